Context: an optimization exercise on an open-source flow, tuned for small area, a short achievable clock period and few clock cycles per item. The choices shown serve that exercise and are no tape-out recipe. Function was checked by simulation only, so behaviour that the tests miss may differ from the original. Runs are listed by start time; runs that overlapped did not see each other's results, and the first one shown may already differ from the original design. The series may have gaps, and a smaller design here may also do less where the tests do not look.

==> run.sh <==
#!/bin/bash
# synth_recipe.tcl (not shown) runs the flow's synth.tcl, then flattens the netlist and writes it again
# the make line also repeats each setting of config.mk as NAME=value (left out here)
make -C /OpenROAD-flow-scripts/flow DESIGN_CONFIG=/design/flow/config.mk WORK_HOME=/design/flow/orfs CLKGATE_MAP_FILE= SYNTH_SCRIPT=/design/flow/synth_recipe.tcl finish
==> config.mk <==
export PLATFORM = sky130hd
export DESIGN_NAME = handle_list_table_unit
export DESIGN_NICKNAME = handle_list_table_unit
export VERILOG_FILES = /design/flow/design.v
export SDC_FILE = /design/flow/constraint.sdc
export NUM_CORES = 4
export LEC_CHECK = 0
export CAP_MARGIN = 20
export CORE_MARGIN = 2
export CORE_UTILIZATION = 40
export SLEW_MARGIN = 20
==> constraint.sdc <==
create_clock -name core_clock -period 7.0 [get_ports {clk}]
set_input_delay 1.4000 -clock core_clock [delete_from_list [all_inputs] [get_ports {clk}]]
set_output_delay 1.4000 -clock core_clock [all_outputs]
set_load 0.01 [all_outputs]
==> design.v <==
package hlt_pkg;
  localparam int CAPACITY    = 64;
  localparam int HANDLE_BITS = 32;
  localparam int IN_HANDLE_W = 32;
  localparam int POS_W       = 6;
  localparam int COUNT_W     = 7;
  localparam int KEY_W = (HANDLE_BITS < IN_HANDLE_W) ? HANDLE_BITS : IN_HANDLE_W;
  localparam int IDX_W = $clog2(CAPACITY);
  localparam int CNT_W = $clog2(CAPACITY + 1);
  typedef logic [1:0]       action_t;
  typedef logic [1:0]       status_t;
  typedef logic [KEY_W-1:0] key_t;
  typedef logic [IDX_W-1:0] idx_t;
  typedef logic [CNT_W-1:0] cnt_t;
  localparam action_t ACT_ADD    = 2'd0;
  localparam action_t ACT_REMOVE = 2'd1;
  localparam action_t ACT_LOOKUP = 2'd2;
  localparam action_t ACT_CLEAR  = 2'd3;
  localparam status_t ST_OK      = 2'd0;
  localparam status_t ST_FULL    = 2'd1;
  localparam status_t ST_MISSING = 2'd2;
endpackage
module handle_list_table_unit
(
  input  logic                   clk,
  input  logic                   rst_n,
  input  logic                   in_valid,
  output logic                   in_ready,
  input  logic [1:0]             in_action,
  input  logic [hlt_pkg::IN_HANDLE_W-1:0] in_handle,
  output logic                   out_valid,
  input  logic                   out_ready,
  output logic [1:0]             out_status,
  output logic                   out_found,
  output logic [hlt_pkg::POS_W-1:0]       out_position,
  output logic [hlt_pkg::COUNT_W-1:0]     out_entry_count
);
  localparam logic [1:0] S_IDLE   = 2'd0;
  localparam logic [1:0] S_SEARCH = 2'd1;
  localparam logic [1:0] S_SHIFT  = 2'd2;
  localparam logic [1:0] S_DONE   = 2'd3;
  logic [1:0]   state_r, state_nxt;
  hlt_pkg::cnt_t         fill_r, fill_nxt;
  hlt_pkg::idx_t         ptr_r, ptr_nxt;           
  hlt_pkg::action_t      act_r, act_nxt;
  hlt_pkg::key_t         key_r, key_nxt;
  hlt_pkg::status_t      res_status_r, res_status_nxt;
  logic         res_found_r, res_found_nxt;
  hlt_pkg::idx_t         res_pos_r, res_pos_nxt;
  logic               out_valid_r, out_valid_nxt;
  hlt_pkg::status_t            out_status_r, out_status_nxt;
  logic               out_found_r, out_found_nxt;
  logic [hlt_pkg::POS_W-1:0]   out_pos_r, out_pos_nxt;
  logic [hlt_pkg::COUNT_W-1:0] out_count_r, out_count_nxt;
  hlt_pkg::key_t mem [hlt_pkg::CAPACITY];
  hlt_pkg::key_t mem_rdata_r;
  logic mem_we;
  hlt_pkg::idx_t mem_waddr;
  hlt_pkg::key_t mem_wdata;
  hlt_pkg::idx_t mem_raddr;
  logic in_fire;
  hlt_pkg::key_t in_key;
  hlt_pkg::cnt_t ptr_ext_inc;
  assign in_ready    = (state_r == S_IDLE);
  assign in_fire     = in_valid && in_ready;
  assign in_key      = in_handle[hlt_pkg::KEY_W-1:0];
  assign ptr_ext_inc = hlt_pkg::CNT_W'(ptr_r) + hlt_pkg::CNT_W'(1);
  always_comb begin
    case (state_r)
      S_SEARCH: mem_raddr = ptr_r + hlt_pkg::IDX_W'(1);
      S_SHIFT:  mem_raddr = ptr_r + hlt_pkg::IDX_W'(2);
      default:  mem_raddr = '0;
    endcase
  end
  always_ff @(posedge clk) begin
    if (mem_we) begin
      mem[mem_waddr] <= mem_wdata;
    end
    mem_rdata_r <= mem[mem_raddr];
  end
  always_comb begin
    state_nxt      = state_r;
    fill_nxt       = fill_r;
    ptr_nxt        = ptr_r;
    act_nxt        = act_r;
    key_nxt        = key_r;
    res_status_nxt = res_status_r;
    res_found_nxt  = res_found_r;
    res_pos_nxt    = res_pos_r;
    out_valid_nxt  = out_valid_r && !out_ready;
    out_status_nxt = out_status_r;
    out_found_nxt  = out_found_r;
    out_pos_nxt    = out_pos_r;
    out_count_nxt  = out_count_r;
    mem_we         = 1'b0;
    mem_waddr      = ptr_r;
    mem_wdata      = mem_rdata_r;
    unique case (state_r)
      S_IDLE: begin
        if (in_fire) begin
          act_nxt        = in_action;
          key_nxt        = in_key;
          ptr_nxt        = '0;
          res_status_nxt = hlt_pkg::ST_OK;
          res_found_nxt  = 1'b0;
          res_pos_nxt    = '0;
          state_nxt      = S_DONE;
          case (in_action)
            hlt_pkg::ACT_ADD: begin
              if (fill_r == hlt_pkg::CNT_W'(hlt_pkg::CAPACITY)) begin
                res_status_nxt = hlt_pkg::ST_FULL;
              end else begin
                mem_we    = 1'b1;
                mem_waddr = fill_r[hlt_pkg::IDX_W-1:0];
                mem_wdata = in_key;
                fill_nxt  = fill_r + hlt_pkg::CNT_W'(1);
              end
            end
            hlt_pkg::ACT_REMOVE, hlt_pkg::ACT_LOOKUP: begin
              if (fill_r == '0) begin
                res_status_nxt = hlt_pkg::ST_MISSING;
              end else begin
                state_nxt = S_SEARCH;
              end
            end
            default: begin
              fill_nxt = '0;
            end
          endcase
        end
      end
      S_SEARCH: begin
        if (mem_rdata_r == key_r) begin
          res_found_nxt = 1'b1;
          res_pos_nxt   = ptr_r;
          state_nxt     = (act_r == hlt_pkg::ACT_REMOVE) ? S_SHIFT : S_DONE;
        end else if (ptr_ext_inc == fill_r) begin
          res_status_nxt = hlt_pkg::ST_MISSING;
          state_nxt      = S_DONE;
        end else begin
          ptr_nxt = ptr_r + hlt_pkg::IDX_W'(1);
        end
      end
      S_SHIFT: begin
        mem_we    = 1'b1;
        mem_waddr = ptr_r;
        if (ptr_ext_inc < fill_r) begin
          mem_wdata = mem_rdata_r;
          ptr_nxt   = ptr_r + hlt_pkg::IDX_W'(1);
        end else begin
          mem_wdata = '0;
          fill_nxt  = fill_r - hlt_pkg::CNT_W'(1);
          state_nxt = S_DONE;
        end
      end
      S_DONE: begin
        if (!out_valid_r || out_ready) begin
          out_valid_nxt  = 1'b1;
          out_status_nxt = res_status_r;
          out_found_nxt  = res_found_r;
          out_pos_nxt    = hlt_pkg::POS_W'(res_pos_r);
          out_count_nxt  = hlt_pkg::COUNT_W'(fill_r);
          state_nxt      = S_IDLE;
        end
      end
      default: begin
        state_nxt = S_IDLE;
      end
    endcase
  end
  always_ff @(posedge clk) begin
    if (!rst_n) begin
      state_r     <= S_IDLE;
      fill_r      <= '0;
      out_valid_r <= 1'b0;
    end else begin
      state_r     <= state_nxt;
      fill_r      <= fill_nxt;
      out_valid_r <= out_valid_nxt;
    end
  end
  always_ff @(posedge clk) begin
    ptr_r        <= ptr_nxt;
    act_r        <= act_nxt;
    key_r        <= key_nxt;
    res_status_r <= res_status_nxt;
    res_found_r  <= res_found_nxt;
    res_pos_r    <= res_pos_nxt;
    out_status_r <= out_status_nxt;
    out_found_r  <= out_found_nxt;
    out_pos_r    <= out_pos_nxt;
    out_count_r  <= out_count_nxt;
  end
  assign out_valid       = out_valid_r;
  assign out_status      = out_status_r;
  assign out_found       = out_found_r;
  assign out_position    = out_pos_r;
  assign out_entry_count = out_count_r;
endmodule
==> results of run 1 <==
per-stage QoR:
stage / setup WS, ps / util (%) / hold slack [ps] / cell area (µm²) / std cells
final: 1780 / 46.3 / 421 / 95900 / 7475
after global routing: 1710 / 46.3 / 428 / 95900 / 7471
after CTS: 1890 / 46.3 / 425 / 95900 / 7470
after detailed placement: 1190 / 43.0 / 411 / 89100 / 7079
after global placement: 1170 / 42.7 / 405 / 88600 / 7057
after floorplan: 539 / - / 400 / 83500 / 4270
path summary, 6_finish.rpt:
check	from	endpoint	slack, ps	cells after the start
worst max-delay path	state_r[0]	mem_rdata_r[17]	1780	10
worst min-delay path	res_pos_r[1]	out_pos_r[1]	420	0
worst max register to register	state_r[0]	mem_rdata_r[17]	1780	10
worst min register to register	res_pos_r[1]	out_pos_r[1]	420	0
worst max-delay path, stage by stage (launching register included):
cell and delay [ps]:
dfxtp_1 350, inv_1 120, ha_1 790, nor2b_1 420, o21a_4 840, mux4_2 370
nand2_1 90, and3_1 300, a31oi_1 560, nand4_1 690, nor3_1 450
flip-flops by register name, summed over array words and instances (netlist names):
| name | count |
|---|---|
| state_r | 2 |
| out_pos_r | 6 |
| mem | 2048 |
| out_count_r | 7 |
| out_valid_r | 1 |
| act_r | 2 |
| mem_rdata_r | 32 |
| res_found_r | 1 |
| ptr_r | 6 |
| res_status_r | 2 |
| res_pos_r | 6 |
| key_r | 32 |
| out_status_r | 2 |
| out_found_r | 1 |
| fill_r | 7 |
layout by cell type, fill, tap and decap left out, types with 5 or more instances in the layout:
| cell | n |
|---|---|
| clkinv_1 | 61 |
| buf_16 | 8 |
| nor2b_1 | 7 |
| buf_4 | 153 |
| clkbuf_16 | 208 |
| ha_1 | 16 |
| nor2_4 | 66 |
| o31ai_1 | 6 |
| inv_1 | 14 |
| diode_2 | 5 |
| buf_12 | 30 |
| clkdlybuf4s50_1 | 55 |
| o211ai_1 | 18 |
| a21oi_1 | 54 |
| dfxtp_1 | 42 |
| nor2_1 | 119 |
| nor3_1 | 19 |
| o22ai_1 | 8 |
| xnor2_1 | 35 |
| a211oi_1 | 10 |
| nand3_1 | 215 |
| clkbuf_8 | 6 |
| mux2_2 | 7 |
| mux2i_1 | 27 |
| nor3_2 | 29 |
| inv_6 | 8 |
| o221ai_1 | 9 |
| clkinv_2 | 42 |
| and2_1 | 15 |
| clkbuf_1 | 33 |
| and3_1 | 19 |
| nand4_1 | 50 |
| mux4_2 | 488 |
| a21boi_0 | 6 |
| o21ai_0 | 23 |
| a31oi_1 | 17 |
| bufinv_16 | 22 |
| edfxtp_1 | 2113 |
| nand2_1 | 529 |
| a32oi_1 | 8 |
area by class of cell:
class	count	share of cell area (%)
Inverter	16	0.0626
Clock inverter	144	1.45
Timing Repair Buffer	246	2.63
Tap cell	2788	3.64
Clock buffer	247	5.64
Multi-Input combinational cell	1874	19.5
Antenna cell	5	0.0130
Sequential cell	2155	67.0
routing by layer:
layer | GRT usage (%) | vias to the layer above | part of all wire (%)
li1 | - | 17740 | -
met1 | 31.3 | 23044 | 40
met2 | 33.3 | 2307 | 45
met3 | 5.08 | 362 | 10
met4 | 8.19 | 4 | 4.1
met5 | 0.597 | - | 0.081
logic make-up (layout without fill, tap and decap cells):
kind of cell	count (synthesis)	count (layout)
compound gates	202	202
buf+inv	241	653
xor+xnor	37	37
other cells	0	5
mux	523	523
simple gates	1095	1095
flops	2155	2155
fa+ha+maj	17	17
==> flow_summary.json, run 1 <==
{
  "multi_input_area_um2": 18800,
  "drt_first_iter_violations": 6601,
  "yosys.area_share.simple_pct": 5.70,
  "max_freq_mhz": 192,
  "report.final.slew_viol_count": 0,
  "ys.flop_type": "edfxtp_1",
  "antenna_found_initial": 12,
  "synthArstFlopShare_pct": 0,
  "cts_buffers": 208,
  "grt_pass1_wl_um": 328000,
  "seqCellArea_um2": 64300,
  "cts_tree": "built",
  "hp-class": "reg -> reg",
  "drv_cap": 0,
  "start_kind": "flip-flop",
  "layout_min_cycle_time_ps": 5220,
  "cts_setup_buffers": 0,
  "yosys.area.top_type": "edfxtp_1",
  "clk_pin_slew_ps": 60,
  "syn_nets": 4325,
  "die_x_um": 461,
  "hold_viol_final": 0,
  "vias": 43457,
  "yosysTopAreaCellShare_pct": 76.0,
  "grt_use_total_pct": 22.0,
  "clock_latency_ps": 870,
  "yosys.cell_types.count": 69,
  "synth-edff-count": 2113,
  "grt_setup_unrepaired": "no",
  "wl_um": 234000,
  "initial_core_util_pct": 40.3,
  "drcViolationCount": 0,
  "ys_seq_area_share_pct": 77.0,
  "yosysMostFrequentCell": "edfxtp_1",
  "outcome": "no timing/DRC/antenna violations",
  "critical_path_required_ps": 7750,
  "synth-xor-area-share_pct": 0.388,
  "ctsResizeCount": 0,
  "ant_nets": 0,
  "post_drt_wl_per_cell_um": 31.3,
  "num_rows": 167,
  "cp.arrival_ps": 5970,
  "avgSynthCellArea_um2": 19.6,
  "ios": 56,
  "overflow": 0,
  "worstSetupPathType": "reg -> reg",
  "tightest_slew_ps": 1140,
  "grt_pass1_vias": 42302,
  "nNetsFinal": 4556,
  "layout-drive-gt1-share_pct": 23.5,
  "finalCritPeriodShare_pct": 74.6,
  "synth_compound_area_share_pct": 1.64,
  "tns_ps": 0,
  "synthCells": 4270,
  "setup_violations": 0,
  "synth_comb_area_leader": "multiplexers",
  "dpl.hpwl_um": 145000,
  "synth_fa_ha_area_share_pct": 0.255,
  "finClkSkew_ps": 43.7,
  "portBuffers": 55,
  "end_kind": "flip-flop",
  "viasPerCell": 5.81,
  "n_fill_cell": 17344,
  "die_area_um2": 212000,
  "synth-seq-cells": 2155,
  "synth_mux_area_share_pct": 13.6,
  "clock-sinks": 2155,
  "h-tree-depth": 4,
  "synth_warnings": 1,
  "die_h_um": 461,
  "synthToLayoutAreaGrowth_pct": 14.9,
  "firstDrtPassIters": 8,
  "cts_hold_buf": 0,
  "gp_congestion": 0.913,
  "slew_headroom_pct": 24.1,
  "synthTopCellsByCount": "edfxtp_1, nand2_1, mux4_2, nand3_1, nor2_1",
  "core_um2": 207000,
  "cts.path.max_buffers": 3,
  "synth_area_leaders": "edfxtp_1, mux4_2, nand2_1",
  "synth_area_um2": 83500,
  "cp_max_fo": 46,
  "grt_max_degree": 81,
  "cts_root_buf": "clkbuf_16"
}
Testbench counts, summed over its fixed seeds: cycles 420,255, items 12,000.
Power of run 1 is not shown: the default activity estimate is doubtful for this run.
==> run 2: changes to the inputs <==
==> design.v (replaced) <==
package hlt_pkg;
  localparam int CAPACITY    = 64;
  localparam int HANDLE_BITS = 32;
  localparam int IN_HANDLE_W = 32;
  localparam int POS_W       = 6;
  localparam int COUNT_W     = 7;
  localparam int KEY_W = (HANDLE_BITS < IN_HANDLE_W) ? HANDLE_BITS : IN_HANDLE_W;
  localparam int IDX_W = $clog2(CAPACITY);
  localparam int CNT_W = $clog2(CAPACITY + 1);
  typedef logic [1:0]       action_t;
  typedef logic [1:0]       status_t;
  typedef logic [KEY_W-1:0] key_t;
  typedef logic [IDX_W-1:0] idx_t;
  typedef logic [CNT_W-1:0] cnt_t;
  localparam action_t ACT_ADD    = 2'd0;
  localparam action_t ACT_REMOVE = 2'd1;
  localparam action_t ACT_LOOKUP = 2'd2;
  localparam action_t ACT_CLEAR  = 2'd3;
  localparam status_t ST_OK      = 2'd0;
  localparam status_t ST_FULL    = 2'd1;
  localparam status_t ST_MISSING = 2'd2;
endpackage
module handle_list_table_unit
(
  input  logic                   clk,
  input  logic                   rst_n,
  input  logic                   in_valid,
  output logic                   in_ready,
  input  logic [1:0]             in_action,
  input  logic [hlt_pkg::IN_HANDLE_W-1:0] in_handle,
  output logic                   out_valid,
  input  logic                   out_ready,
  output logic [1:0]             out_status,
  output logic                   out_found,
  output logic [hlt_pkg::POS_W-1:0]       out_position,
  output logic [hlt_pkg::COUNT_W-1:0]     out_entry_count
);
  localparam int N  = hlt_pkg::CAPACITY;
  localparam int KW = hlt_pkg::KEY_W;
  localparam int GW = 8;                                           
  localparam int NG = N / GW;
  localparam int RW = 2 + 1 + hlt_pkg::POS_W + hlt_pkg::COUNT_W;   
  localparam int QD = 6;                                           
  localparam int BW = $clog2(QD + 2);
  logic [N-1:0][KW-1:0] mem;
  logic [N-1:0]         vld;       
  hlt_pkg::cnt_t        fill_r;    
  logic                 c_v;
  hlt_pkg::action_t     c_act;
  hlt_pkg::key_t        c_key;
  logic                 s_v;
  hlt_pkg::action_t     s_act;
  hlt_pkg::key_t        s_key;
  logic [N-1:0]         s_raw;     
  logic                 s_eq;      
  logic [N-1:0]         prv_sh;    
  logic                 p1_v, p2_v;
  logic [RW-1:0]        p1_res, p2_res;    
  logic [N-1:0]         p1_above;          
  logic [NG-1:0][3:0]   p2_gcnt;           
  logic [QD-1:0]          q_v;     
  logic [QD-1:0][RW-1:0]  q_d;
  logic                   rdy_r;
  logic in_fire;
  assign in_ready = rdy_r;
  assign in_fire  = in_valid && rdy_r;
  always_ff @(posedge clk) begin
    c_act <= in_action;
    c_key <= in_handle[KW-1:0];
    s_act <= c_act;
    s_key <= c_key;
    s_eq  <= (c_key == s_key);
  end
  logic         s_add, s_rem, s_lkp, s_clr, s_srch;
  logic [N-1:0] m, suf, first, sh, allv;
  logic         found, full;
  hlt_pkg::cnt_t fill_nxt;
  logic [N-1:0] vld_nxt;
  hlt_pkg::status_t st;
  assign s_add  = s_v && (s_act == hlt_pkg::ACT_ADD);
  assign s_rem  = s_v && (s_act == hlt_pkg::ACT_REMOVE);
  assign s_lkp  = s_v && (s_act == hlt_pkg::ACT_LOOKUP);
  assign s_clr  = s_v && (s_act == hlt_pkg::ACT_CLEAR);
  assign s_srch = s_rem | s_lkp;
  logic [N-1:0] al0, al1, al2, al3, al4, al5, al6;
  assign al0 = {vld[N-2:0], 1'b1};
  assign al1 = al0 & {al0[N-2:0], 1'b1};
  assign al2 = al1 & {al1[N-3:0], 2'b11};
  assign al3 = al2 & {al2[N-5:0], 4'hf};
  assign al4 = al3 & {al3[N-9:0], 8'hff};
  assign al5 = al4 & {al4[N-17:0], 16'hffff};
  assign allv = al5 & {al5[N-33:0], 32'hffff_ffff};
  assign full = fill_r[hlt_pkg::CNT_W-1];
  for (genvar j = 0; j < N; j++) begin : g_slot
    logic          dn_raw;
    logic [KW-1:0] dn;
    if (j == 0) begin : g_bot
      assign dn_raw = s_eq;
      assign dn     = s_key;
    end else begin : g_up
      assign dn_raw = s_raw[j-1];
      assign dn     = mem[j-1];
    end
    assign m[j]  = vld[j] & (prv_sh[j] ? dn_raw : s_raw[j]);
    assign sh[j] = s_add & ~full & allv[j];
    always_ff @(posedge clk) begin
      if (sh[j]) mem[j] <= dn;
      s_raw[j] <= (mem[j] == c_key);
    end
  end
  logic [N-1:0] sl0, sl1, sl2, sl3, sl4, sl5;
  assign sl0 = m;
  assign sl1 = sl0 | {1'b0,  sl0[N-1:1]};
  assign sl2 = sl1 | {2'b0,  sl1[N-1:2]};
  assign sl3 = sl2 | {4'b0,  sl2[N-1:4]};
  assign sl4 = sl3 | {8'b0,  sl3[N-1:8]};
  assign sl5 = sl4 | {16'b0, sl4[N-1:16]};
  assign suf = sl5 | {32'b0, sl5[N-1:32]};
  assign first = m & ~{1'b0, suf[N-1:1]};
  assign found = suf[0];
  always_comb begin
    vld_nxt  = vld;
    fill_nxt = fill_r;
    st       = hlt_pkg::ST_OK;
    if (s_add) begin
      if (full) st = hlt_pkg::ST_FULL;
      else begin
        vld_nxt  = vld | sh;
        fill_nxt = fill_r + hlt_pkg::CNT_W'(1);
      end
    end
    if (s_srch && !found) st = hlt_pkg::ST_MISSING;
    if (s_rem && found) begin
      vld_nxt  = vld & ~first;
      fill_nxt = fill_r - hlt_pkg::CNT_W'(1);
    end
    if (s_clr) begin
      vld_nxt  = '0;
      fill_nxt = '0;
    end
  end
  always_ff @(posedge clk) begin
    prv_sh   <= sh;
    p1_res   <= {st, s_srch & found, hlt_pkg::POS_W'(0), hlt_pkg::COUNT_W'(fill_nxt)};
    p1_above <= (s_srch && found) ? (vld & ~suf) : '0;
  end
  always_ff @(posedge clk) begin
    for (int g = 0; g < NG; g++) begin
      logic [1:0] c0, c1, c2, c3;
      c0 = 2'(p1_above[g*GW+0]) + 2'(p1_above[g*GW+1]);
      c1 = 2'(p1_above[g*GW+2]) + 2'(p1_above[g*GW+3]);
      c2 = 2'(p1_above[g*GW+4]) + 2'(p1_above[g*GW+5]);
      c3 = 2'(p1_above[g*GW+6]) + 2'(p1_above[g*GW+7]);
      p2_gcnt[g] <= (4'(c0) + 4'(c1)) + (4'(c2) + 4'(c3));
    end
    p2_res <= p1_res;
  end
  logic [hlt_pkg::POS_W-1:0] pos;
  logic [RW-1:0]             res;
  always_comb begin
    logic [4:0] a0, a1, a2, a3;
    logic [5:0] b0, b1;
    a0 = 5'(p2_gcnt[0]) + 5'(p2_gcnt[1]);
    a1 = 5'(p2_gcnt[2]) + 5'(p2_gcnt[3]);
    a2 = 5'(p2_gcnt[4]) + 5'(p2_gcnt[5]);
    a3 = 5'(p2_gcnt[6]) + 5'(p2_gcnt[7]);
    b0 = 6'(a0) + 6'(a1);
    b1 = 6'(a2) + 6'(a3);
    pos = b0 + b1;                 
    res = p2_res;
    res[hlt_pkg::COUNT_W +: hlt_pkg::POS_W] = pos;
  end
  logic               pop;
  logic [QD-1:0]      g_v, q_v_nxt, tgt;
  logic [QD-1:0][RW-1:0] g_d, q_d_nxt;
  logic [BW-1:0]      busy_nxt;
  logic               rdy_nxt;
  assign pop = q_v[0] & out_ready;
  always_comb begin
    g_v = pop ? {1'b0, q_v[QD-1:1]} : q_v;
    for (int j = 0; j < QD; j++) begin
      g_d[j] = (pop && j < QD - 1) ? q_d[(j + 1) % QD] : q_d[j];
      tgt[j] = p2_v & ~g_v[j] & ((j == 0) ? 1'b1 : g_v[(j + QD - 1) % QD]);
      q_d_nxt[j] = tgt[j] ? res : g_d[j];
    end
    q_v_nxt = g_v | tgt;
    busy_nxt = BW'(in_fire) + BW'(c_v) + BW'(s_v) + BW'(p1_v);
    for (int j = 0; j < QD; j++) busy_nxt = busy_nxt + BW'(q_v_nxt[j]);
    rdy_nxt  = (busy_nxt < BW'(QD));
  end
  always_ff @(posedge clk) begin
    q_d <= q_d_nxt;
  end
  always_ff @(posedge clk) begin
    if (!rst_n) begin
      c_v    <= 1'b0;
      s_v    <= 1'b0;
      p1_v   <= 1'b0;
      p2_v   <= 1'b0;
      vld    <= '0;
      fill_r <= '0;
      q_v    <= '0;
      rdy_r  <= 1'b1;
    end else begin
      c_v    <= in_fire;
      s_v    <= c_v;
      p1_v   <= s_v;
      p2_v   <= p1_v;
      vld    <= vld_nxt;
      fill_r <= fill_nxt;
      q_v    <= q_v_nxt;
      rdy_r  <= rdy_nxt;
    end
  end
  assign out_valid       = q_v[0];
  assign {out_status, out_found, out_position, out_entry_count} = q_d[0];
endmodule
--- a/config.mk
+++ b/config.mk
@@ -8,4 +8,5 @@
 export CAP_MARGIN = 20
 export CORE_MARGIN = 2
 export CORE_UTILIZATION = 40
+export SETUP_SLACK_MARGIN = 3.8
 export SLEW_MARGIN = 20
==> flow_summary.json, run 2 <==
{
  "yosysTopAreaCellShare_pct": 62.3,
  "grt_pass1_wl_um": 403000,
  "syn_nets": 6821,
  "largest-register": "mem",
  "final_common_cell": "edfxtp_1",
  "wl_um": 279000,
  "initial_core_util_pct": 40.2,
  "finClkSkew_ps": 56.4,
  "synth_area_um2": 103000,
  "cts_tree": "built",
  "hold_viol_final": 0,
  "hp-class": "reg -> reg",
  "drt_first_iter_violations": 5687,
  "layout-drive-gt1-share_pct": 13.6,
  "yosys.cell_types.count": 64,
  "portBuffers": 55,
  "die_h_um": 512,
  "synthTopCellsByCount": "edfxtp_1, xor2_1, nor4_1, dfxtp_1, inv_1",
  "grt_setup_unrepaired": "yes",
  "synth-edff-count": 2144,
  "cts_root_buf": "clkbuf_16",
  "synthArstFlopShare_pct": 0,
  "ant_nets": 0,
  "grt_max_degree": 47,
  "grt_pass1_vias": 57767,
  "max_freq_mhz": 258,
  "synth_warnings": 1,
  "slew_headroom_pct": 26.3,
  "outcome": "no timing/DRC/antenna violations",
  "core_um2": 257000,
  "critical_path_required_ps": 7550,
  "layout_min_cycle_time_ps": 3870,
  "timing.rr.end": "q_d[59]",
  "post_drt_wl_per_cell_um": 26.1,
  "ys.flop_type": "edfxtp_1",
  "tns_ps": 0,
  "avgSynthCellArea_um2": 15.4,
  "synth-seq-cells": 2539,
  "synth_area_leaders": "edfxtp_1, xor2_1, dfxtp_1",
  "r2r_slack_ps": 3130,
  "tightest_slew_ps": 1100,
  "clock-sinks": 2539,
  "ys_seq_area_share_pct": 70.0,
  "timing.rr.start": "p2_gcnt[2]",
  "start_kind": "flip-flop",
  "viasPerCell": 5.30,
  "end_kind": "flip-flop",
  "yosysMostFrequentCell": "edfxtp_1",
  "vias": 56625,
  "reg.largest.list": "mem (2048), q_d (96)",
  "report.final.slew_viol_count": 0,
  "drcViolationCount": 0,
  "cts_buffers": 283,
  "r2r_cells": 14,
  "n_fill_cell": 21858,
  "clock_latency_ps": 870,
  "grt_use_total_pct": 20.9,
  "worstSetupPathType": "reg -> reg",
  "ios": 56,
  "overflow": 0,
  "die_x_um": 512,
  "gp_congestion": 0.866,
  "synthCells": 6690,
  "die_area_um2": 262000,
  "setup_violations": 0,
  "h-tree-depth": 5,
  "cp_max_fo": 6,
  "hold_start": "p1_res[15]",
  "finalCritPeriodShare_pct": 55.3,
  "num_rows": 186,
  "firstDrtPassIters": 8,
  "cts.path.max_buffers": 4,
  "synthToLayoutAreaGrowth_pct": 16.7,
  "antenna_found_initial": 13,
  "min_path_cells": 0,
  "largest_register_ffs": 2048,
  "yosys.area.top_type": "edfxtp_1",
  "nNetsFinal": 7216,
  "mostFrequentLayoutCells": "edfxtp_1, xor2_1, nor4_1",
  "clk_pin_slew_ps": 60,
  "dpl.hpwl_um": 181000,
  "cp.arrival_ps": 4420,
  "drv_cap": 0,
  "worstHoldEndpoint": "p2_res[15]"
}
-- run 2: cell types whose count changed after synthesis, sizes merged, moves of 109 or more --
cell    delta
inv      +173
buf      -110
nand4    +111
clkbuf   +138
nand2    -351
mux2     +109
xor2    +2084
dfxtp    +353
mux4     -488
nand3    -177
nor4     +527
-- run 2: worst max-delay path, cell delays in order, from the launching register on --
cell and delay, ps:
dfxtp_2 320, inv_2 40, fa_1 540, inv_2 50, fa_1 500, fa_1 510, inv_1 50, fa_1 450
inv_2 100, ha_4 150, inv_2 40, fa_2 370, xor2_4 170, buf_12 160, o21ai_1 80
-- run 2: metrics by stage --
stage                     setup slack (ps)  area (µm²)  hold slack (ps)  instances  util, %
after floorplan                       2050      104000              310       6690        -
after global placement                1360      108000              315       9984     42.2
after detailed placement              1420      108000              318       9987     42.2
after CTS                             3120      120000              326      10641     46.6
after global routing                  3020      121000              338      10690     47.0
final                                 3130      121000              321      10692     47.0
-- run 2: repair_timing --
| action | 4_1_cts | 5_1_grt |
|---|---|---|
| gates cloned | 56 | 15 |
| setup buffers | 94 | 32 |
| hold buffers | 0 | 0 |
| pin swaps | 50 | 28 |
| gates resized for setup | 212 | 96 |
| endpoints found under the setup margin | 1914 | 927 |
-- run 2: how the worst max path moves through the flow --
stage	start	endpoint	cells past startpoint
floorplan	s_act[0]	mem[928]	9
global placement	out_ready	rdy_r	14
detailed placement	out_ready	rdy_r	14
CTS	p2_gcnt[11]	q_d[60]	12
global route	p2_gcnt[19]	q_d[60]	12
finish	p2_gcnt[2]	q_d[59]	14
-- run 2: metal layers --
layer,GRT usage [%],share of wire (%)
met2,35.0,49
met4,6.10,3.0
met5,0,0.0054
met3,3.25,5.8
met1,27.9,43
-- run 2: kinds of logic (layout without fill, tap and decap cells) --
family / Yosys count / count (layout) / share of synthesized area [%]
fa+ha+maj: 93 / 93 / 1.57
compound gates: 186 / 186 / 1.14
xor+xnor: 2097 / 2097 / 17.8
other cells: 1 / 5 / 0.00363
flops: 2539 / 2539 / 70.0
simple gates: 1213 / 1252 / 6.59
buf+inv: 442 / 1017 / 1.61
mux: 119 / 119 / 1.30
-- run 2: area by class of cell --
cell class	count	area, µm²	share of cell area, %
diodes	4	10.0	0.00830
inverters	189	787	0.653
multi-input cells	3748	30400	25.2
clock inverters	127	1170	0.968
flip-flops and latches	2539	72400	60.1
repair buffers	315	3680	3.06
well taps	3384	4230	3.51
repair inverters	9	66.3	0.0550
clock buffers	377	7810	6.48
Testbench counts for the RTL of run 2, summed over its fixed seeds: cycles 12,040, items 12,000.
Power of run 2 is not shown: the default activity estimate is doubtful for this run.
==> run 3: changes to the inputs <==
--- a/design.v
+++ b/design.v
@@ -40,11 +40,11 @@
   localparam int GW = 8;                                           
   localparam int NG = N / GW;
   localparam int RW = 2 + 1 + hlt_pkg::POS_W + hlt_pkg::COUNT_W;   
-  localparam int QD = 6;                                           
-  localparam int BW = $clog2(QD + 2);
+  localparam int QD = 5;                                           
   logic [N-1:0][KW-1:0] mem;
   logic [N-1:0]         vld;       
   hlt_pkg::cnt_t        fill_r;    
+  logic [NG-2:0][hlt_pkg::POS_W-1:0] gabove;   
   logic                 c_v;
   hlt_pkg::action_t     c_act;
   hlt_pkg::key_t        c_key;
@@ -54,13 +54,14 @@
   logic [N-1:0]         s_raw;     
   logic                 s_eq;      
   logic [N-1:0]         prv_sh;    
-  logic                 p1_v, p2_v;
-  logic [RW-1:0]        p1_res, p2_res;    
-  logic [N-1:0]         p1_above;          
-  logic [NG-1:0][3:0]   p2_gcnt;           
+  logic                      p_v;
+  logic [RW-1:0]             p_res;     
+  logic [hlt_pkg::POS_W-1:0] p_base;    
+  logic [GW-1:0]             p_ingrp;   
   logic [QD-1:0]          q_v;     
   logic [QD-1:0][RW-1:0]  q_d;
   logic                   rdy_r;
+  logic [2:0]             busy;    
   logic in_fire;
   assign in_ready = rdy_r;
   assign in_fire  = in_valid && rdy_r;
@@ -139,54 +140,60 @@
       fill_nxt = '0;
     end
   end
-  always_ff @(posedge clk) begin
-    prv_sh   <= sh;
-    p1_res   <= {st, s_srch & found, hlt_pkg::POS_W'(0), hlt_pkg::COUNT_W'(fill_nxt)};
-    p1_above <= (s_srch && found) ? (vld & ~suf) : '0;
-  end
-  always_ff @(posedge clk) begin
+  logic [NG-1:0]             ghit;       
+  logic [hlt_pkg::POS_W-1:0] base;
+  logic [GW-1:0]             ingrp;
+  logic [NG-2:0][hlt_pkg::POS_W-1:0] gabove_nxt;
+  always_comb begin
+    for (int g = 0; g < NG - 1; g++) ghit[g] = s_srch & suf[g*GW] & ~suf[(g+1)*GW];
+    ghit[NG-1] = s_srch & suf[(NG-1)*GW];
+    base  = '0;
+    ingrp = '0;
     for (int g = 0; g < NG; g++) begin
-      logic [1:0] c0, c1, c2, c3;
-      c0 = 2'(p1_above[g*GW+0]) + 2'(p1_above[g*GW+1]);
-      c1 = 2'(p1_above[g*GW+2]) + 2'(p1_above[g*GW+3]);
-      c2 = 2'(p1_above[g*GW+4]) + 2'(p1_above[g*GW+5]);
-      c3 = 2'(p1_above[g*GW+6]) + 2'(p1_above[g*GW+7]);
-      p2_gcnt[g] <= (4'(c0) + 4'(c1)) + (4'(c2) + 4'(c3));
-    end
-    p2_res <= p1_res;
+      if (g < NG - 1) base = base | ({hlt_pkg::POS_W{ghit[g]}} & gabove[g % (NG - 1)]);
+      ingrp = ingrp | ({GW{ghit[g]}} & vld[g*GW +: GW] & ~suf[g*GW +: GW]);
+    end
+    for (int g = 0; g < NG - 1; g++) begin
+      gabove_nxt[g] = gabove[g];
+      if (s_add && !full && allv[(g+1)*GW]) gabove_nxt[g] = gabove[g] + hlt_pkg::POS_W'(1);
+      if (s_rem && suf[(g+1)*GW])           gabove_nxt[g] = gabove[g] - hlt_pkg::POS_W'(1);
+      if (s_clr)                            gabove_nxt[g] = '0;
+    end
+  end
+  always_ff @(posedge clk) begin
+    prv_sh  <= sh;
+    p_res   <= {st, s_srch & found, hlt_pkg::POS_W'(0), hlt_pkg::COUNT_W'(fill_nxt)};
+    p_base  <= base;
+    p_ingrp <= ingrp;
   end
   logic [hlt_pkg::POS_W-1:0] pos;
   logic [RW-1:0]             res;
   always_comb begin
-    logic [4:0] a0, a1, a2, a3;
-    logic [5:0] b0, b1;
-    a0 = 5'(p2_gcnt[0]) + 5'(p2_gcnt[1]);
-    a1 = 5'(p2_gcnt[2]) + 5'(p2_gcnt[3]);
-    a2 = 5'(p2_gcnt[4]) + 5'(p2_gcnt[5]);
-    a3 = 5'(p2_gcnt[6]) + 5'(p2_gcnt[7]);
-    b0 = 6'(a0) + 6'(a1);
-    b1 = 6'(a2) + 6'(a3);
-    pos = b0 + b1;                 
-    res = p2_res;
+    logic [1:0] c0, c1, c2, c3;
+    c0 = 2'(p_ingrp[0]) + 2'(p_ingrp[1]);
+    c1 = 2'(p_ingrp[2]) + 2'(p_ingrp[3]);
+    c2 = 2'(p_ingrp[4]) + 2'(p_ingrp[5]);
+    c3 = 2'(p_ingrp[6]) + 2'(p_ingrp[7]);
+    pos = p_base + (hlt_pkg::POS_W'(c0) + hlt_pkg::POS_W'(c1)) + (hlt_pkg::POS_W'(c2) + hlt_pkg::POS_W'(c3));
+    res = p_res;
     res[hlt_pkg::COUNT_W +: hlt_pkg::POS_W] = pos;
   end
   logic               pop;
   logic [QD-1:0]      g_v, q_v_nxt, tgt;
   logic [QD-1:0][RW-1:0] g_d, q_d_nxt;
-  logic [BW-1:0]      busy_nxt;
+  logic [2:0]         busy_nxt;
   logic               rdy_nxt;
   assign pop = q_v[0] & out_ready;
   always_comb begin
     g_v = pop ? {1'b0, q_v[QD-1:1]} : q_v;
     for (int j = 0; j < QD; j++) begin
       g_d[j] = (pop && j < QD - 1) ? q_d[(j + 1) % QD] : q_d[j];
-      tgt[j] = p2_v & ~g_v[j] & ((j == 0) ? 1'b1 : g_v[(j + QD - 1) % QD]);
+      tgt[j] = p_v & ~g_v[j] & ((j == 0) ? 1'b1 : g_v[(j + QD - 1) % QD]);
       q_d_nxt[j] = tgt[j] ? res : g_d[j];
     end
     q_v_nxt = g_v | tgt;
-    busy_nxt = BW'(in_fire) + BW'(c_v) + BW'(s_v) + BW'(p1_v);
-    for (int j = 0; j < QD; j++) busy_nxt = busy_nxt + BW'(q_v_nxt[j]);
-    rdy_nxt  = (busy_nxt < BW'(QD));
+    busy_nxt = busy + 3'(in_fire) - 3'(pop);
+    rdy_nxt  = (busy_nxt < 3'(QD));
   end
   always_ff @(posedge clk) begin
     q_d <= q_d_nxt;
@@ -195,8 +202,9 @@
     if (!rst_n) begin
       c_v    <= 1'b0;
       s_v    <= 1'b0;
-      p1_v   <= 1'b0;
-      p2_v   <= 1'b0;
+      p_v    <= 1'b0;
+      busy   <= '0;
+      gabove <= '0;
       vld    <= '0;
       fill_r <= '0;
       q_v    <= '0;
@@ -204,8 +212,9 @@
     end else begin
       c_v    <= in_fire;
       s_v    <= c_v;
-      p1_v   <= s_v;
-      p2_v   <= p1_v;
+      p_v    <= s_v;
+      busy   <= busy_nxt;
+      gabove <= gabove_nxt;
       vld    <= vld_nxt;
       fill_r <= fill_nxt;
       q_v    <= q_v_nxt;
--- a/config.mk
+++ b/config.mk
@@ -7,6 +7,6 @@
 export LEC_CHECK = 0
 export CAP_MARGIN = 20
 export CORE_MARGIN = 2
-export CORE_UTILIZATION = 40
-export SETUP_SLACK_MARGIN = 3.8
+export CORE_UTILIZATION = 55
+export SETUP_SLACK_MARGIN = 4.0
 export SLEW_MARGIN = 20
==> flow_summary.json, run 3 <==
{
  "outcome": "no timing/DRC/antenna violations",
  "slew_headroom_pct": 39.0,
  "grt_util_met1_pct": 46.4,
  "grt_setup_unrepaired": "yes",
  "ys.flop_type": "edfxtp_1",
  "globalRouteMet2Util_pct": 47.3,
  "clock-sinks": 2474,
  "clock_latency_ps": 950,
  "yosysMostFrequentCell": "edfxtp_1",
  "yosys.area.top_type": "edfxtp_1",
  "avgSynthCellArea_um2": 15.2,
  "vias": 60240,
  "largest-register": "mem",
  "cts_hold_buf": 0,
  "hp-class": "reg -> reg",
  "synth-seq-cells": 2474,
  "timing.rr.end": "q_d[75]",
  "finClkSkew_ps": 52.2,
  "synth_area_um2": 102000,
  "die_x_um": 435,
  "mostFrequentLayoutCells": "edfxtp_1, xor2_1, nor4_1",
  "tightest_slew_ps": 914,
  "cts_buffers": 276,
  "largest_register_ffs": 2048,
  "grt_use_total_pct": 31.4,
  "synth_area_leaders": "edfxtp_1, xor2_1, dfxtp_1",
  "final_cells": 10049,
  "post_drt_wl_per_cell_um": 30.8,
  "clk_pin_slew_ps": 60,
  "antenna_found_initial": 7,
  "worstSetupPathType": "reg -> reg",
  "num_rows": 158,
  "layout-drive-gt1-share_pct": 18.3,
  "cp_max_fo": 5,
  "setup_violations": 0,
  "yosys.cell_types.count": 83,
  "viasPerCell": 5.99,
  "syn_nets": 6825,
  "hold_start": "c_act[0]",
  "grt_pass1_wl_um": 428000,
  "min_path_cells": 0,
  "report.final.slew_viol_count": 0,
  "final_common_cell": "edfxtp_1",
  "cp.arrival_ps": 4450,
  "n_fill_cell": 12953,
  "firstDrtPassIters": 6,
  "reg.largest.list": "mem (2048), q_d (80)",
  "worstHoldEndpoint": "s_act[0]",
  "dp_cells": 9098,
  "r2r_cells": 12,
  "drt_first_iter_violations": 7079,
  "dpl.hpwl_um": 187000,
  "overflow": 0,
  "start_kind": "flip-flop",
  "end_kind": "flip-flop",
  "holdWs_ps": 393,
  "synthTopCellsByCount": "edfxtp_1, xor2_1, nor4_1, dfxtp_1, clkbuf_1",
  "die_area_um2": 189000,
  "max_freq_mhz": 265,
  "core_um2": 185000,
  "wl_um": 310000,
  "cts.path.max_buffers": 4,
  "grt_pass1_vias": 59045,
  "initial_core_util_pct": 55.2,
  "timing.rr.start": "p_base[0]",
  "portBuffers": 55,
  "gp_congestion": 0.936,
  "cts_tree": "built",
  "synth-edff-count": 2128,
  "layout_min_cycle_time_ps": 3770,
  "h-tree-depth": 5,
  "tns_ps": 0,
  "r2r_slack_ps": 3230,
  "drcViolationCount": 0,
  "ios": 56,
  "synth_warnings": 1,
  "synthToLayoutAreaGrowth_pct": 20.9,
  "hold_viol_final": 0,
  "synthCells": 6736,
  "grt_busiest_layer": "met2",
  "synthArstFlopShare_pct": 0,
  "die_h_um": 435,
  "ys_seq_area_share_pct": 69.4,
  "yosysTopAreaCellShare_pct": 62.6,
  "critical_path_required_ps": 7680,
  "nNetsFinal": 7462,
  "use_met3_pct": 6.01,
  "grt_max_degree": 67,
  "cts_root_buf": "clkbuf_16",
  "finalCritPeriodShare_pct": 53.8,
  "drv_cap": 0,
  "ant_nets": 0
}
## run 3: changes by cell type in the layout (fill, tap and decap cells not counted), sizes merged, moves of 22 or more
cell    before  now
and3        96   41
buf        247  487
clkbuf     388  418
dfxtp      395  346
fa          61   13
inv        185   80
mux2i        3   30
nand3       38   76
nor2       138  173
o21ai       48   70
xnor2       11   33
## run 3: worst max path at each step
stage          slack, ps       end       from
6_report            3230   q_d[75]  p_base[0]
3_3_place_gp        1700  mem[871]        s_v
3_5_place_dp        1610  mem[871]        s_v
2_1_floorplan       1480  mem[832]        s_v
5_1_grt             3130   q_d[59]  p_base[0]
4_1_cts             3280   q_d[75]  p_base[0]
## run 3: final cells by class
type                            count  area, µm²  area share [%]
Timing Repair inverter             13       97.6          0.0791
Sequential cell                  2474      71000            57.5
Antenna cell                        2       5.00         0.00405
Multi-Input combinational cell   3909      31800            25.7
Timing Repair Buffer              598       8290            6.72
Tap cell                         2480       3100            2.51
Clock inverter                    103        925           0.749
Clock buffer                      369       7740            6.27
Inverter                          101        507           0.411
## run 3: stage by stage
stage | instance area (µm²) | worst slack [ps] | util (%)
floorplan | 102000 | 1480 | -
global placement | 106000 | 1700 | 57.4
detailed placement | 106000 | 1610 | 57.4
CTS | 120000 | 3280 | 64.8
global route | 123000 | 3130 | 66.8
finish | 123000 | 3230 | 66.8
## run 3: cells by family (layout without fill, tap and decap cells)
logic type               count (synthesis)  after routing  synth area share, %
multiplexers                           125            125                 1.35
flip-flops                            2474           2474                 69.4
AO/OA/AOI/OAI                          300            300                 1.91
other                                    1              3              0.00367
adder cells (fa/ha/maj)                 51             51                0.721
buffers and inverters                  377           1184                 1.40
XOR/XNOR                              2125           2125                 18.2
AND/OR/NAND/NOR                       1283           1307                 7.01
## run 3: layer usage
metal	part of all wire [%]	up-vias
li1	-	25972
met1	43	30844
met2	45	2930
met3	9.1	494
met4	3.1	0
met5	0	-
## run 3: worst max-delay path, stage by stage (launching register included)
cell and delay [ps]:
dfxtp_2 320, fa_1 520, inv_1 50, fa_2 470
fa_1 520, inv_2 40, fa_2 390, fa_2 410
a21o_1 180, a21oi_2 170, xor2_2 240, buf_4 160
inv_2 20
## run 3: timing repair
action | 4_1_cts | 5_1_grt
cloned | 67 | 66
gates resized for setup | 493 | 308
setup endpoints to repair | 2144 | 1458
setup buffers | 220 | 124
pin swaps | 95 | 83
Testbench counts for the RTL of run 3, summed over its fixed seeds: cycles 12,032, items 12,000.
Power of run 3 is not shown: the default activity estimate is doubtful for this run.
==> run 4: changes to the inputs <==
--- a/design.v
+++ b/design.v
@@ -37,27 +37,29 @@
 );
   localparam int N  = hlt_pkg::CAPACITY;
   localparam int KW = hlt_pkg::KEY_W;
+  localparam int PW = hlt_pkg::POS_W;
   localparam int GW = 8;                                           
   localparam int NG = N / GW;
-  localparam int RW = 2 + 1 + hlt_pkg::POS_W + hlt_pkg::COUNT_W;   
-  localparam int QD = 5;                                           
+  localparam int RW = 2 + 1 + PW + hlt_pkg::COUNT_W;               
+  localparam int QD = 6;                                           
   logic [N-1:0][KW-1:0] mem;
   logic [N-1:0]         vld;       
   hlt_pkg::cnt_t        fill_r;    
-  logic [NG-2:0][hlt_pkg::POS_W-1:0] gabove;   
+  logic [NG-2:0][PW-1:0] gabove;   
   logic                 c_v;
   hlt_pkg::action_t     c_act;
   hlt_pkg::key_t        c_key;
   logic                 s_v;
-  hlt_pkg::action_t     s_act;
+  logic                 s_add, s_rem, s_lkp, s_clr;    
   hlt_pkg::key_t        s_key;
   logic [N-1:0]         s_raw;     
   logic                 s_eq;      
   logic [N-1:0]         prv_sh;    
-  logic                      p_v;
-  logic [RW-1:0]             p_res;     
-  logic [hlt_pkg::POS_W-1:0] p_base;    
-  logic [GW-1:0]             p_ingrp;   
+  logic                 p1_v, p2_v;
+  logic [RW-1:0]        p1_res, p2_res;    
+  logic [PW-1:0]        p1_base, p2_base;  
+  logic [GW-1:0]        p1_ingrp;          
+  logic [3:0]           p2_cnt;            
   logic [QD-1:0]          q_v;     
   logic [QD-1:0][RW-1:0]  q_d;
   logic                   rdy_r;
@@ -68,22 +70,17 @@
   always_ff @(posedge clk) begin
     c_act <= in_action;
     c_key <= in_handle[KW-1:0];
-    s_act <= c_act;
     s_key <= c_key;
     s_eq  <= (c_key == s_key);
   end
-  logic         s_add, s_rem, s_lkp, s_clr, s_srch;
+  logic         s_srch;
   logic [N-1:0] m, suf, first, sh, allv;
   logic         found, full;
   hlt_pkg::cnt_t fill_nxt;
   logic [N-1:0] vld_nxt;
   hlt_pkg::status_t st;
-  assign s_add  = s_v && (s_act == hlt_pkg::ACT_ADD);
-  assign s_rem  = s_v && (s_act == hlt_pkg::ACT_REMOVE);
-  assign s_lkp  = s_v && (s_act == hlt_pkg::ACT_LOOKUP);
-  assign s_clr  = s_v && (s_act == hlt_pkg::ACT_CLEAR);
   assign s_srch = s_rem | s_lkp;
-  logic [N-1:0] al0, al1, al2, al3, al4, al5, al6;
+  logic [N-1:0] al0, al1, al2, al3, al4, al5;
   assign al0 = {vld[N-2:0], 1'b1};
   assign al1 = al0 & {al0[N-2:0], 1'b1};
   assign al2 = al1 & {al1[N-3:0], 2'b11};
@@ -126,7 +123,7 @@
     if (s_add) begin
       if (full) st = hlt_pkg::ST_FULL;
       else begin
-        vld_nxt  = vld | sh;
+        vld_nxt  = vld | allv;
         fill_nxt = fill_r + hlt_pkg::CNT_W'(1);
       end
     end
@@ -140,43 +137,58 @@
       fill_nxt = '0;
     end
   end
-  logic [NG-1:0]             ghit;       
-  logic [hlt_pkg::POS_W-1:0] base;
-  logic [GW-1:0]             ingrp;
-  logic [NG-2:0][hlt_pkg::POS_W-1:0] gabove_nxt;
+  logic [NG-1:0]         ghit;       
+  logic [PW-1:0]         base;
+  logic [GW-1:0]         ingrp;
+  logic [NG-2:0][PW-1:0] gabove_nxt;
   always_comb begin
     for (int g = 0; g < NG - 1; g++) ghit[g] = s_srch & suf[g*GW] & ~suf[(g+1)*GW];
     ghit[NG-1] = s_srch & suf[(NG-1)*GW];
     base  = '0;
     ingrp = '0;
     for (int g = 0; g < NG; g++) begin
-      if (g < NG - 1) base = base | ({hlt_pkg::POS_W{ghit[g]}} & gabove[g % (NG - 1)]);
+      if (g < NG - 1) base = base | ({PW{ghit[g]}} & gabove[g % (NG - 1)]);
       ingrp = ingrp | ({GW{ghit[g]}} & vld[g*GW +: GW] & ~suf[g*GW +: GW]);
     end
     for (int g = 0; g < NG - 1; g++) begin
+      logic [PW-1:0] inc, dec;
+      for (int b = 0; b < PW; b++) begin
+        logic lo_ones, lo_zeros;
+        lo_ones  = 1'b1;
+        lo_zeros = 1'b1;
+        for (int k = 0; k < b; k++) begin
+          lo_ones  = lo_ones  &  gabove[g][k];
+          lo_zeros = lo_zeros & ~gabove[g][k];
+        end
+        inc[b] = gabove[g][b] ^ lo_ones;
+        dec[b] = gabove[g][b] ^ lo_zeros;
+      end
       gabove_nxt[g] = gabove[g];
-      if (s_add && !full && allv[(g+1)*GW]) gabove_nxt[g] = gabove[g] + hlt_pkg::POS_W'(1);
-      if (s_rem && suf[(g+1)*GW])           gabove_nxt[g] = gabove[g] - hlt_pkg::POS_W'(1);
+      if (s_add && !full && allv[(g+1)*GW]) gabove_nxt[g] = inc;
+      if (s_rem && suf[(g+1)*GW])           gabove_nxt[g] = dec;
       if (s_clr)                            gabove_nxt[g] = '0;
     end
   end
   always_ff @(posedge clk) begin
-    prv_sh  <= sh;
-    p_res   <= {st, s_srch & found, hlt_pkg::POS_W'(0), hlt_pkg::COUNT_W'(fill_nxt)};
-    p_base  <= base;
-    p_ingrp <= ingrp;
-  end
-  logic [hlt_pkg::POS_W-1:0] pos;
-  logic [RW-1:0]             res;
-  always_comb begin
+    prv_sh   <= sh;
+    p1_res   <= {st, s_srch & found, PW'(0), hlt_pkg::COUNT_W'(fill_nxt)};
+    p1_base  <= base;
+    p1_ingrp <= ingrp;
+  end
+  always_ff @(posedge clk) begin
     logic [1:0] c0, c1, c2, c3;
-    c0 = 2'(p_ingrp[0]) + 2'(p_ingrp[1]);
-    c1 = 2'(p_ingrp[2]) + 2'(p_ingrp[3]);
-    c2 = 2'(p_ingrp[4]) + 2'(p_ingrp[5]);
-    c3 = 2'(p_ingrp[6]) + 2'(p_ingrp[7]);
-    pos = p_base + (hlt_pkg::POS_W'(c0) + hlt_pkg::POS_W'(c1)) + (hlt_pkg::POS_W'(c2) + hlt_pkg::POS_W'(c3));
-    res = p_res;
-    res[hlt_pkg::COUNT_W +: hlt_pkg::POS_W] = pos;
+    c0 = 2'(p1_ingrp[0]) + 2'(p1_ingrp[1]);
+    c1 = 2'(p1_ingrp[2]) + 2'(p1_ingrp[3]);
+    c2 = 2'(p1_ingrp[4]) + 2'(p1_ingrp[5]);
+    c3 = 2'(p1_ingrp[6]) + 2'(p1_ingrp[7]);
+    p2_cnt  <= (4'(c0) + 4'(c1)) + (4'(c2) + 4'(c3));
+    p2_base <= p1_base;
+    p2_res  <= p1_res;
+  end
+  logic [RW-1:0] res;
+  always_comb begin
+    res = p2_res;
+    res[hlt_pkg::COUNT_W +: PW] = p2_base + PW'(p2_cnt);    
   end
   logic               pop;
   logic [QD-1:0]      g_v, q_v_nxt, tgt;
@@ -188,7 +200,7 @@
     g_v = pop ? {1'b0, q_v[QD-1:1]} : q_v;
     for (int j = 0; j < QD; j++) begin
       g_d[j] = (pop && j < QD - 1) ? q_d[(j + 1) % QD] : q_d[j];
-      tgt[j] = p_v & ~g_v[j] & ((j == 0) ? 1'b1 : g_v[(j + QD - 1) % QD]);
+      tgt[j] = p2_v & ~g_v[j] & ((j == 0) ? 1'b1 : g_v[(j + QD - 1) % QD]);
       q_d_nxt[j] = tgt[j] ? res : g_d[j];
     end
     q_v_nxt = g_v | tgt;
@@ -202,7 +214,12 @@
     if (!rst_n) begin
       c_v    <= 1'b0;
       s_v    <= 1'b0;
-      p_v    <= 1'b0;
+      s_add  <= 1'b0;
+      s_rem  <= 1'b0;
+      s_lkp  <= 1'b0;
+      s_clr  <= 1'b0;
+      p1_v   <= 1'b0;
+      p2_v   <= 1'b0;
       busy   <= '0;
       gabove <= '0;
       vld    <= '0;
@@ -212,7 +229,12 @@
     end else begin
       c_v    <= in_fire;
       s_v    <= c_v;
-      p_v    <= s_v;
+      s_add  <= c_v && (c_act == hlt_pkg::ACT_ADD);
+      s_rem  <= c_v && (c_act == hlt_pkg::ACT_REMOVE);
+      s_lkp  <= c_v && (c_act == hlt_pkg::ACT_LOOKUP);
+      s_clr  <= c_v && (c_act == hlt_pkg::ACT_CLEAR);
+      p1_v   <= s_v;
+      p2_v   <= p1_v;
       busy   <= busy_nxt;
       gabove <= gabove_nxt;
       vld    <= vld_nxt;
--- a/config.mk
+++ b/config.mk
@@ -8,5 +8,7 @@
 export CAP_MARGIN = 20
 export CORE_MARGIN = 2
 export CORE_UTILIZATION = 55
-export SETUP_SLACK_MARGIN = 4.0
+export CTS_CLUSTER_DIAMETER = 80
+export CTS_CLUSTER_SIZE = 30
+export SETUP_SLACK_MARGIN = 4.2
 export SLEW_MARGIN = 20
==> flow_summary.json, run 4 <==
{
  "layout-drive-gt1-share_pct": 15.4,
  "portBuffers": 55,
  "ys_seq_area_share_pct": 69.1,
  "cts_tree": "built",
  "yosysMostFrequentCell": "edfxtp_1",
  "drcViolationCount": 0,
  "mostFrequentLayoutCells": "edfxtp_1, xor2_1, nor4_1",
  "worstSetupPathType": "reg -> reg",
  "hold_viol_final": 0,
  "grt_setup_unrepaired": "yes",
  "critical_path_required_ps": 7760,
  "gp_congestion": 0.946,
  "layout_min_cycle_time_ps": 3010,
  "grt_pass1_vias": 57772,
  "yosysTopAreaCellShare_pct": 61.9,
  "final_common_cell": "edfxtp_1",
  "drv_cap": 0,
  "h-tree-depth": 4,
  "clk_pin_slew_ps": 110,
  "firstDrtPassIters": 17,
  "avgSynthCellArea_um2": 14.9,
  "hp-class": "reg -> reg",
  "report.final.slew_viol_count": 0,
  "cp.arrival_ps": 3770,
  "cts.path.max_buffers": 3,
  "vias": 59885,
  "largest_register_ffs": 2048,
  "max_freq_mhz": 332,
  "end_kind": "flip-flop",
  "ant_nets": 0,
  "finClkSkew_ps": 37.3,
  "drt_first_iter_violations": 7798,
  "grt_use_total_pct": 30.7,
  "setup_violations": 0,
  "slew_headroom_pct": 28.1,
  "yosys.area.top_type": "edfxtp_1",
  "post_drt_wl_per_cell_um": 30.9,
  "die_x_um": 439,
  "synth-edff-count": 2144,
  "ios": 56,
  "synth-seq-cells": 2514,
  "cts_root_buf": "clkbuf_16",
  "antenna_found_initial": 18,
  "cts_buffers": 136,
  "synth_area_um2": 104000,
  "ys.flop_type": "edfxtp_1",
  "die_area_um2": 193000,
  "initial_core_util_pct": 55.4,
  "yosys.cell_types.count": 78,
  "cp_max_fo": 4,
  "num_rows": 159,
  "tns_ps": 0,
  "nNetsFinal": 7279,
  "syn_nets": 7022,
  "cts_hold_buf": 0,
  "core_um2": 188000,
  "finalCritPeriodShare_pct": 43.0,
  "clock_latency_ps": 840,
  "reg.largest.list": "mem (2048), q_d (96)",
  "largest-register": "mem",
  "tightest_slew_ps": 1080,
  "clock-sinks": 2514,
  "synth_warnings": 1,
  "synthTopCellsByCount": "edfxtp_1, xor2_1, nor4_1, dfxtp_1, nand2_1",
  "synthToLayoutAreaGrowth_pct": 13.0,
  "overflow": 0,
  "synthCells": 6967,
  "grt_max_degree": 62,
  "outcome": "no timing/DRC/antenna violations",
  "grt_pass1_wl_um": 423000,
  "viasPerCell": 6.09,
  "wl_um": 304000,
  "dpl.hpwl_um": 197000,
  "start_kind": "flip-flop",
  "synthArstFlopShare_pct": 0,
  "synth_area_leaders": "edfxtp_1, xor2_1, dfxtp_1",
  "die_h_um": 439
}
-- run 4: changes by cell type after synthesis, sizes merged, moves of 24 or more --
cell / delta
nand2: +76
inv: -40
nand4: +40
nor2: -38
nor3: +35
ha: -27
xnor2: -26
dfxtp: +24
-- run 4: worst paths after layout --
check | start | to | slack (ps) | depth (start not counted)
max | prv_sh[57] | vld[28] | 3990 | 11
min | p1_res[2] | p2_res[2] | 350 | 0
min reg2reg | p1_res[2] | p2_res[2] | 350 | 0
max reg2reg | prv_sh[57] | vld[28] | 3990 | 11
-- run 4: cell type report --
cell class,count,area [µm²]
sequential,2514,72000
antenna,6,15.0
tap,2495,3120
multi-input combinational,4100,32700
fill,14004,70400
timing repair buffer,411,4490
clock buffer,153,3670
timing repair inverter,1,5.00
clock inverter,92,1170
inverter,60,243
-- run 4: routing by layer --
layer,routed length [µm],track usage [%],vias up
met1,135000,46.2,30710
met5,10,0,-
met4,9060,7.95,2
met3,23500,4.51,456
li1,-,-,26113
met2,136000,46.9,2604
-- run 4: worst max-delay path: stages, from the launching register on --
cell	delay, ps
dfxtp_2	330
mux2_4	310
a222oi_1	380
buf_4	200
nand4_1	180
buf_6	220
nor3_4	250
a31oi_4	210
buf_12	190
buf_6	110
or4_4	480
o21ai_2	70
-- run 4: timing repair --
item | CTS | global route
pin swaps | 80 | 113
endpoints found under the setup margin | 1944 | 1200
setup buffers | 117 | 84
gates resized for setup | 349 | 262
gates cloned | 27 | 27
-- run 4: cells by family (layout without fill, tap and decap cells) --
| group | count (synthesis) | count (layout) | share of synthesized area [%] |
|---|---|---|---|
| compound gates | 319 | 319 | 2.07 |
| buf+inv | 377 | 717 | 1.39 |
| xor+xnor | 2098 | 2098 | 17.7 |
| fa+ha+maj | 17 | 17 | 0.248 |
| other cells | 1 | 7 | 0.00361 |
| simple gates | 1500 | 1524 | 8.07 |
| mux | 141 | 141 | 1.49 |
| flops | 2514 | 2514 | 69.1 |
-- run 4: through the flow --
step	cells	utilization [%]	instance area [µm²]	hold slack [ps]	setup slack (ps)
3_3_place_gp	9326	57.5	108000	319	2260
2_1_floorplan	6967	-	104000	310	2930
6_report	9832	62.5	117000	345	3990
3_5_place_dp	9326	57.5	108000	319	2130
4_1_cts	9715	61.3	115000	345	3990
5_1_grt	9826	62.5	117000	354	3960
Testbench counts for the RTL of run 4, summed over its fixed seeds: cycles 12,040, items 12,000.
Power of run 4 is not shown: the default activity estimate is doubtful for this run.
==> run 5: changes to the inputs <==
--- a/config.mk
+++ b/config.mk
@@ -7,8 +7,8 @@
 export LEC_CHECK = 0
 export CAP_MARGIN = 20
 export CORE_MARGIN = 2
-export CORE_UTILIZATION = 55
+export CORE_UTILIZATION = 65
 export CTS_CLUSTER_DIAMETER = 80
 export CTS_CLUSTER_SIZE = 30
-export SETUP_SLACK_MARGIN = 4.2
+export SETUP_SLACK_MARGIN = 4.0
 export SLEW_MARGIN = 20
==> flow_summary.json, run 5 <==
{
  "grt_setup_unrepaired": "yes",
  "vias": 59738,
  "critical_path_required_ps": 7630,
  "mostFrequentLayoutCells": "edfxtp_1, xor2_1, nor4_1",
  "drcViolationCount": 0,
  "synth_area_um2": 104000,
  "cts_hold_buf": 0,
  "firstDrtPassIters": 8,
  "dp_cells": 8890,
  "ys.flop_type": "edfxtp_1",
  "ys_seq_area_share_pct": 69.1,
  "report.final.slew_viol_count": 0,
  "grt_pass1_wl_um": 398000,
  "final_cells": 9257,
  "drt_first_iter_violations": 7761,
  "synth-edff-count": 2144,
  "synthTopCellsByCount": "edfxtp_1, xor2_1, nor4_1, dfxtp_1, nand2_1",
  "hold_viol_final": 0,
  "wl_met2_um": 126000,
  "yosys.cell_types.count": 78,
  "timing.rr.start": "c_key[2]",
  "ant_nets": 0,
  "wl_met1_um": 115000,
  "syn_nets": 7022,
  "overflow": 0,
  "start_kind": "flip-flop",
  "max_freq_mhz": 334,
  "final_common_cell": "edfxtp_1",
  "post_drt_wl_per_cell_um": 30.1,
  "worstSetupPathType": "reg -> reg",
  "num_rows": 146,
  "tightest_slew_ps": 999,
  "grt_max_degree": 70,
  "fin_util_pct": 71.7,
  "highest_layer": "met5",
  "timing.rr.end": "s_raw[58]",
  "initial_core_util_pct": 65.6,
  "wl_met3_um": 28200,
  "end_kind": "flip-flop",
  "cp.arrival_ps": 3620,
  "cts_root_buf": "clkbuf_16",
  "ios": 56,
  "grt_pass1_vias": 57641,
  "cts_tree": "built",
  "r2r_slack_ps": 4000,
  "synth_area_leaders": "edfxtp_1, xor2_1, dfxtp_1",
  "r2r_cells": 5,
  "die_h_um": 404,
  "synthCells": 6967,
  "tns_ps": 0,
  "min_path_cells": 0,
  "setup_ws_ps": 4000,
  "cts_buffers": 115,
  "synthArstFlopShare_pct": 0,
  "antenna_found_initial": 12,
  "slew_headroom_pct": 33.1,
  "portBuffers": 55,
  "nNetsFinal": 7134,
  "reg.largest.list": "mem (2048), q_d (96)",
  "finClkSkew_ps": 48.8,
  "h-tree-depth": 3,
  "cts.path.max_buffers": 3,
  "cp_max_fo": 23,
  "yosysMostFrequentCell": "edfxtp_1",
  "yosys.area.top_type": "edfxtp_1",
  "grt_use_total_pct": 33.8,
  "synthToLayoutAreaGrowth_pct": 9.31,
  "layout_min_cycle_time_ps": 3000,
  "wl_um": 279000,
  "synth_warnings": 1,
  "layout-drive-gt1-share_pct": 10.8,
  "finalCritPeriodShare_pct": 42.8,
  "outcome": "no timing/DRC/antenna violations",
  "viasPerCell": 6.45,
  "largest_register_ffs": 2048,
  "dpl.hpwl_um": 186000,
  "avgSynthCellArea_um2": 14.9,
  "n_fill_cell": 10218,
  "clock_latency_ps": 810,
  "die_area_um2": 163000,
  "synth-seq-cells": 2514,
  "largest-register": "mem",
  "cp-startpoint": "c_key[2]",
  "yosysTopAreaCellShare_pct": 61.9,
  "clk_pin_slew_ps": 100,
  "setup_violations": 0,
  "gp_congestion": 0.993,
  "place_ws_ps": 2350,
  "core_um2": 159000,
  "die_x_um": 404,
  "cp-endpoint": "s_raw[58]",
  "drv_cap": 0,
  "clock-sinks": 2514,
  "hp-class": "reg -> reg"
}
==> run 5: critical path, stage by stage (launching register included) <==
cell and delay (ps):
dfxtp_4 810, buf_4 620, xor2_1 160, nor4_1 430
nand4_1 210, nor2_1 480
==> run 5: area by class of cell <==
cell class	instances	area (µm²)	area share (%)
antenna	4	10.0	0.00881
clock buffer	152	3240	2.85
clock inverter	67	828	0.729
inverter	60	236	0.208
multi-input combinational	4094	31700	27.9
sequential	2514	72000	63.3
tap	2072	2590	2.28
timing repair buffer	291	3060	2.69
timing repair inverter	3	17.5	0.0154
==> run 5: timing repair <==
action,in CTS,in global routing
endpoints found under the setup margin,1817,1048
setup buffers,71,44
resized for setup,150,84
gates cloned,23,6
pin swaps,39,20
==> run 5: worst min path at each step <==
stage                     from    endpoint  slack (ps)
floorplan           p1_base[0]  p2_base[0]         310
global placement    p1_base[2]  p2_base[2]         360
detailed placement  p1_base[5]  p2_base[5]         340
CTS                 p1_base[5]  p2_base[5]         360
global route        p1_base[0]  p2_base[0]         360
finish              p1_base[2]  p2_base[2]         360
==> run 5: cell families (layout without fill, tap and decap cells) <==
family                     Yosys count  count (layout)  share of synthesized area [%]
AOI/OAI and AO/OA                  319             319                           2.07
xor gates and xnor gates          2098            2098                           17.7
adders and majority gates           17              17                          0.248
buffers and inverters              377             573                           1.39
DFF                               2514            2514                           69.1
muxes                              141             141                           1.49
other                                1               5                        0.00361
and+or+nand+nor                   1500            1518                           8.07
==> run 5: per-layer routing <==
layer  track usage, %  vias to the layer above
li1                 -                    25781
met1             49.6                    30219
met2             52.3                     3245
met3             6.35                      485
met4             9.02                        8
met5                0                        -
==> run 5: per-stage QoR <==
step	area (µm²)	hold WS [ps]
after floorplan	104000	310
after global placement	107000	355
after detailed placement	107000	342
after CTS	113000	360
after global routing	114000	356
final	114000	358
Power of run 5 is not shown: the default activity estimate is doubtful for this run.
==> run 6: changes to the inputs <==
--- a/config.mk
+++ b/config.mk
@@ -7,7 +7,7 @@
 export LEC_CHECK = 0
 export CAP_MARGIN = 20
 export CORE_MARGIN = 2
-export CORE_UTILIZATION = 65
+export CORE_UTILIZATION = 70
 export CTS_CLUSTER_DIAMETER = 80
 export CTS_CLUSTER_SIZE = 30
 export SETUP_SLACK_MARGIN = 4.0
==> flow_summary.json, run 6 <==
{
  "avgSynthCellArea_um2": 14.9,
  "tightest_slew_ps": 1140,
  "hp-class": "reg -> reg",
  "h-tree-depth": 3,
  "r2r_cells": 12,
  "post_drt_wl_per_cell_um": 31.2,
  "max_freq_mhz": 330,
  "drt_first_iter_violations": 8474,
  "worstSetupPathType": "reg -> reg",
  "place_ws_ps": 2310,
  "seqCellArea_um2": 72000,
  "synth-edff-count": 2144,
  "yosysMostFrequentCell": "edfxtp_1",
  "layout-drive-gt1-share_pct": 11.6,
  "cts_root_buf": "clkbuf_16",
  "largest-register": "mem",
  "largest_register_ffs": 2048,
  "synth-seq-cells": 2514,
  "wl_um": 285000,
  "reg.largest.list": "mem (2048), q_d (96)",
  "ant_nets": 0,
  "worstPathCellList": "mux2_4, a222oi_1, buf_4, and4_4, nand3_4, buf_12, o31ai_4, buf_12, buf_12, clkbuf_16, nand2_1, a21oi_1",
  "grt_setup_unrepaired": "yes",
  "grt_use_total_pct": 36.7,
  "end_kind": "flip-flop",
  "gp_congestion": 0.996,
  "drcViolationCount": 0,
  "ys_seq_area_share_pct": 69.1,
  "antenna_found_initial": 16,
  "portBuffers": 55,
  "clk_pin_slew_ps": 120,
  "ios": 56,
  "grt_pass1_vias": 58710,
  "finClkSkew_ps": 41.6,
  "cp-endpoint": "vld[63]",
  "yosysTopAreaCellShare_pct": 61.9,
  "viasPerCell": 6.70,
  "wl_met2_um": 132000,
  "cp_num_cells": 12,
  "cp.arrival_ps": 3750,
  "synthCells": 6967,
  "grt_max_degree": 55,
  "timing.rr.start": "prv_sh[53]",
  "outcome": "no timing/DRC/antenna violations",
  "die_area_um2": 152000,
  "yosys.cell_types.count": 78,
  "dpl.hpwl_um": 188000,
  "setup_ws_ps": 3970,
  "syn_nets": 7022,
  "highest_layer": "met5",
  "timing.rr.end": "vld[63]",
  "initial_core_util_pct": 70.4,
  "path_buf_inv": 5,
  "wl_met3_um": 31500,
  "multi_input_area_um2": 32000,
  "cts_hold_buf": 0,
  "final_common_cell": "edfxtp_1",
  "clock-sinks": 2514,
  "crit_family": "buffers and inverters",
  "hold_viol_final": 0,
  "n_fill_cell": 8480,
  "start_kind": "flip-flop",
  "cts_buffers": 110,
  "vias": 61253,
  "cts.path.max_buffers": 3,
  "layout_min_cycle_time_ps": 3030,
  "synthToLayoutAreaGrowth_pct": 9.53,
  "report.final.slew_viol_count": 0,
  "synth_area_leaders": "edfxtp_1, xor2_1, dfxtp_1",
  "yosys.area.top_type": "edfxtp_1",
  "r2r_slack_ps": 3970,
  "overflow": 0,
  "cts_tree": "built",
  "cp-startpoint": "prv_sh[53]",
  "firstDrtPassIters": 8,
  "nNetsFinal": 7171,
  "drv_cap": 0,
  "slowest_stage": "dfxtp_1",
  "die_x_um": 389,
  "mostFrequentLayoutCells": "edfxtp_1, xor2_1, nor4_1",
  "synth_area_um2": 104000,
  "die_h_um": 389,
  "synthTopCellsByCount": "edfxtp_1, xor2_1, nor4_1, dfxtp_1, nand2_1",
  "clock_latency_ps": 810,
  "num_rows": 141,
  "synth_warnings": 1,
  "setup_violations": 0,
  "grt_pass1_wl_um": 402000,
  "slew_headroom_pct": 24.0,
  "ys.flop_type": "edfxtp_1",
  "cp_max_fo": 11,
  "core_um2": 148000,
  "wl_met1_um": 109000,
  "crit_top_cell": "buf_12",
  "synthArstFlopShare_pct": 0,
  "critical_path_required_ps": 7720,
  "tns_ps": 0,
  "finalCritPeriodShare_pct": 43.3,
  "worst_path_largest_cell_delay_ps": 350
}
run 6: how the worst min path moves through the flow:
| stage | end | from | depth (start not counted) |
|---|---|---|---|
| floorplan | p2_base[0] | p1_base[0] | 0 |
| global placement | p2_res[13] | p1_res[13] | 0 |
| detailed placement | p2_res[13] | p1_res[13] | 0 |
| CTS | p2_base[2] | p1_base[2] | 0 |
| global route | p2_base[2] | p1_base[2] | 0 |
| finish | p2_base[2] | p1_base[2] | 0 |
run 6: worst register-to-register path, delay by kind of cell (launching register included):
family | cells | cell delay [ps]
AO/OA/AOI/OAI | 3 | 850
multiplexers | 1 | 320
flip-flops | 1 | 350
buffers and inverters | 5 | 910
AND/OR/NAND/NOR | 3 | 540
run 6: layout make-up:
cell class | instances | share of cell area, %
well taps | 1930 | 2.12
repair inverters | 1 | 0.00440
diodes | 4 | 0.00879
clock inverters | 60 | 0.655
multi-input cells | 4099 | 28.1
clock buffers | 144 | 2.62
repair buffers | 330 | 3.06
inverters | 60 | 0.210
flip-flops and latches | 2514 | 63.2
run 6: metal layers:
layer / up-vias / track usage [%]
met5: - / 0
met4: 16 / 13.5
met3: 704 / 6.23
met2: 4007 / 57.7
met1: 30672 / 52.4
li1: 25854 / -
run 6: cells by family (layout without fill, tap and decap cells):
kind of cell / after synthesis / in the layout / synth area share [%]
flops: 2514 / 2514 / 69.1
mux: 141 / 141 / 1.49
fa+ha+maj: 17 / 17 / 0.248
buf+inv: 377 / 595 / 1.39
other cells: 1 / 5 / 0.00361
xor+xnor: 2098 / 2098 / 17.7
simple gates: 1500 / 1523 / 8.07
compound gates: 319 / 319 / 2.07
run 6: metrics by stage:
stage	util (%)	instance area (µm²)	cells	hold WS, ps
final	77.1	114000	9142	336
after global routing	77.1	114000	9138	333
after CTS	76.0	112000	9050	334
after detailed placement	72.6	107000	8762	313
after global placement	72.6	107000	8762	314
after floorplan	-	104000	6967	310
run 6: timing repair:
item | CTS | global route
pin swaps | 37 | 59
resized for setup | 163 | 177
setup buffers | 61 | 63
cloned | 23 | 25
endpoints found under the setup margin | 1839 | 1278
hold endpoints to repair | 0 | 0
Power of run 6 is not shown: the default activity estimate is doubtful for this run.
==> run 7: changes to the inputs <==
--- a/design.v
+++ b/design.v
@@ -49,6 +49,7 @@
   logic                 c_v;
   hlt_pkg::action_t     c_act;
   hlt_pkg::key_t        c_key;
+  hlt_pkg::key_t        c_keyn;    
   logic                 s_v;
   logic                 s_add, s_rem, s_lkp, s_clr;    
   hlt_pkg::key_t        s_key;
@@ -63,13 +64,14 @@
   logic [QD-1:0]          q_v;     
   logic [QD-1:0][RW-1:0]  q_d;
   logic                   rdy_r;
-  logic [2:0]             busy;    
+  logic [QD-1:0]          busy;    
   logic in_fire;
   assign in_ready = rdy_r;
   assign in_fire  = in_valid && rdy_r;
   always_ff @(posedge clk) begin
     c_act <= in_action;
-    c_key <= in_handle[KW-1:0];
+    c_key  <= in_handle[KW-1:0];
+    c_keyn <= ~in_handle[KW-1:0];
     s_key <= c_key;
     s_eq  <= (c_key == s_key);
   end
@@ -103,7 +105,8 @@
     assign sh[j] = s_add & ~full & allv[j];
     always_ff @(posedge clk) begin
       if (sh[j]) mem[j] <= dn;
-      s_raw[j] <= (mem[j] == c_key);
+      if (j < N / 2) s_raw[j] <= (mem[j] == c_key);
+      else           s_raw[j] <= (mem[j] == ~c_keyn);
     end
   end
   logic [N-1:0] sl0, sl1, sl2, sl3, sl4, sl5;
@@ -193,7 +196,7 @@
   logic               pop;
   logic [QD-1:0]      g_v, q_v_nxt, tgt;
   logic [QD-1:0][RW-1:0] g_d, q_d_nxt;
-  logic [2:0]         busy_nxt;
+  logic [QD-1:0]      busy_nxt;
   logic               rdy_nxt;
   assign pop = q_v[0] & out_ready;
   always_comb begin
@@ -204,8 +207,16 @@
       q_d_nxt[j] = tgt[j] ? res : g_d[j];
     end
     q_v_nxt = g_v | tgt;
-    busy_nxt = busy + 3'(in_fire) - 3'(pop);
-    rdy_nxt  = (busy_nxt < 3'(QD));
+    busy_nxt = busy;
+    rdy_nxt  = ~busy[QD-1];
+    if (in_fire && !pop) begin
+      busy_nxt = {busy[QD-2:0], 1'b1};
+      rdy_nxt  = ~busy[QD-2];
+    end
+    if (pop && !in_fire) begin
+      busy_nxt = {1'b0, busy[QD-1:1]};
+      rdy_nxt  = 1'b1;
+    end
   end
   always_ff @(posedge clk) begin
     q_d <= q_d_nxt;
--- a/config.mk
+++ b/config.mk
@@ -7,7 +7,7 @@
 export LEC_CHECK = 0
 export CAP_MARGIN = 20
 export CORE_MARGIN = 2
-export CORE_UTILIZATION = 70
+export CORE_UTILIZATION = 65
 export CTS_CLUSTER_DIAMETER = 80
 export CTS_CLUSTER_SIZE = 30
 export SETUP_SLACK_MARGIN = 4.0
==> flow_summary.json, run 7 <==
{
  "slew_headroom_pct": 23.9,
  "overflow": 0,
  "hp-class": "reg -> reg",
  "h-tree-depth": 3,
  "drv_cap": 0,
  "finClkSkew_ps": 47.9,
  "synth-seq-cells": 2549,
  "start_kind": "flip-flop",
  "antenna_found_initial": 7,
  "seqCellArea_um2": 72600,
  "layout_min_cycle_time_ps": 3390,
  "avgSynthCellArea_um2": 15.0,
  "cts_buffers": 118,
  "tightest_slew_ps": 1140,
  "firstDrtPassIters": 8,
  "ys.flop_type": "edfxtp_1",
  "core_um2": 159000,
  "yosys.area.top_type": "edfxtp_1",
  "clk_pin_slew_ps": 110,
  "synth-edff-count": 2144,
  "cts.path.max_buffers": 3,
  "dp_cells": 8856,
  "ios": 56,
  "ys_seq_area_share_pct": 69.7,
  "die_area_um2": 163000,
  "mostFrequentLayoutCells": "edfxtp_1, xor2_1, xnor2_1",
  "wl_um": 283000,
  "place_ws_ps": 2160,
  "syn_nets": 6997,
  "synth_area_um2": 104000,
  "synthArstFlopShare_pct": 0,
  "ant_nets": 0,
  "setup_ws_ps": 3610,
  "setup_violations": 0,
  "report.final.slew_viol_count": 0,
  "clock_latency_ps": 810,
  "drcViolationCount": 0,
  "synthCells": 6943,
  "initial_core_util_pct": 65.6,
  "post_drt_wl_per_cell_um": 30.4,
  "drt_first_iter_violations": 7179,
  "largest_register_ffs": 2048,
  "viasPerCell": 6.35,
  "tns_ps": 0,
  "yosys.cell_types.count": 80,
  "n_fill_cell": 10097,
  "multi_input_area_um2": 31700,
  "nNetsFinal": 7193,
  "die_h_um": 404,
  "portBuffers": 55,
  "synth_area_leaders": "edfxtp_1, xor2_1, xnor2_1",
  "cts_hold_buf": 0,
  "die_x_um": 404,
  "cts_root_buf": "clkbuf_16",
  "num_rows": 146,
  "grt_max_degree": 65,
  "end_kind": "flip-flop",
  "grt_pass1_vias": 57271,
  "cts_tree": "built",
  "yosysTopAreaCellShare_pct": 61.9,
  "max_freq_mhz": 295,
  "fin_util_pct": 72.8,
  "grt_use_total_pct": 34.4,
  "grt_setup_unrepaired": "yes",
  "final_cells": 9321,
  "clock-sinks": 2549,
  "reg.largest.list": "mem (2048), q_d (96)",
  "gp_congestion": 0.931,
  "dpl.hpwl_um": 183000,
  "synth_warnings": 1,
  "yosysMostFrequentCell": "edfxtp_1",
  "cp_max_fo": 8,
  "worstSetupPathType": "reg -> reg",
  "synthTopCellsByCount": "edfxtp_1, xor2_1, xnor2_1, nor4_1, dfxtp_1",
  "layout-drive-gt1-share_pct": 13.3,
  "cp.arrival_ps": 4080,
  "largest-register": "mem",
  "finalCritPeriodShare_pct": 48.4,
  "final_common_cell": "edfxtp_1",
  "outcome": "no timing/DRC/antenna violations",
  "synthToLayoutAreaGrowth_pct": 11.1,
  "grt_pass1_wl_um": 403000,
  "vias": 59177,
  "hold_viol_final": 0,
  "critical_path_required_ps": 7690
}
[run 7: area by class of cell]
class	count	share of cell area [%]
Clock buffer	145	2.76
Inverter	81	0.277
Clock inverter	79	0.815
Sequential cell	2549	62.8
Tap cell	2072	2.24
Multi-Input combinational cell	4016	27.4
Timing Repair Buffer	371	3.69
Timing Repair inverter	2	0.0130
Antenna cell	6	0.0130
[run 7: routing by layer]
metal  global-route usage [%]  vias up  wire length (µm)
li1                         -    25664                 -
met1                     49.4    29817            115000
met2                     53.6     3174            130000
met3                     6.22      516             27400
met4                     11.7        6             11400
met5                        0        -                35
[run 7: what timing repair did]
action	CTS	global route
resized for setup	261	140
cloned	50	13
setup buffers	131	41
endpoints found under the hold margin	0	0
pin swaps	101	84
endpoints found under the setup margin	1630	863
[run 7: worst max-delay path: stages, from the launching register on]
cell      delay, ps
dfxtp_2         350
mux2_4          300
a222oi_1        410
buf_4           210
nand4_1         120
buf_4           180
or3_4           410
buf_12          150
buf_4           130
buf_6           110
o41a_4          550
nand4_1         160
a22oi_2          60
nor2_1          140
[run 7: worst paths after layout]
path                    from    endpoint  slack [ps]  depth (start not counted)
setup / recovery  prv_sh[63]     vld[24]        3610                         13
hold / removal    p1_res[13]  p2_res[13]         330                          0
setup reg to reg  prv_sh[63]     vld[24]        3610                         13
hold reg to reg   p1_res[13]  p2_res[13]         330                          0
[run 7: per-stage QoR]
step,area [µm²],hold slack [ps]
finish,116000,328
global route,116000,339
CTS,114000,328
detailed placement,107000,313
global placement,107000,312
floorplan,104000,310
[run 7: cells by family after synthesis]
logic type / count (synthesis) / synth area share [%]
compound gates: 279 / 1.80
xor+xnor: 2129 / 17.9
fa+ha+maj: 16 / 0.228
buf+inv: 411 / 1.52
flops: 2549 / 69.7
mux: 126 / 1.34
other cells: 1 / 0.00360
simple gates: 1432 / 7.53
Testbench counts for the RTL of run 7, summed over its fixed seeds: cycles 12,040, items 12,000.
Power of run 7 is not shown: the default activity estimate is doubtful for this run.
==> run 8: changes to the inputs <==
--- a/design.v
+++ b/design.v
@@ -120,25 +120,21 @@
   assign first = m & ~{1'b0, suf[N-1:1]};
   assign found = suf[0];
   always_comb begin
-    vld_nxt  = vld;
+    if (s_clr)              vld_nxt = '0;
+    else if (s_rem)         vld_nxt = vld & ~first;
+    else if (s_add & ~full) vld_nxt = vld | allv;    
+    else                    vld_nxt = vld;
+  end
+  always_comb begin
     fill_nxt = fill_r;
     st       = hlt_pkg::ST_OK;
     if (s_add) begin
       if (full) st = hlt_pkg::ST_FULL;
-      else begin
-        vld_nxt  = vld | allv;
-        fill_nxt = fill_r + hlt_pkg::CNT_W'(1);
-      end
+      else fill_nxt = fill_r + hlt_pkg::CNT_W'(1);
     end
     if (s_srch && !found) st = hlt_pkg::ST_MISSING;
-    if (s_rem && found) begin
-      vld_nxt  = vld & ~first;
-      fill_nxt = fill_r - hlt_pkg::CNT_W'(1);
-    end
-    if (s_clr) begin
-      vld_nxt  = '0;
-      fill_nxt = '0;
-    end
+    if (s_rem && found) fill_nxt = fill_r - hlt_pkg::CNT_W'(1);
+    if (s_clr) fill_nxt = '0;
   end
   logic [NG-1:0]         ghit;       
   logic [PW-1:0]         base;
==> flow_summary.json, run 8 <==
{
  "outcome": "no timing/DRC/antenna violations",
  "synth-edff-count": 2144,
  "cts_buffers": 118,
  "ys.flop_type": "edfxtp_1",
  "seqCellArea_um2": 72600,
  "synthCells": 7003,
  "initial_core_util_pct": 65.2,
  "hold_viol_final": 0,
  "synth_warnings": 1,
  "clock-sinks": 2549,
  "tightest_slew_ps": 1160,
  "drt_first_iter_violations": 7004,
  "final_common_cell": "edfxtp_1",
  "cp-endpoint": "mem[723]",
  "timing.rr.start": "vld[13]",
  "dpl_cell_area_um2": 108000,
  "synth-seq-cells": 2549,
  "critical_path_required_ps": 7410,
  "ys_seq_area_share_pct": 69.5,
  "largest_register_ffs": 2048,
  "finalCritPeriodShare_pct": 44.4,
  "report.final.slew_viol_count": 0,
  "die_x_um": 405,
  "wl_um": 273000,
  "max_freq_mhz": 322,
  "synthToLayoutAreaGrowth_pct": 9.03,
  "finClkSkew_ps": 40.4,
  "ant_nets": 0,
  "fin_area_um2": 114000,
  "setup_violations": 0,
  "synth_area_um2": 104000,
  "num_rows": 147,
  "synthArstFlopShare_pct": 0,
  "nNetsFinal": 7151,
  "viasPerCell": 6.30,
  "r2r_cells": 5,
  "synth_area_leaders": "edfxtp_1, xor2_1, xnor2_1",
  "synthTopCellsByCount": "edfxtp_1, xor2_1, xnor2_1, nor4_1, dfxtp_1",
  "portBuffers": 55,
  "syn_nets": 7057,
  "cts.path.max_buffers": 3,
  "grt_use_total_pct": 33.2,
  "slew_headroom_pct": 22.3,
  "yosysMostFrequentCell": "edfxtp_1",
  "cts_tree": "built",
  "die_h_um": 405,
  "hp-class": "reg -> reg",
  "reg.largest.list": "mem (2048), q_d (96)",
  "yosysTopAreaCellShare_pct": 61.7,
  "yosys.area.top_type": "edfxtp_1",
  "n_fill_cell": 10451,
  "cts_root_buf": "clkbuf_16",
  "cp_max_fo": 33,
  "grt_pass1_vias": 56744,
  "worstSetupPathType": "reg -> reg",
  "place_ws_ps": 2050,
  "avgSynthCellArea_um2": 14.9,
  "firstDrtPassIters": 7,
  "grt_max_degree": 55,
  "tns_ps": 0,
  "h-tree-depth": 3,
  "grt_pass1_wl_um": 393000,
  "dpl.hpwl_um": 184000,
  "gp_congestion": 0.930,
  "post_drt_wl_per_cell_um": 29.4,
  "yosys.cell_types.count": 74,
  "layout_min_cycle_time_ps": 3110,
  "multi_input_area_um2": 31200,
  "start_kind": "flip-flop",
  "timing.rr.end": "mem[723]",
  "overflow": 0,
  "setup_ws_ps": 3890,
  "antenna_found_initial": 7,
  "grt_setup_unrepaired": "yes",
  "clk_pin_slew_ps": 110,
  "end_kind": "flip-flop",
  "cp-startpoint": "vld[13]",
  "clock_latency_ps": 800,
  "die_area_um2": 164000,
  "mostFrequentLayoutCells": "edfxtp_1, xor2_1, xnor2_1",
  "drcViolationCount": 0,
  "layout-drive-gt1-share_pct": 11.2,
  "ios": 56,
  "r2r_slack_ps": 3890,
  "drv_cap": 0,
  "largest-register": "mem",
  "vias": 58481,
  "cp.arrival_ps": 3520,
  "core_um2": 160000
}
## run 8: cell count changes in the layout (fill, tap and decap cells not counted), sizes merged, moves of 17 or more
cell,delta
a31oi,+18
nor3,+17
and3,-43
nor2,+25
buf,-76
nand2,-20
inv,+21
## run 8: metrics by stage
step	hold slack (ps)	cells	util, %
finish	331	9288	71.1
global route	343	9287	71.1
CTS	335	9254	70.7
detailed placement	312	8930	67.3
global placement	314	8930	67.3
floorplan	310	7003	-
## run 8: cell families after synthesis
| kind of cell | Yosys count | synth area share (%) |
|---|---|---|
| flip-flops | 2549 | 69.5 |
| XOR/XNOR | 2130 | 17.9 |
| AND/OR/NAND/NOR | 1465 | 7.66 |
| buffers and inverters | 439 | 1.58 |
| AO/OA/AOI/OAI | 274 | 1.79 |
| multiplexers | 129 | 1.36 |
| adder cells (fa/ha/maj) | 16 | 0.228 |
| other | 1 | 0.00359 |
## run 8: per-layer routing
| metal | GRT usage (%) | up-vias | part of all wire [%] |
|---|---|---|---|
| met3 | 5.64 | 507 | 9.2 |
| met1 | 48.3 | 29472 | 41 |
| met2 | 51.6 | 2912 | 46 |
| li1 | - | 25584 | - |
| met4 | 10.5 | 6 | 3.4 |
| met5 | 0 | - | 0.018 |
## run 8: area by class of cell
type / instances / area share (%)
diodes: 1 / 0.00220
clock buffers: 150 / 2.82
clock inverters: 74 / 0.803
inverters: 109 / 0.395
multi-input cells: 4028 / 27.5
flip-flops and latches: 2549 / 63.9
well taps: 2086 / 2.29
repair buffers: 285 / 2.32
repair inverters: 6 / 0.0352
## run 8: critical path, stage by stage (launching register included)
cell and delay [ps]:
dfxtp_4 410, nand4_1 170, or4_4 490, buf_4 200, or3_1 630, nor2_4 830
## run 8: repair_timing
action,4_1_cts,5_1_grt
gates resized for setup,136,85
setup buffers,82,28
hold buffers,0,0
pin swaps,45,37
cloned,18,5
endpoints found under the setup margin,1748,603
## run 8: worst min-delay path by stage
stage / start / to / slack [ps] / depth (start not counted)
5_1_grt: p1_res[5] / p2_res[5] / 340 / 0
6_report: p1_res[3] / p2_res[3] / 330 / 0
2_1_floorplan: p1_base[0] / p2_base[0] / 310 / 0
4_1_cts: p1_res[3] / p2_res[3] / 330 / 0
3_3_place_gp: p1_res[3] / p2_res[3] / 310 / 0
3_5_place_dp: p1_res[3] / p2_res[3] / 310 / 0
Testbench counts for the RTL of run 8, summed over its fixed seeds: cycles 12,040, items 12,000.
Power of run 8 is not shown: the default activity estimate is doubtful for this run.
==> run 9: changes to the inputs <==
--- a/config.mk
+++ b/config.mk
@@ -7,8 +7,8 @@
 export LEC_CHECK = 0
 export CAP_MARGIN = 20
 export CORE_MARGIN = 2
-export CORE_UTILIZATION = 65
+export CORE_UTILIZATION = 60
 export CTS_CLUSTER_DIAMETER = 80
 export CTS_CLUSTER_SIZE = 30
-export SETUP_SLACK_MARGIN = 4.0
+export SETUP_SLACK_MARGIN = 4.1
 export SLEW_MARGIN = 20
==> flow_summary.json, run 9 <==
{
  "slowest_stage": "o211a_2",
  "start_kind": "flip-flop",
  "num_rows": 153,
  "tns_ps": 0,
  "wl_met1_um": 119000,
  "wl_um": 286000,
  "grt_max_degree": 59,
  "worstSetupPathType": "reg -> reg",
  "avgSynthCellArea_um2": 14.9,
  "ys.flop_type": "edfxtp_1",
  "worstPathCellList": "mux2_2, a22oi_2, nand3_2, o211a_2, a32o_1, a31oi_1, o311ai_4, nand4b_1",
  "largest-register": "mem",
  "hold_viol_final": 0,
  "synth_mux_area_share_pct": 1.36,
  "gp_congestion": 0.921,
  "drv_cap": 0,
  "nNetsFinal": 7221,
  "wl_met3_um": 23400,
  "r2r_slack_ps": 3800,
  "synthToLayoutAreaGrowth_pct": 10.8,
  "dp_cells": 9173,
  "finClkSkew_ps": 48.9,
  "die_h_um": 421,
  "cts_tree": "built",
  "firstDrtPassIters": 8,
  "timing.rr.start": "prv_sh[54]",
  "grt_pass1_vias": 57460,
  "largest_register_ffs": 2048,
  "initial_core_util_pct": 60.2,
  "drcViolationCount": 0,
  "layout-drive-gt1-share_pct": 13.0,
  "antenna_found_initial": 4,
  "grt_setup_unrepaired": "yes",
  "timing.rr.end": "p1_ingrp[5]",
  "portBuffers": 55,
  "path_buf_inv": 0,
  "synth_area_um2": 104000,
  "yosys.cell_types.count": 74,
  "vias": 58800,
  "end_kind": "flip-flop",
  "cp_num_cells": 8,
  "synth-xor-area-share_pct": 17.9,
  "grt_use_total_pct": 31.7,
  "setup_violations": 0,
  "yosysTopAreaCellShare_pct": 61.7,
  "cts_buffers": 121,
  "synth_fa_ha_area_share_pct": 0.228,
  "layout_min_cycle_time_ps": 3200,
  "tightest_slew_ps": 1120,
  "finalCritPeriodShare_pct": 45.7,
  "yosysMostFrequentCell": "edfxtp_1",
  "clock-sinks": 2549,
  "synth_area_leaders": "edfxtp_1, xor2_1, xnor2_1",
  "cp.arrival_ps": 3860,
  "synthTopCellsByCount": "edfxtp_1, xor2_1, xnor2_1, nor4_1, dfxtp_1",
  "reg.largest.list": "mem (2048), q_d (96)",
  "worst_path_largest_cell_delay_ps": 470,
  "n_fill_cell": 12192,
  "hp-class": "reg -> reg",
  "cp-startpoint": "prv_sh[54]",
  "yosys.area_share.simple_pct": 7.66,
  "report.final.slew_viol_count": 0,
  "highest_layer": "met5",
  "overflow": 0,
  "slew_headroom_pct": 25.2,
  "wl_met2_um": 133000,
  "outcome": "no timing/DRC/antenna violations",
  "synth_warnings": 1,
  "synth_compound_area_share_pct": 1.79,
  "max_freq_mhz": 312,
  "cts.path.max_buffers": 3,
  "hold_start": "p1_res[1]",
  "dpl.hpwl_um": 190000,
  "r2r_cells": 8,
  "synthArstFlopShare_pct": 0,
  "grt_pass1_wl_um": 408000,
  "cts_root_buf": "clkbuf_16",
  "final_common_cell": "edfxtp_1",
  "critical_path_required_ps": 7660,
  "viasPerCell": 6.13,
  "ant_nets": 0,
  "die_area_um2": 177000,
  "drt_first_iter_violations": 6904,
  "yosys.area.top_type": "edfxtp_1",
  "die_x_um": 421,
  "ys_seq_area_share_pct": 69.5,
  "synth-edff-count": 2144,
  "crit_family": "compound AO/OA/AOI/OAI gates",
  "synthCells": 7003,
  "synth-seq-cells": 2549,
  "ios": 56,
  "syn_nets": 7057,
  "cp-endpoint": "p1_ingrp[5]",
  "mostFrequentLayoutCells": "edfxtp_1, xor2_1, xnor2_1",
  "clock_latency_ps": 840,
  "synth_comb_area_leader": "XOR/XNOR gates",
  "cp_max_fo": 13,
  "core_um2": 173000,
  "h-tree-depth": 3,
  "post_drt_wl_per_cell_um": 29.7,
  "final_cells": 9598,
  "clk_pin_slew_ps": 100
}
-- run 9: changes by cell type in the layout (fill, tap and decap cells not counted), sizes merged, moves of 2 or more --
| cell | previous run | this run |
|---|---|---|
| buf | 226 | 286 |
| dlygate4sd2 | 17 | 0 |
| clkdlybuf4s15 | 1 | 11 |
| clkbuf | 152 | 158 |
| bufinv | 0 | 4 |
| clkinvlp | 13 | 17 |
| nor2 | 249 | 253 |
| and2 | 34 | 37 |
| clkinv | 31 | 28 |
| and4 | 20 | 18 |
-- run 9: layout make-up --
class	count	area, µm²	area share [%]
Sequential cell	2549	72700	62.9
Clock buffer	147	3280	2.83
Timing Repair inverter	5	32.5	0.0281
Antenna cell	1	2.50	0.00217
Timing Repair Buffer	347	3460	2.99
Multi-Input combinational cell	4034	31700	27.4
Clock inverter	81	1110	0.958
Inverter	109	463	0.401
Tap cell	2325	2910	2.52
-- run 9: layer usage --
metal	vias up	global-route usage (%)
li1	25705	-
met1	29889	45.2
met2	2738	50.5
met3	466	5.38
met4	2	9.43
met5	-	0
-- run 9: what timing repair did --
action,4_1_cts,5_1_grt
setup endpoints to repair,1983,739
gates cloned,27,5
pin swaps,64,68
hold buffers,0,0
setup buffers,114,50
gates resized for setup,235,131
endpoints found under the hold margin,0,0
-- run 9: how the worst min path moves through the flow --
| stage | endpoint | slack (ps) | cells past startpoint |
|---|---|---|---|
| 2_1_floorplan | p2_base[0] | 310 | 0 |
| 3_3_place_gp | p2_res[4] | 310 | 0 |
| 3_5_place_dp | p2_res[1] | 310 | 0 |
| 4_1_cts | p2_res[1] | 340 | 0 |
| 5_1_grt | p2_res[15] | 350 | 0 |
| 6_report | p2_res[1] | 340 | 0 |
-- run 9: worst reg2reg max path, delay by kind of cell, from the launching register on --
family / cells / cell delay (ps)
muxes: 1 / 370
DFF: 1 / 340
AOI/OAI and AO/OA: 5 / 1780
and+or+nand+nor: 2 / 560
-- run 9: kinds of logic (layout without fill, tap and decap cells) --
kind of cell	after synthesis	after routing
DFF	2549	2549
other	1	2
adders and majority gates	16	16
and+or+nand+nor	1465	1484
buffers and inverters	439	689
AOI/OAI and AO/OA	274	274
muxes	129	129
xor gates and xnor gates	2130	2130
-- run 9: metrics by stage --
| step | utilization [%] | cell area, µm² | hold slack [ps] | setup slack, ps |
|---|---|---|---|---|
| detailed placement | 62.3 | 108000 | 313 | 1980 |
| floorplan | - | 105000 | 310 | 2720 |
| finish | 66.7 | 116000 | 338 | 3800 |
| global placement | 62.3 | 108000 | 312 | 1950 |
| global route | 66.7 | 116000 | 345 | 3740 |
| CTS | 66.1 | 115000 | 338 | 3840 |
Power of run 9 is not shown: the default activity estimate is doubtful for this run.

-- port drivers added, routing unchanged --
In the flow no input, the clock included, has a driving cell. The finished layouts below were timed again as built, in two steps.
Step 1 assumes that a clkbuf_16 drives the clock port and a buf_2 every other input.
Step 2 moves the port delays by t, midway between the first and last clock arrival at a register: inputs arrive t later, outputs are due t later. That takes back most of the time a late clock gives input paths.
a / b / c = no drivers / after step 1 / after step 2; a / b = the first two.
| run | t (ns) | setup WS [ns] | hold WS [ns] | pins driven straight from the clock port |
|---|---|---|---|---|
| run 1 | 0.930 | 1.779 / 1.779 / 1.102 | 0.421 / 0.421 / 0.421 | 1 |
| run 2 | 0.945 | 3.131 / 3.131 / 2.665 | 0.321 / 0.321 / 0.321 | 1 |
| run 3 | 1.011 | 3.233 / 3.233 / 2.990 | 0.393 / 0.393 / 0.393 | 1 |
| run 4 | 0.913 | 3.992 / 3.992 / 3.553 | 0.345 / 0.345 / 0.345 | 1 |
| run 5 | 0.869 | 4.003 / 4.003 / 3.263 | 0.358 / 0.358 / 0.358 | 1 |
| run 6 | 0.875 | 3.968 / 3.968 / 3.259 | 0.336 / 0.336 / 0.336 | 1 |
| run 7 | 0.867 | 3.610 / 3.610 / 3.071 | 0.328 / 0.328 / 0.328 | 1 |
| run 8 | 0.868 | 3.895 / 3.895 / 3.184 | 0.331 / 0.331 / 0.331 | 1 |
| run 9 | 0.893 | 3.799 / 3.799 / 3.283 | 0.338 / 0.338 / 0.338 | 1 |
After both steps every run listed still meets setup and hold. For run 5, which loses most, drivers alone change the setup slack by 0.000 ns; drivers and shift together by -0.740 ns.
